This design comes from an exercise in tuning for small area, a short achievable clock period and few clock cycles per item on the open sky130 flow, not from production work. RTL that was checked went through simulation tests only; none was proved equivalent to the original. Order is by start time. A run may have started before the one above it ended, and the first run may already hold edits. Not every run is shown, and edits may drop behaviour that the tests do not exercise. For runs 3 to 5 and 7, only the layout was checked, not whether the RTL still works. Power figures rest on the tool's default switching activity, not on a simulated workload.

===== flow/run.sh =====
#!/bin/bash
# synth_recipe.tcl (not shown) runs the flow's synth.tcl, then flattens the netlist and writes it again
# the make line also repeats each setting of config.mk as NAME=value (left out here)
make -C /OpenROAD-flow-scripts/flow DESIGN_CONFIG=/design/flow/config.mk WORK_HOME=/design/flow/orfs CLKGATE_MAP_FILE= SYNTH_SCRIPT=/design/flow/synth_recipe.tcl finish

===== flow/config.mk =====
export PLATFORM = sky130hd
export DESIGN_NAME = second_chance_expiry_table_core
export DESIGN_NICKNAME = second_chance_expiry_table_core
export VERILOG_FILES = /design/flow/design.v
export SDC_FILE = /design/flow/constraint.sdc
export NUM_CORES = 4
export LEC_CHECK = 0
export CAP_MARGIN = 20
export CORE_MARGIN = 2
export CORE_UTILIZATION = 40
export SLEW_MARGIN = 20

===== flow/constraint.sdc =====
create_clock -name core_clock -period 5.0 [get_ports {aclk}]
set_input_delay 1.0000 -clock core_clock [delete_from_list [all_inputs] [get_ports {aclk}]]
set_output_delay 1.0000 -clock core_clock [all_outputs]
set_load 0.01 [all_outputs]

===== flow/design.v =====
package scet_pkg;
    localparam int KEY_W     = 64;
    localparam int VALUE_W   = 32;
    localparam int OPCODE_W  = 2;
    localparam int COUNT_W   = 5;
    localparam int S_DATA_W  = 96;
    localparam int M_DATA_W  = 8;
    localparam int ENTRIES_DEF    = 16;
    localparam int KEY_BITS_DEF   = 64;
    localparam int VALUE_BITS_DEF = 32;
    typedef logic [OPCODE_W-1:0] opcode_t;
    localparam opcode_t OP_INSERT = 2'd0;
    localparam opcode_t OP_REMOVE = 2'd1;
    localparam opcode_t OP_SEARCH = 2'd2;
    localparam opcode_t OP_PRUNE  = 2'd3;
    typedef logic [COUNT_W-1:0] count_t;
    localparam count_t COUNT_MAX = 5'd31;
endpackage
module scet_ram #(
    parameter int WIDTH = 8,
    parameter int DEPTH = 16
) (
    input  logic                   aclk,
    input  logic [DEPTH-1:0]       we,
    input  logic [WIDTH-1:0]       wdata,
    output logic [DEPTH*WIDTH-1:0] rdata
);
    logic [WIDTH-1:0] mem [DEPTH];
    always_ff @(posedge aclk) begin
        for (int i = 0; i < DEPTH; i++) begin
            if (we[i]) begin
                mem[i] <= wdata;
            end
        end
    end
    always_comb begin
        for (int i = 0; i < DEPTH; i++) begin
            rdata[i*WIDTH +: WIDTH] = mem[i];
        end
    end
endmodule
import scet_pkg::*;
module second_chance_expiry_table_core
#(
    parameter int ENTRIES    = scet_pkg::ENTRIES_DEF,
    parameter int KEY_BITS   = scet_pkg::KEY_BITS_DEF,
    parameter int VALUE_BITS = scet_pkg::VALUE_BITS_DEF
) (
    input  logic                aclk,
    input  logic                aresetn,
    input  logic                s_tvalid,
    output logic                s_tready,
    input  logic [scet_pkg::S_DATA_W-1:0] s_tdata,    
    input  logic [scet_pkg::OPCODE_W-1:0] s_tuser,    
    output logic                m_tvalid,
    input  logic                m_tready,
    output logic [scet_pkg::M_DATA_W-1:0] m_tdata     
);
    localparam int RES_W = 2 + scet_pkg::COUNT_W;   
    localparam int QD    = 3;                       
    logic                  v0_reg;
    scet_pkg::opcode_t     op0_reg;
    logic [KEY_BITS-1:0]   key0_reg;
    logic [VALUE_BITS-1:0] val0_reg;
    logic                  rdy_reg;
    logic                  acc;
    assign acc = s_tvalid && rdy_reg;
    always_ff @(posedge aclk) begin
        op0_reg  <= s_tuser;
        key0_reg <= s_tdata[KEY_BITS-1:0];
        val0_reg <= s_tdata[scet_pkg::KEY_W +: VALUE_BITS];
    end
    logic [ENTRIES-1:0]            valid_reg, recent_reg, hit_reg;
    logic [ENTRIES*KEY_BITS-1:0]   keys;
    logic [ENTRIES*VALUE_BITS-1:0] vals;
    logic [ENTRIES-1:0]            key_we, val_we;
    logic [ENTRIES-1:0]            match, veq, ffree;
    logic                          found, anyfree, vhit;
    logic                          is_ins, is_rem, is_srch, is_prn;
    logic [ENTRIES-1:0]            valid_next, recent_next, hit_next;
    logic [ENTRIES-1:0]            setm;
    logic [RES_W-1:0]              res;
    scet_pkg::count_t              evicted;
    scet_ram #(.WIDTH(KEY_BITS), .DEPTH(ENTRIES)) u_keys (
        .aclk(aclk), .we(key_we), .wdata(key0_reg), .rdata(keys)
    );
    scet_ram #(.WIDTH(VALUE_BITS), .DEPTH(ENTRIES)) u_vals (
        .aclk(aclk), .we(val_we), .wdata(val0_reg), .rdata(vals)
    );
    assign is_ins  = v0_reg && (op0_reg == OP_INSERT);
    assign is_rem  = v0_reg && (op0_reg == OP_REMOVE);
    assign is_srch = v0_reg && (op0_reg == OP_SEARCH);
    assign is_prn  = v0_reg && (op0_reg == OP_PRUNE);
    always_comb begin
        for (int i = 0; i < ENTRIES; i++) begin
            match[i] = valid_reg[i] && (keys[i*KEY_BITS +: KEY_BITS] == key0_reg);
            veq[i]   = (vals[i*VALUE_BITS +: VALUE_BITS] == val0_reg);
        end
        for (int i = 0; i < ENTRIES; i++) begin
            ffree[i] = !valid_reg[i];
            for (int j = 0; j < i; j++) begin
                if (!valid_reg[j]) ffree[i] = 1'b0;
            end
        end
    end
    assign found   = |match;
    assign anyfree = ~&valid_reg;
    assign vhit    = |(match & veq);
    assign key_we = is_ins ? ffree : '0;
    assign val_we = is_ins ? (match | ffree) : '0;
    always_comb begin
        evicted = '0;
        for (int i = 0; i < ENTRIES; i++) begin
            evicted = evicted + scet_pkg::count_t'(valid_reg[i] && !recent_reg[i]);
        end
    end
    always_comb begin
        setm        = '0;
        valid_next  = valid_reg;
        recent_next = recent_reg;
        hit_next    = hit_reg;
        if (is_ins) setm = found ? match : ffree;
        if (is_srch) setm = match;
        if (is_rem) begin
            valid_next  = valid_reg & ~match;
        end
        if (is_prn) begin
            valid_next  = valid_reg & recent_reg;
            recent_next = recent_reg & hit_reg;
            hit_next    = '0;
        end
        valid_next  = valid_next | (is_ins ? setm : '0);
        recent_next = recent_next | setm;
        hit_next    = hit_next | setm;
    end
    always_comb begin
        res = '0;
        unique case (op0_reg)
            OP_INSERT: res = {scet_pkg::count_t'(0), !found && !anyfree, !found};
            OP_REMOVE: res = {scet_pkg::count_t'(0), 1'b0, found};
            OP_SEARCH: res = {scet_pkg::count_t'(0), 1'b0, vhit};
            OP_PRUNE:  res = {evicted, 1'b0, 1'b0};
        endcase
    end
    logic [RES_W-1:0] q_reg [QD];
    logic [1:0]       qn_reg, qn_next, qn_keep;
    logic             deliv;
    assign deliv   = (qn_reg != 2'd0) && m_tready;
    assign qn_keep = qn_reg - 2'(deliv);
    assign qn_next = qn_keep + 2'(v0_reg);
    always_ff @(posedge aclk) begin
        for (int i = 0; i < QD; i++) begin
            if (v0_reg && qn_keep == i) begin
                q_reg[i] <= res;
            end else if (deliv && i + 1 < QD) begin
                q_reg[i] <= q_reg[i+1];
            end
        end
    end
    always_ff @(posedge aclk) begin
        if (!aresetn) begin
            v0_reg     <= 1'b0;
            rdy_reg    <= 1'b1;
            qn_reg     <= 2'd0;
            valid_reg  <= '0;
            recent_reg <= '0;
            hit_reg    <= '0;
        end else begin
            v0_reg     <= acc;
            rdy_reg    <= (3'(acc) + 3'(qn_next)) < 3'(QD);
            qn_reg     <= qn_next;
            valid_reg  <= valid_next;
            recent_reg <= recent_next;
            hit_reg    <= hit_next;
        end
    end
    assign s_tready = rdy_reg;
    assign m_tvalid = (qn_reg != 2'd0);
    assign m_tdata  = {1'b0, q_reg[0]};
endmodule

==> results of run 1 <==
## Yosys cell counts (all sizes together) (18+ instances only)
cell type	count	share of area, %
dfxtp	150	4.2
edfxtp	1557	66
nand2	65	0.34
o21ai	31	0.22
nor2	30	0.16
inv	25	0.13
buf	165	2.1
nor4	307	2.9
a21oi	25	0.18
xor2	1025	13
and2	18	0.16
clkbuf	61	0.32
xnor2	515	6.4
nand4	212	1.9
## through the flow
| step | instance area [um^2] | TNS (ns) | hold slack [ns] | worst slack (ns) |
|---|---|---|---|---|
| 2_1_floorplan | 70800 | -415.75 | 0.433 | -1.98 |
| 3_3_place_gp | 75800 | 0 | 0.440 | 0.809 |
| 3_5_place_dp | 75800 | 0 | 0.454 | 0.799 |
| 4_1_cts | 81500 | 0 | 0.462 | 0.804 |
| 5_1_grt | 81500 | 0 | 0.500 | 0.596 |
| 6_report | 81500 | 0 | 0.463 | 0.800 |
## worst max-delay path: cells and delay by family, from the launching register on
family / cells / cell delay (ns)
buffers and inverters: 3 / 0.25
DFF: 1 / 0.47
muxes: 1 / 0.27
adders and majority gates: 6 / 2.39
and+or+nand+nor: 3 / 0.56
## layer usage
| metal | share of wire, % | routed length, um |
|---|---|---|
| met2 | 45 | 85000 |
| met3 | 6.9 | 13100 |
| met1 | 46 | 86700 |
| met5 | 0.016 | 31 |
| met4 | 2.3 | 4320 |
## path summary, 6_finish.rpt
kind                            start               endpoint  slack, ns  cells past startpoint
max          valid_reg[11]$_SDFF_PN0_  q_reg[0][4]$_DFFE_PP_       0.80                     13
min             hit_reg[3]$_SDFF_PN0_  hit_reg[3]$_SDFF_PN0_       0.46                      2
max reg2reg  valid_reg[11]$_SDFF_PN0_  q_reg[0][4]$_DFFE_PP_       0.80                     13
min reg2reg     hit_reg[3]$_SDFF_PN0_  hit_reg[3]$_SDFF_PN0_       0.46                      2
## logic make-up (layout without fill, tap and decap cells)
| group | count (synthesis) | after routing | synth area share (%) |
|---|---|---|---|
| AO/OA/AOI/OAI | 151 | 151 | 1.50 |
| XOR/XNOR | 1540 | 1540 | 19.1 |
| adder cells (fa/ha/maj) | 19 | 19 | 0.442 |
| buffers and inverters | 251 | 713 | 2.59 |
| flip-flops | 1707 | 1707 | 70.3 |
| multiplexers | 4 | 4 | 0.0637 |
| other | 1 | 8 | 0.00530 |
| AND/OR/NAND/NOR | 692 | 692 | 6.01 |
## power groups by stage
stage	Sequential [uW]	Clock (uW)	Combinational [uW]
floorplan	16100	0	1010
global placement	16400	0	1590
detailed placement	16400	0	1600
CTS	16100	13000	1610
global route	16100	13600	1730
finish	16100	12800	1600
## final cells by class
| class | instances | area (um^2) | area share, % |
|---|---|---|---|
| sequential | 1707 | 49900 | 61.2 |
| multi-input combinational | 2407 | 19500 | 23.9 |
| clock buffer | 270 | 5140 | 6.31 |
| timing repair buffer | 357 | 3480 | 4.27 |
| tap | 2340 | 2930 | 3.59 |
| clock inverter | 61 | 468 | 0.574 |
| inverter | 25 | 93.8 | 0.115 |
| antenna | 7 | 17.5 | 0.0215 |
==> impl_metrics.toml, run 1 <==
[outcome]
status = "no timing/DRC/antenna violations"

[floorplanning]
die_x_um = 425
ios = 112
core.rowCount = 154
chipHeight_um = 425
dieArea_um2 = 180000
core_um2 = 176000
initial_utilization_pct = 40.2

[routing]
routedWlPerCell_um = 26.4
drtAntennaViolNets = 0
postRouteWirelength_um = 189000
dr_total_vias = 37200
dr.pass1.iters = 5
drtIter0Drc = 3879
vias_per_cell = 5.19
drc_errors = 0

[pwr]
seq_power_share_pct = 52.8
pwr-share-clk_pct = 42.0
vdd_drop_max_v = 0.000267
combPwrFrac_pct = 5.2
p_leak_uw = 0.0266
finalPower_uw = 30500
p_int_uw = 23600
power_density_nw_per_um2 = 374
sw_frac_of_total_pct = 22.4
switchingPower_uw = 6840

[clock_tree]
post_cts_buffers = 0
cts_hold_buf = 0
worstSkewPairLatency_ns = 0.82
clockRootBuffer = "clkbuf_16"
cts_max_path_buffers = 3
cts_tree = "built"
cts-buffers-inserted = 179
htreeDepth = 4
cts.reportedPaths.clkPinSlew_ns = 0.06
ctsResizeCount = 0
cts.sinks = 1707

[setup_path]
cp_cell_sequence = "nor2b_1 -> fa_1 -> inv_1 -> fa_1 -> fa_1 -> fa_1 -> inv_1 -> ha_1 -> inv_1 -> fa_1 -> nor2b_1 -> nor3_1 -> mux2_2"
cp-end-kind = "register"
cp-start-kind = "register"
critical_path.max_stage_delay_ns = 0.51
crit_fanout = 7
cp.required_ns = 5.56
crit_arrival_ns = 4.76
cp_slowest_cell = "fa_1"
worstSetupPathType = "reg2reg"
cp_common_cell = "fa_1"

[grt]
grt_use_total_pct = 20.8
gr-usage-met2_pct = 31.6
grt_pass1_vias = 36000
grtUsageMet3_pct = 3.91
globalRouteOverflowTotal = 0
antenna_found_initial = 9
grt_most_used_layer = "met2"
grt_start_max_net_pins = 68
grtUsageMet1_pct = 30.7
grt_pass1_wl_um = 268000

[place]
dp_hpwl_um = 121000
place.gp.congestion = 0.858
placed_cells = 6836
numPortBuffers = 110

[synth]
synthCells = 4365
synthFlopType = "edfxtp_1"
syn_area_um2 = 70700
yosysWarnings = 6
synth-async-reset-ratio_pct = 0
yosysSeqAreaShare_pct = 70.3
syn-num-nets = 4486
ys_ff_latch = 1707
ys_types = 57
synth_edf_count = 1557
synth_area_per_cell_um2 = 16.2

[run]
cap_violations = 0

[sta]
post-route-period-util_pct = 84.0
clock_skew_ns = 0.0355
finalHoldViolations = 0
rsz0062_at_grt = "no"
min_period_ns = 4.20
tightestPinTransition_ns = 1.22
slew-limit-headroom_pct = 18.1
finalSetupViolCount = 0
slew_violations = 0
timing.fmax_mhz = 238

[final_layout]
layout.cells.non_filler = 7174
finish.utilization_pct = 46.3
mostFrequentLayoutCells = "1557 x edfxtp_1, 1025 x xor2_1, 515 x xnor2_1"
drive_above_1_share_pct = 13.6
final_nets = 4798
largest_reg_flops = 1024
num-fill-cells = 15000
final_common_cell = "edfxtp_1"
areaGrowthSynthToFinish_pct = 15.2

[worst_hold_path]
min_path_type = "reg2reg"
Testbench counts, summed over its fixed seeds: cycles 4,016, items 4,000.
==> inputs of run 2 (changes only) <==
--- a/flow/design.v
+++ b/flow/design.v
@@ -58,17 +58,15 @@
 );
     localparam int RES_W = 2 + scet_pkg::COUNT_W;   
-    localparam int QD    = 3;                       
-    logic                  v0_reg;
-    scet_pkg::opcode_t     op0_reg;
-    logic [KEY_BITS-1:0]   key0_reg;
-    logic [VALUE_BITS-1:0] val0_reg;
-    logic                  rdy_reg;
+    logic [KEY_BITS-1:0]   key_in;
+    logic [VALUE_BITS-1:0] val_in;
     logic                  acc;
-    assign acc = s_tvalid && rdy_reg;
-    always_ff @(posedge aclk) begin
-        op0_reg  <= s_tuser;
-        key0_reg <= s_tdata[KEY_BITS-1:0];
-        val0_reg <= s_tdata[scet_pkg::KEY_W +: VALUE_BITS];
-    end
+    logic                  is_ins, is_rem, is_srch, is_prn;
+    assign key_in  = s_tdata[KEY_BITS-1:0];
+    assign val_in  = s_tdata[scet_pkg::KEY_W +: VALUE_BITS];
+    assign acc     = s_tvalid && s_tready;
+    assign is_ins  = acc && (s_tuser == OP_INSERT);
+    assign is_rem  = acc && (s_tuser == OP_REMOVE);
+    assign is_srch = acc && (s_tuser == OP_SEARCH);
+    assign is_prn  = acc && (s_tuser == OP_PRUNE);
     logic [ENTRIES-1:0]            valid_reg, recent_reg, hit_reg;
     logic [ENTRIES*KEY_BITS-1:0]   keys;
@@ -77,23 +75,16 @@
     logic [ENTRIES-1:0]            match, veq, ffree;
     logic                          found, anyfree, vhit;
-    logic                          is_ins, is_rem, is_srch, is_prn;
     logic [ENTRIES-1:0]            valid_next, recent_next, hit_next;
     logic [ENTRIES-1:0]            setm;
-    logic [RES_W-1:0]              res;
-    scet_pkg::count_t              evicted;
     scet_ram #(.WIDTH(KEY_BITS), .DEPTH(ENTRIES)) u_keys (
-        .aclk(aclk), .we(key_we), .wdata(key0_reg), .rdata(keys)
+        .aclk(aclk), .we(key_we), .wdata(key_in), .rdata(keys)
     );
     scet_ram #(.WIDTH(VALUE_BITS), .DEPTH(ENTRIES)) u_vals (
-        .aclk(aclk), .we(val_we), .wdata(val0_reg), .rdata(vals)
+        .aclk(aclk), .we(val_we), .wdata(val_in), .rdata(vals)
     );
-    assign is_ins  = v0_reg && (op0_reg == OP_INSERT);
-    assign is_rem  = v0_reg && (op0_reg == OP_REMOVE);
-    assign is_srch = v0_reg && (op0_reg == OP_SEARCH);
-    assign is_prn  = v0_reg && (op0_reg == OP_PRUNE);
     always_comb begin
         for (int i = 0; i < ENTRIES; i++) begin
-            match[i] = valid_reg[i] && (keys[i*KEY_BITS +: KEY_BITS] == key0_reg);
-            veq[i]   = (vals[i*VALUE_BITS +: VALUE_BITS] == val0_reg);
+            match[i] = valid_reg[i] && (keys[i*KEY_BITS +: KEY_BITS] == key_in);
+            veq[i]   = (vals[i*VALUE_BITS +: VALUE_BITS] == val_in);
         end
         for (int i = 0; i < ENTRIES; i++) begin
@@ -109,10 +100,4 @@
     assign key_we = is_ins ? ffree : '0;
     assign val_we = is_ins ? (match | ffree) : '0;
-    always_comb begin
-        evicted = '0;
-        for (int i = 0; i < ENTRIES; i++) begin
-            evicted = evicted + scet_pkg::count_t'(valid_reg[i] && !recent_reg[i]);
-        end
-    end
     always_comb begin
         setm        = '0;
@@ -134,47 +119,73 @@
         hit_next    = hit_next | setm;
     end
+    scet_pkg::count_t c1_reg, c2_reg, c3_reg;
+    scet_pkg::count_t c1_next, c2_next, c3_next;
+    logic             f1, f2, f3;    
+    logic             to3;           
+    assign f1  = |(match & ~recent_reg);
+    assign f2  = |(match & recent_reg & ~hit_reg);
+    assign f3  = |(match & recent_reg & hit_reg);
+    assign to3 = is_srch ? found : (is_ins && (found || anyfree));
+    always_comb begin
+        c1_next = c1_reg;
+        c2_next = c2_reg;
+        c3_next = c3_reg;
+        if (is_prn) begin
+            c1_next = c2_reg;
+            c2_next = c3_reg;
+            c3_next = '0;
+        end else if (is_ins || is_srch || is_rem) begin
+            c1_next = c1_reg - scet_pkg::count_t'(f1);
+            c2_next = c2_reg - scet_pkg::count_t'(f2);
+            c3_next = c3_reg - scet_pkg::count_t'(f3) + scet_pkg::count_t'(to3 && !is_rem);
+        end
+    end
+    logic [RES_W-1:0] res;
+    logic [RES_W-1:0] q0_reg, q1_reg;
+    logic [1:0]       qn_reg, qn_keep, qn_next;
+    logic             deliv;
     always_comb begin
         res = '0;
-        unique case (op0_reg)
+        unique case (s_tuser)
             OP_INSERT: res = {scet_pkg::count_t'(0), !found && !anyfree, !found};
             OP_REMOVE: res = {scet_pkg::count_t'(0), 1'b0, found};
             OP_SEARCH: res = {scet_pkg::count_t'(0), 1'b0, vhit};
-            OP_PRUNE:  res = {evicted, 1'b0, 1'b0};
+            OP_PRUNE:  res = {c1_reg, 1'b0, 1'b0};
         endcase
     end
-    logic [RES_W-1:0] q_reg [QD];
-    logic [1:0]       qn_reg, qn_next, qn_keep;
-    logic             deliv;
-    assign deliv   = (qn_reg != 2'd0) && m_tready;
+    assign deliv   = qn_reg[0] | qn_reg[1] ? m_tready : 1'b0;
     assign qn_keep = qn_reg - 2'(deliv);
-    assign qn_next = qn_keep + 2'(v0_reg);
+    assign qn_next = qn_keep + 2'(acc);
     always_ff @(posedge aclk) begin
-        for (int i = 0; i < QD; i++) begin
-            if (v0_reg && qn_keep == i) begin
-                q_reg[i] <= res;
-            end else if (deliv && i + 1 < QD) begin
-                q_reg[i] <= q_reg[i+1];
-            end
+        if (acc && qn_keep == 2'd0) begin
+            q0_reg <= res;
+        end else if (deliv) begin
+            q0_reg <= q1_reg;
+        end
+        if (acc && qn_keep == 2'd1) begin
+            q1_reg <= res;
         end
     end
     always_ff @(posedge aclk) begin
         if (!aresetn) begin
-            v0_reg     <= 1'b0;
-            rdy_reg    <= 1'b1;
             qn_reg     <= 2'd0;
             valid_reg  <= '0;
             recent_reg <= '0;
             hit_reg    <= '0;
+            c1_reg     <= '0;
+            c2_reg     <= '0;
+            c3_reg     <= '0;
         end else begin
-            v0_reg     <= acc;
-            rdy_reg    <= (3'(acc) + 3'(qn_next)) < 3'(QD);
             qn_reg     <= qn_next;
             valid_reg  <= valid_next;
             recent_reg <= recent_next;
             hit_reg    <= hit_next;
+            c1_reg     <= c1_next;
+            c2_reg     <= c2_next;
+            c3_reg     <= c3_next;
         end
     end
-    assign s_tready = rdy_reg;
-    assign m_tvalid = (qn_reg != 2'd0);
-    assign m_tdata  = {1'b0, q_reg[0]};
+    assign s_tready = !qn_reg[1];
+    assign m_tvalid = qn_reg[0] | qn_reg[1];
+    assign m_tdata  = {1'b0, q0_reg};
 endmodule
==> run 2 against run 1 <==
Effect of this change:
- still clean
- flip-flop and latch count fell by 92
- setup slack worse by 0.46 ns
- wire length increased by 3.6%
- synthesized cell count fell by 0.76%
- global-route usage rose by 1.5 points
- total power down 4.3%
- critical path type is now in2reg
- critical endpoint is now c3_reg[4]$_SDFFE_PP0P_
==> impl_metrics.toml, run 2 <==
[outcome]
status = "no timing/DRC/antenna violations"

[final_layout]
final_common_cell = "edfxtp_1"
finish.utilization_pct = 48.9
largest_register = "u_keys.mem"
drive_above_1_share_pct = 20.1
mostFrequentLayoutCells = "1550 x edfxtp_1, 1025 x xor2_1, 517 x xnor2_1"
multi_input_comb_area_um2 = 19400
areaGrowthSynthToFinish_pct = 21.1
num-fill-cells = 14200
final_nets = 5171
layout.cells.non_filler = 7407
largest_reg_flops = 1024
seqCellArea_um2 = 47800

[sta]
slew_violations = 0
finalHoldViolations = 0
tightestPinTransition_ns = 1.07
finalSetupViolCount = 0
clock_skew_ns = 0.0314
post-route-period-util_pct = 93.3
timing.fmax_mhz = 214
rsz0062_at_grt = "no"
min_period_ns = 4.67
hold_ws_ns = 0.455
slew-limit-headroom_pct = 28.1

[synth]
synthCells = 4332
synth_area_per_cell_um2 = 15.8
ys_types = 56
syn-num-nets = 4446
synth_top_area_cell = "edfxtp_1"
netlist_top_cells_area = "edfxtp_1 68%, xor2_1 13%, xnor2_1 6.6%"
netlist_top_cells_count = "1550 x edfxtp_1, 1025 x xor2_1, 517 x xnor2_1"
yosysSeqAreaShare_pct = 69.8
synthFlopType = "edfxtp_1"
synth_top_area_share_pct = 67.9
synth_edf_count = 1550
ys_ff_latch = 1615
synth-async-reset-ratio_pct = 0
syn_area_um2 = 68600
yosysWarnings = 5
yosysMostFrequentCell = "edfxtp_1"

[floorplanning]
core_um2 = 170000
initial_utilization_pct = 40.4
dieArea_um2 = 175000
chipHeight_um = 418
ios = 112
core.rowCount = 151
die_x_um = 418

[grt]
grt_pass1_vias = 38000
antenna_found_initial = 7
globalRouteOverflowTotal = 0
grt_pass1_wl_um = 281000
grt_start_max_net_pins = 67
grt_use_total_pct = 22.4

[place]
dp_hpwl_um = 133000
place.gp.congestion = 0.918
placed_cells = 7109
numPortBuffers = 110

[clock_tree]
htreeDepth = 4
cts-buffers-inserted = 164
cts_max_path_buffers = 3
clockRootBuffer = "clkbuf_16"
post_cts_buffers = 0
cts_hold_buf = 0
worstSkewPairLatency_ns = 0.82
cts_tree = "built"
cts.sinks = 1615
cts.reportedPaths.clkPinSlew_ns = 0.06
ctsResizeCount = 0

[worst_hold_path]
min_path_type = "in2reg"
min-delay-start = "s_tdata[18]"
holdPathStages = 1
holdPathEnd = "u_keys.mem[5][18]$_DFFE_PP_"

[pwr]
vdd_drop_max_v = 0.000378
seq_power_share_pct = 51.4
combPwrFrac_pct = 8.0
pwr-share-clk_pct = 40.6
p_leak_uw = 0.0279
sw_frac_of_total_pct = 22.9
power_density_nw_per_um2 = 351
switchingPower_uw = 6670
p_int_uw = 22500

[setup_path]
cp_common_cell = "inv_1"
r2r_cells = 24
cp-startpoint = "s_tdata[17]"
worstSetupPathType = "in2reg"
crit_fanout = 18
cp.required_ns = 5.67
cp_slowest_cell = "nor4_1"
critical_path.max_stage_delay_ns = 0.55
rrSetupSlack_ns = 0.54
rr_endpoint = "c3_reg[4]$_SDFFE_PP0P_"
cp_cell_sequence = "buf_2 -> buf_12 -> buf_4 -> xor2_1 -> nor4_1 -> nand4_1 -> nor4_1 -> buf_4 -> and2_1 -> a32oi_1 -> nand3_1 -> or4_1 -> ha_1 -> inv_1 -> ha_1 -> inv_1 -> fa_1 -> inv_1 -> a21o_1 -> a21oi_1 -> xnor2_1 -> o21ai_0 -> nand2_1 -> a21oi_1"
cp-start-kind = "primary input"
crit_arrival_ns = 5.33
cp-end-kind = "register"
worstReg2RegStart = "u_keys.mem[10][41]$_DFFE_PP_"

[routing]
vias_per_cell = 5.30
dr_total_vias = 39300
dr.pass1.iters = 6
routedWlPerCell_um = 26.5
drc_errors = 0
postRouteWirelength_um = 196000
drtIter0Drc = 4267
drtAntennaViolNets = 0

[run]
cap_violations = 0
==> run 2: cell count changes after synthesis, moves of 14 or more <==
cell,change
a21oi_1,+39
buf_2,-44
buf_4,+61
buf_6,-46
clkbuf_1,+37
dfxtp_1,-85
nand2_1,+20
nor4_1,+14
o31a_1,-16
==> run 2: worst max path at each step <==
| stage | to | cells after the start |
|---|---|---|
| 2_1_floorplan | valid_reg[6]$_SDFF_PN0_ | 9 |
| 3_3_place_gp | c3_reg[4]$_SDFFE_PP0P_ | 25 |
| 6_report | c3_reg[4]$_SDFFE_PP0P_ | 24 |
| 3_5_place_dp | c3_reg[4]$_SDFFE_PP0P_ | 24 |
| 5_1_grt | c3_reg[4]$_SDFFE_PP0P_ | 25 |
| 4_1_cts | c3_reg[4]$_SDFFE_PP0P_ | 24 |
==> run 2: area by class of cell <==
| class | count | area share (%) |
|---|---|---|
| Sequential cell | 1615 | 57.6 |
| Clock buffer | 209 | 5.28 |
| Multi-Input combinational cell | 2453 | 23.4 |
| Inverter | 33 | 0.155 |
| Antenna cell | 2 | 0.00603 |
| Tap cell | 2218 | 3.34 |
| Clock inverter | 87 | 0.817 |
| Timing Repair Buffer | 790 | 9.41 |
==> run 2: routing by layer <==
| layer | track usage, % | vias up | share of wire (%) |
|---|---|---|---|
| met2 | 34.3 | 1470 | 46 |
| met3 | 3.43 | 234 | 6.9 |
| met1 | 33.3 | 20200 | 45 |
| met4 | 5.32 | 2 | 2.0 |
| li1 | - | 17400 | - |
| met5 | 0 | - | 0.0036 |
==> run 2: per-stage QoR <==
stage	total power (uW)	setup WS, ns	TNS [ns]	cell area [um^2]
after floorplan	16300	-0.265	-32.48	68800
after global placement	17600	-0.771	-1.86	77900
after detailed placement	17600	-0.614	-1.78	77900
after CTS	29400	0.264	0	83000
after global routing	30000	0.00667	0	83000
final	29200	0.335	0	83000
==> run 2: cell families after synthesis <==
kind of cell             after synthesis  synth area share, %
AO/OA/AOI/OAI                        195                 1.81
XOR/XNOR                            1542                 19.7
adder cells (fa/ha/maj)               12                0.230
buffers and inverters                264                 2.46
flip-flops                          1615                 69.8
multiplexers                           5               0.0821
other                                  1              0.00547
AND/OR/NAND/NOR                      698                 5.97
==> run 2: power groups by stage <==
stage,clock [uW],combinational [uW],sequential (uW)
6_report,11800,2340,15000
3_3_place_gp,0,2330,15300
4_1_cts,12000,2360,15000
5_1_grt,12500,2500,15000
2_1_floorplan,0,1060,15300
3_5_place_dp,0,2350,15300
==> run 2: worst max-delay path: cells and delay by family <==
family / cells / cell delay (ns)
fa+ha+maj: 3 / 0.81
simple gates: 7 / 1.78
xor+xnor: 2 / 0.32
compound gates: 5 / 0.43
buf+inv: 7 / 0.93
Testbench counts for the RTL of run 2, summed over its fixed seeds: cycles 4,008, items 4,000.
==> inputs of run 3 (changes only) <==
--- a/flow/design.v
+++ b/flow/design.v
@@ -58,34 +58,55 @@
 );
     localparam int RES_W = 2 + scet_pkg::COUNT_W;   
+    localparam int QD    = 3;                       
     logic [KEY_BITS-1:0]   key_in;
     logic [VALUE_BITS-1:0] val_in;
+    logic                  rdy_reg;
     logic                  acc;
-    logic                  is_ins, is_rem, is_srch, is_prn;
-    assign key_in  = s_tdata[KEY_BITS-1:0];
-    assign val_in  = s_tdata[scet_pkg::KEY_W +: VALUE_BITS];
-    assign acc     = s_tvalid && s_tready;
-    assign is_ins  = acc && (s_tuser == OP_INSERT);
-    assign is_rem  = acc && (s_tuser == OP_REMOVE);
-    assign is_srch = acc && (s_tuser == OP_SEARCH);
-    assign is_prn  = acc && (s_tuser == OP_PRUNE);
+    assign key_in = s_tdata[KEY_BITS-1:0];
+    assign val_in = s_tdata[scet_pkg::KEY_W +: VALUE_BITS];
+    assign acc    = s_tvalid && rdy_reg;
     logic [ENTRIES-1:0]            valid_reg, recent_reg, hit_reg;
+    logic [ENTRIES-1:0]            valid_next, recent_next, hit_next;
     logic [ENTRIES*KEY_BITS-1:0]   keys;
     logic [ENTRIES*VALUE_BITS-1:0] vals;
     logic [ENTRIES-1:0]            key_we, val_we;
-    logic [ENTRIES-1:0]            match, veq, ffree;
-    logic                          found, anyfree, vhit;
-    logic [ENTRIES-1:0]            valid_next, recent_next, hit_next;
-    logic [ENTRIES-1:0]            setm;
+    logic [ENTRIES-1:0]    keq_a, veq_a;
+    logic                  vB_reg;
+    scet_pkg::opcode_t     opB_reg;
+    logic [ENTRIES-1:0]    keqB_reg, veqB_reg;
+    logic [VALUE_BITS-1:0] valB_reg;
+    logic                  sameB_reg;
+    logic [ENTRIES-1:0]    wprev_reg;
+    always_comb begin
+        for (int i = 0; i < ENTRIES; i++) begin
+            keq_a[i] = (keys[i*KEY_BITS +: KEY_BITS] == key_in);
+            veq_a[i] = (vals[i*VALUE_BITS +: VALUE_BITS] == val_in);
+        end
+    end
+    always_ff @(posedge aclk) begin
+        opB_reg   <= s_tuser;
+        keqB_reg  <= keq_a;
+        veqB_reg  <= veq_a;
+        valB_reg  <= val_in;
+        sameB_reg <= (val_in == valB_reg);
+        wprev_reg <= val_we;
+    end
     scet_ram #(.WIDTH(KEY_BITS), .DEPTH(ENTRIES)) u_keys (
         .aclk(aclk), .we(key_we), .wdata(key_in), .rdata(keys)
     );
     scet_ram #(.WIDTH(VALUE_BITS), .DEPTH(ENTRIES)) u_vals (
-        .aclk(aclk), .we(val_we), .wdata(val_in), .rdata(vals)
+        .aclk(aclk), .we(val_we), .wdata(valB_reg), .rdata(vals)
     );
-    always_comb begin
-        for (int i = 0; i < ENTRIES; i++) begin
-            match[i] = valid_reg[i] && (keys[i*KEY_BITS +: KEY_BITS] == key_in);
-            veq[i]   = (vals[i*VALUE_BITS +: VALUE_BITS] == val_in);
-        end
+    assign key_we = ~valid_next;
+    logic [ENTRIES-1:0] match, veq, ffree, setm;
+    logic               found, anyfree, vhit;
+    logic               is_ins, is_rem, is_srch, is_prn;
+    assign is_ins  = vB_reg && (opB_reg == OP_INSERT);
+    assign is_rem  = vB_reg && (opB_reg == OP_REMOVE);
+    assign is_srch = vB_reg && (opB_reg == OP_SEARCH);
+    assign is_prn  = vB_reg && (opB_reg == OP_PRUNE);
+    assign match = valid_reg & keqB_reg;
+    assign veq   = (wprev_reg & {ENTRIES{sameB_reg}}) | (~wprev_reg & veqB_reg);
+    always_comb begin
         for (int i = 0; i < ENTRIES; i++) begin
             ffree[i] = !valid_reg[i];
@@ -98,5 +119,4 @@
     assign anyfree = ~&valid_reg;
     assign vhit    = |(match & veq);
-    assign key_we = is_ins ? ffree : '0;
     assign val_we = is_ins ? (match | ffree) : '0;
     always_comb begin
@@ -121,31 +141,36 @@
     scet_pkg::count_t c1_reg, c2_reg, c3_reg;
     scet_pkg::count_t c1_next, c2_next, c3_next;
+    scet_pkg::count_t c1_dn, c2_dn, c3_dn, c3_up;
     logic             f1, f2, f3;    
-    logic             to3;           
-    assign f1  = |(match & ~recent_reg);
-    assign f2  = |(match & recent_reg & ~hit_reg);
-    assign f3  = |(match & recent_reg & hit_reg);
-    assign to3 = is_srch ? found : (is_ins && (found || anyfree));
-    always_comb begin
-        c1_next = c1_reg;
-        c2_next = c2_reg;
-        c3_next = c3_reg;
+    logic             up3, dn3, act;
+    assign act = is_ins || is_srch || is_rem;
+    assign f1  = act && |(match & ~recent_reg);
+    assign f2  = act && |(match & recent_reg & ~hit_reg);
+    assign f3  = act && |(match & recent_reg & hit_reg);
+    assign up3 = (is_srch && (f1 || f2)) ||
+                 (is_ins && (f1 || f2 || (!found && anyfree)));
+    assign dn3 = is_rem && f3;
+    assign c1_dn = c1_reg - 5'd1;
+    assign c2_dn = c2_reg - 5'd1;
+    assign c3_dn = c3_reg - 5'd1;
+    assign c3_up = c3_reg + 5'd1;
+    always_comb begin
         if (is_prn) begin
             c1_next = c2_reg;
             c2_next = c3_reg;
             c3_next = '0;
-        end else if (is_ins || is_srch || is_rem) begin
-            c1_next = c1_reg - scet_pkg::count_t'(f1);
-            c2_next = c2_reg - scet_pkg::count_t'(f2);
-            c3_next = c3_reg - scet_pkg::count_t'(f3) + scet_pkg::count_t'(to3 && !is_rem);
+        end else begin
+            c1_next = f1 ? c1_dn : c1_reg;
+            c2_next = f2 ? c2_dn : c2_reg;
+            c3_next = up3 ? c3_up : dn3 ? c3_dn : c3_reg;
         end
     end
     logic [RES_W-1:0] res;
-    logic [RES_W-1:0] q0_reg, q1_reg;
+    logic [RES_W-1:0] q_reg [QD];
     logic [1:0]       qn_reg, qn_keep, qn_next;
     logic             deliv;
     always_comb begin
         res = '0;
-        unique case (s_tuser)
+        unique case (opB_reg)
             OP_INSERT: res = {scet_pkg::count_t'(0), !found && !anyfree, !found};
             OP_REMOVE: res = {scet_pkg::count_t'(0), 1'b0, found};
@@ -154,19 +179,20 @@
         endcase
     end
-    assign deliv   = qn_reg[0] | qn_reg[1] ? m_tready : 1'b0;
+    assign deliv   = (qn_reg != 2'd0) && m_tready;
     assign qn_keep = qn_reg - 2'(deliv);
-    assign qn_next = qn_keep + 2'(acc);
-    always_ff @(posedge aclk) begin
-        if (acc && qn_keep == 2'd0) begin
-            q0_reg <= res;
-        end else if (deliv) begin
-            q0_reg <= q1_reg;
-        end
-        if (acc && qn_keep == 2'd1) begin
-            q1_reg <= res;
+    assign qn_next = qn_keep + 2'(vB_reg);
+    always_ff @(posedge aclk) begin
+        for (int i = 0; i < QD; i++) begin
+            if (vB_reg && qn_keep == i) begin
+                q_reg[i] <= res;
+            end else if (deliv && i + 1 < QD) begin
+                q_reg[i] <= q_reg[i+1];
+            end
         end
     end
     always_ff @(posedge aclk) begin
         if (!aresetn) begin
+            vB_reg     <= 1'b0;
+            rdy_reg    <= 1'b1;
             qn_reg     <= 2'd0;
             valid_reg  <= '0;
@@ -177,4 +203,6 @@
             c3_reg     <= '0;
         end else begin
+            vB_reg     <= acc;
+            rdy_reg    <= (3'(acc) + 3'(qn_next)) < 3'(QD);
             qn_reg     <= qn_next;
             valid_reg  <= valid_next;
@@ -186,6 +214,6 @@
         end
     end
-    assign s_tready = !qn_reg[1];
-    assign m_tvalid = qn_reg[0] | qn_reg[1];
-    assign m_tdata  = {1'b0, q0_reg};
+    assign s_tready = rdy_reg;
+    assign m_tvalid = (qn_reg != 2'd0);
+    assign m_tdata  = {1'b0, q_reg[0]};
 endmodule
--- a/flow/config.mk
+++ b/flow/config.mk
@@ -8,4 +8,5 @@
 export CAP_MARGIN = 20
 export CORE_MARGIN = 2
-export CORE_UTILIZATION = 40
+export CORE_UTILIZATION = 60
+export SETUP_SLACK_MARGIN = 2.5
 export SLEW_MARGIN = 20
==> run 3 against run 2 <==
Effect of this change:
- largest cell class unchanged
- global-route usage is 13 points higher
- non-clock buffer count fell by 310
- die area decreased by 31%
- critical path type is now reg2reg
- critical endpoint unchanged
- via count is 3.5% higher
- flip-flop and latch count increased by 92
- wire length grew 8.8%
- cell area fell by 0.20%
- register-to-register slack better by 1.7 ns
- combinational power about the same
- first-iteration DRC count increased by 12%
==> impl_metrics.toml, run 3 <==
[synth]
synth-async-reset-ratio_pct = 0
ys_types = 59
yosysWarnings = 6
ys_ff_latch = 1707
syn-num-nets = 4628
yosysMostFrequentCell = "xor2_1"
synth_area_per_cell_um2 = 15.6
synth_top_area_share_pct = 66.4
synthCells = 4516
yosysSeqAreaShare_pct = 70.6
synth_top_area_cell = "edfxtp_1"
synth_edf_count = 1557
syn_area_um2 = 70400
netlist_top_cells_count = "1572 x xor2_1, 1557 x edfxtp_1, 412 x nor4_1"
netlist_top_cells_area = "edfxtp_1 66%, xor2_1 20%, dfxtp_1 4.3%"
synthFlopType = "edfxtp_1"

[place]
numPortBuffers = 110
placed_cells = 6202
place.gp.congestion = 0.940
place_area_um2 = 75000
dp_hpwl_um = 132000

[floorplanning]
ios = 112
die_x_um = 347
core_um2 = 116000
core.rowCount = 125
chipHeight_um = 347
initial_utilization_pct = 60.5
dieArea_um2 = 120000

[grt]
grtUsageMet1_pct = 45.0
grtUsageMet3_pct = 5.30
grt_use_total_pct = 35.2
grt_pass1_vias = 39300
grt_pass1_wl_um = 295000
grt_start_max_net_pins = 66
antenna_found_initial = 7
grt_most_used_layer = "met2"
globalRouteOverflowTotal = 0
gr-usage-met2_pct = 58.9

[worst_hold_path]
holdPathEnd = "u_vals.mem[11][21]$_DFFE_PP_"
min-delay-start = "valB_reg[21]$_DFF_P_"
holdPathStages = 0
min_path_type = "reg2reg"

[sta]
slew_violations = 0
slew-limit-headroom_pct = 24.5
rsz0062_at_grt = "yes"
clock_skew_ns = 0.0341
fin_setup_tns_ns = 0
tightestPinTransition_ns = 1.13
post-route-period-util_pct = 55.4
timing.fmax_mhz = 361
finalHoldViolations = 0
finalSetupViolCount = 0
min_period_ns = 2.77
hold_ws_ns = 0.431

[setup_path]
worstSetupPathType = "reg2reg"
worstReg2RegStart = "keqB_reg[11]$_DFF_P_"
rr_endpoint = "c3_reg[4]$_SDFFE_PP0P_"
r2r_cells = 12
cp_cell_sequence = "nand3b_1 -> o2111ai_1 -> nor4_4 -> nor2_2 -> o31a_4 -> buf_6 -> fa_2 -> inv_2 -> a21o_1 -> a21oi_2 -> mux2i_4 -> mux2i_1"
cp-start-kind = "register"
cp-end-kind = "register"
cp_slowest_cell = "dfxtp_2"
crit_arrival_ns = 3.43
cp.required_ns = 5.66
critical_path.max_stage_delay_ns = 0.40
worstSetupPathDepth = 12
path_delay_family = "compound AO/OA/AOI/OAI gates"
rrSetupSlack_ns = 2.23
critPathBufInv = 2
crit_fanout = 5

[final_layout]
final_nets = 5067
num-fill-cells = 7649
final_area_um2 = 82900
drive_above_1_share_pct = 17.1
mostFrequentLayoutCells = "1572 x xor2_1, 1557 x edfxtp_1, 384 x nor4_1"
final_common_cell = "xor2_1"
largest_reg_flops = 1024
areaGrowthSynthToFinish_pct = 17.6
layout.cells.non_filler = 6622

[clock_tree]
cts_max_path_buffers = 3
cts_tree = "built"
cts_hold_buf = 0
clockRootBuffer = "clkbuf_16"
htreeDepth = 4
cts.reportedPaths.clkPinSlew_ns = 0.06
cts.sinks = 1707
cts-buffers-inserted = 171
worstSkewPairLatency_ns = 0.79

[routing]
postRouteWirelength_um = 213000
drtIter0Drc = 4796
dr_total_vias = 40600
drtAntennaViolNets = 0
routedWlPerCell_um = 32.2
dr.pass1.iters = 5
drc_errors = 0
vias_per_cell = 6.14

[pwr]
vdd_drop_max_v = 0.000424
power_density_nw_per_um2 = 381
p_leak_uw = 0.0304
finalPower_uw = 31600

[run]
cap_violations = 0

[outcome]
status = "no timing/DRC/antenna violations"
## run 3: changes by cell type after synthesis, moves of 85 or more
cell	before	now
clkbuf_1	98	190
dfxtp_1	65	150
nand4_1	211	114
nor4_1	305	412
xnor2_1	517	7
xor2_1	1025	1572
## run 3: routing by layer
layer | vias to the layer above | part of all wire, %
met4 | 0 | 6.1
met1 | 20800 | 38
met5 | - | 0
li1 | 17500 | -
met2 | 1948 | 49
met3 | 438 | 7.2
## run 3: cell families (layout without fill, tap and decap cells)
| kind of cell | count (synthesis) | in the layout | synth area share (%) |
|---|---|---|---|
| compound gates | 195 | 209 | 1.54 |
| xor+xnor | 1579 | 1579 | 19.6 |
| fa+ha+maj | 10 | 10 | 0.188 |
| buf+inv | 248 | 815 | 1.35 |
| flops | 1707 | 1707 | 70.6 |
| mux | 22 | 22 | 0.334 |
| other cells | 1 | 2 | 0.00532 |
| simple gates | 754 | 754 | 6.31 |
## run 3: how the worst max path moves through the flow
stage | startpoint | endpoint | slack [ns]
detailed placement | s_tdata[21] | keqB_reg[4]$_DFF_P_ | 0.74
CTS | valid_reg[7]$_SDFF_PN0_ | c3_reg[4]$_SDFFE_PP0P_ | 2.22
floorplan | valid_reg[3]$_SDFF_PN0_ | u_keys.mem[0][0]$_DFFE_PN_ | 1.81
global route | valid_reg[0]$_SDFF_PN0_ | c3_reg[4]$_SDFFE_PP0P_ | 2.18
global placement | s_tdata[57] | keqB_reg[5]$_DFF_P_ | 0.21
finish | keqB_reg[11]$_DFF_P_ | c3_reg[4]$_SDFFE_PP0P_ | 2.23
## run 3: stage by stage
step,util [%],setup slack (ns)
floorplan,-,1.81
global placement,64.4,0.210
detailed placement,64.4,0.742
CTS,70.6,2.22
global route,71.2,2.18
finish,71.2,2.23
## run 3: layout make-up
class                   count  area [um^2]  share of cell area (%)
diodes                      1         2.50                 0.00302
clock buffers             236         4850                    5.85
clock inverters            79          783                   0.945
inverters                  20         77.6                  0.0936
multi-input cells        2575        20900                    25.2
flip-flops and latches   1707        49900                    60.2
well taps                1524         1910                    2.30
repair buffers            480         4530                    5.47
## run 3: repair_timing
item | 4_1_cts | 5_1_grt
pin swaps | 37 | 33
cloned | 14 | 13
gates resized for setup | 233 | 92
endpoints found under the setup margin | 1528 | 948
setup buffers | 55 | 22
## run 3: power by group
part,total [uW],internal (uW),switching [uW]
sequential,16400,16100,242
clock,12900,7540,5360
combinational,2340,821,1520
==> inputs of run 4 (changes only) <==
--- a/flow/design.v
+++ b/flow/design.v
@@ -71,15 +71,12 @@
     logic [ENTRIES*VALUE_BITS-1:0] vals;
     logic [ENTRIES-1:0]            key_we, val_we;
-    logic [ENTRIES-1:0]    keq_a, veq_a;
+    logic [ENTRIES-1:0]    keq_a;
     logic                  vB_reg;
     scet_pkg::opcode_t     opB_reg;
-    logic [ENTRIES-1:0]    keqB_reg, veqB_reg;
+    logic [ENTRIES-1:0]    keqB_reg;
     logic [VALUE_BITS-1:0] valB_reg;
-    logic                  sameB_reg;
-    logic [ENTRIES-1:0]    wprev_reg;
     always_comb begin
         for (int i = 0; i < ENTRIES; i++) begin
             keq_a[i] = (keys[i*KEY_BITS +: KEY_BITS] == key_in);
-            veq_a[i] = (vals[i*VALUE_BITS +: VALUE_BITS] == val_in);
         end
     end
@@ -87,8 +84,5 @@
         opB_reg   <= s_tuser;
         keqB_reg  <= keq_a;
-        veqB_reg  <= veq_a;
         valB_reg  <= val_in;
-        sameB_reg <= (val_in == valB_reg);
-        wprev_reg <= val_we;
     end
     scet_ram #(.WIDTH(KEY_BITS), .DEPTH(ENTRIES)) u_keys (
@@ -99,5 +93,6 @@
     );
     assign key_we = ~valid_next;
-    logic [ENTRIES-1:0] match, veq, ffree, setm;
+    logic [ENTRIES-1:0] match, ffree, setm;
+    logic [VALUE_BITS-1:0] fval;
     logic               found, anyfree, vhit;
     logic               is_ins, is_rem, is_srch, is_prn;
@@ -107,5 +102,10 @@
     assign is_prn  = vB_reg && (opB_reg == OP_PRUNE);
     assign match = valid_reg & keqB_reg;
-    assign veq   = (wprev_reg & {ENTRIES{sameB_reg}}) | (~wprev_reg & veqB_reg);
+    always_comb begin
+        fval = '0;
+        for (int i = 0; i < ENTRIES; i++) begin
+            fval = fval | (vals[i*VALUE_BITS +: VALUE_BITS] & {VALUE_BITS{match[i]}});
+        end
+    end
     always_comb begin
         for (int i = 0; i < ENTRIES; i++) begin
@@ -118,5 +118,5 @@
     assign found   = |match;
     assign anyfree = ~&valid_reg;
-    assign vhit    = |(match & veq);
+    assign vhit    = found && (fval == valB_reg);
     assign val_we = is_ins ? (match | ffree) : '0;
     always_comb begin
--- a/flow/config.mk
+++ b/flow/config.mk
@@ -9,4 +9,3 @@
 export CORE_MARGIN = 2
 export CORE_UTILIZATION = 60
-export SETUP_SLACK_MARGIN = 2.5
 export SLEW_MARGIN = 20
==> run 4 against run 3 <==
Effect of this change:
- global-route usage down 2.0 points
- cell area down 6.8%
- final cell count down 3.8%
- sequential power about the same
- setup slack worse by 1.1 ns
- non-clock buffer count down 116
- clock power down 6%
- largest power group unchanged
- highest routed layer is now met5
==> impl_metrics.toml, run 4 <==
[outcome]
status = "no timing/DRC/antenna violations"

[clock_tree]
cts.sinks = 1674
worstSkewPairLatency_ns = 0.79
clockRootBuffer = "clkbuf_16"
cts_tree = "built"
ctsResizeCount = 0
post_cts_buffers = 0
cts-buffers-inserted = 168
cts_max_path_buffers = 3
htreeDepth = 4
cts.reportedPaths.clkPinSlew_ns = 0.06
cts_hold_buf = 0

[floorplanning]
dieArea_um2 = 116000
chipHeight_um = 340
core_um2 = 112000
initial_utilization_pct = 60.4
core.rowCount = 123
die_x_um = 340
ios = 112

[synth]
yosysWarnings = 6
synth_top_area_share_pct = 69.0
syn_area_um2 = 67800
ys_ff_latch = 1674
synthFlopType = "edfxtp_1"
syn-num-nets = 4591
netlist_top_cells_area = "edfxtp_1 69%, xor2_1 13%, nand3_1 3.8%"
synthCells = 4479
synth-async-reset-ratio_pct = 0
synth_top_area_cell = "edfxtp_1"
synth_area_per_cell_um2 = 15.1
netlist_top_cells_count = "1557 x edfxtp_1, 983 x xor2_1, 515 x nand3_1"
yosysMostFrequentCell = "edfxtp_1"
synth_edf_count = 1557
yosysSeqAreaShare_pct = 72.5
ys_types = 63

[run]
cap_violations = 0

[final_layout]
final_common_cell = "edfxtp_1"
mostFrequentLayoutCells = "1557 x edfxtp_1, 983 x xor2_1, 514 x nand3_1"
seqCellArea_um2 = 49100
num-fill-cells = 7596
largest_reg_flops = 1024
final_nets = 4843
antenna_cells = 0
multi_input_comb_area_um2 = 17700
drive_above_1_share_pct = 12.9
areaGrowthSynthToFinish_pct = 14.0

[routing]
drc_errors = 0
routedWlPerCell_um = 30.1
drtIter0Drc = 4687
postRouteWirelength_um = 192000
drtAntennaViolNets = 0
dr_total_vias = 40100
vias_per_cell = 6.30
dr.pass1.iters = 13

[sta]
clock_skew_ns = 0.0252
timing.fmax_mhz = 258
min_period_ns = 3.87
rsz0062_at_grt = "no"
tightestPinTransition_ns = 1.18
slew-limit-headroom_pct = 20.5
post-route-period-util_pct = 77.4
finalSetupViolCount = 0
fin_setup_tns_ns = 0
setup_slack_ns = 1.13
slew_violations = 0
finalHoldViolations = 0

[place]
numPortBuffers = 110
dp_slack_ns = 1.10
place.gp.congestion = 0.928
dp_hpwl_um = 121000

[pwr]
finalPower_uw = 29900
power_density_nw_per_um2 = 387
p_leak_uw = 0.0274
vdd_drop_max_v = 0.000394

[grt]
globalRouteOverflowTotal = 0
grt_start_max_net_pins = 66
grt_pass1_wl_um = 274000
grt_use_total_pct = 33.2
grt_pass1_vias = 38600
antenna_found_initial = 5

[setup_path]
setup.worst_path.end = "u_keys.mem[14][24]$_DFFE_PN_"
rr_endpoint = "u_keys.mem[14][24]$_DFFE_PN_"
rrSetupSlack_ns = 1.13
r2r_cells = 9
cp-end-kind = "register"
worstReg2RegStart = "keqB_reg[2]$_DFF_P_"
worstSetupPathType = "reg2reg"
cp.required_ns = 5.44
crit_arrival_ns = 4.31
cp-start-kind = "register"
crit_fanout = 31
cp-startpoint = "keqB_reg[2]$_DFF_P_"

[worst_hold_path]
min_path_type = "reg2reg"
==> run 4: cell types whose count changed in the layout (fill, tap and decap cells not counted), moves of 71 or more <==
cell     before  now
buf_4       314  219
xor2_1     1572  983
nand4_1     114  208
nand3_1      16  514
nor4_1      384  300
xnor2_1       7   78
==> run 4: final cells by class <==
type	instances	area share, %
clock buffer	218	6.00
clock inverter	90	0.850
inverter	27	0.131
multi-input combinational	2496	22.9
sequential	1674	63.6
tap	1500	2.43
timing repair buffer	364	4.04
==> run 4: cells by family (layout without fill, tap and decap cells) <==
logic type	Yosys count	count (layout)	share of synthesized area (%)
AOI/OAI and AO/OA	190	190	1.82
muxes	5	5	0.0776
xor gates and xnor gates	1061	1061	13.7
DFF	1674	1674	72.5
other	1	1	0.00553
buffers and inverters	309	699	1.82
adders and majority gates	10	10	0.196
and+or+nand+nor	1229	1229	9.90
==> run 4: worst max-delay path: stages, from the launching register on <==
cell and delay (ns):
dfxtp_2 0.61, nand2_1 0.29, nand4_1 0.16, or3_1 0.52
o21ai_1 0.17, buf_4 0.23, nor2_1 0.06, a21oi_1 0.30
a2bb2oi_4 0.64, buf_4 0.45
==> run 4: worst min-delay path by stage <==
stage	startpoint	to	slack [ns]	depth (start not counted)
2_1_floorplan	c3_reg[1]$_SDFFE_PP0P_	c2_reg[1]$_SDFFE_PN0P_	0.45	2
3_3_place_gp	hit_reg[3]$_SDFF_PN0_	hit_reg[3]$_SDFF_PN0_	0.48	2
3_5_place_dp	rdy_reg$_SDFF_PN1_	vB_reg$_SDFF_PN0_	0.49	1
4_1_cts	rdy_reg$_SDFF_PN1_	vB_reg$_SDFF_PN0_	0.50	1
5_1_grt	rdy_reg$_SDFF_PN1_	vB_reg$_SDFF_PN0_	0.52	1
6_report	rdy_reg$_SDFF_PN1_	vB_reg$_SDFF_PN0_	0.49	1
==> run 4: layer usage <==
metal	part of all wire [%]	wire (um)	vias to the layer above	GRT usage, %
li1	-	-	17400	-
met1	40	76400	20300	45.1
met2	49	93900	2047	55.0
met3	7.2	13900	418	4.29
met4	4.0	7730	2	13.1
met5	0.0068	13	-	0
==> run 4: where the power goes <==
part	internal (uW)	total [uW]	switching [uW]	leakage (uW)
Combinational	642	1680	1040	0.00821
Sequential	15800	16100	265	0.0166
Clock	6930	12100	5210	0.00260
Total	23400	29900	6520	0.0274
==> run 4: metrics by stage <==
step	utilization [%]	hold WS [ns]	area [um^2]	cells
6_report	68.9	0.491	77300	6369
5_1_grt	68.9	0.521	77300	6369
4_1_cts	68.8	0.498	77200	6368
3_5_place_dp	64.1	0.490	71900	6060
3_3_place_gp	64.1	0.477	71900	6059
2_1_floorplan	-	0.449	67800	4479
==> inputs of run 5 (changes only) <==
--- a/flow/design.v
+++ b/flow/design.v
@@ -93,5 +93,7 @@
     );
     assign key_we = ~valid_next;
-    logic [ENTRIES-1:0] match, ffree, setm;
+    logic [ENTRIES-1:0] match, setm;
+    logic [ENTRIES-1:0] cand_reg, cand_next;    
+    logic [ENTRIES-1:0] low_other, low_kept;
     logic [VALUE_BITS-1:0] fval;
     logic               found, anyfree, vhit;
@@ -108,16 +110,27 @@
         end
     end
-    always_comb begin
+    function automatic logic [ENTRIES-1:0] lowest(input logic [ENTRIES-1:0] x);
+        logic [ENTRIES-1:0] r;
+        logic               seen;
+        r    = '0;
+        seen = 1'b0;
         for (int i = 0; i < ENTRIES; i++) begin
-            ffree[i] = !valid_reg[i];
-            for (int j = 0; j < i; j++) begin
-                if (!valid_reg[j]) ffree[i] = 1'b0;
-            end
-        end
+            r[i] = x[i] && !seen;
+            seen = seen || x[i];
+        end
+        lowest = r;
+    endfunction
+    assign low_other = lowest(~valid_reg & ~cand_reg);       
+    assign low_kept  = lowest(~(valid_reg & recent_reg));    
+    always_comb begin
+        cand_next = cand_reg;
+        if (is_ins && !found && anyfree) cand_next = low_other;
+        if (is_rem && !anyfree) cand_next = match;
+        if (is_prn) cand_next = low_kept;
     end
     assign found   = |match;
     assign anyfree = ~&valid_reg;
     assign vhit    = found && (fval == valB_reg);
-    assign val_we = is_ins ? (match | ffree) : '0;
+    assign val_we = is_ins ? (match | cand_reg) : '0;
     always_comb begin
         setm        = '0;
@@ -125,5 +138,5 @@
         recent_next = recent_reg;
         hit_next    = hit_reg;
-        if (is_ins) setm = found ? match : ffree;
+        if (is_ins) setm = found ? match : cand_reg;
         if (is_srch) setm = match;
         if (is_rem) begin
@@ -140,8 +153,8 @@
     end
     scet_pkg::count_t c1_reg, c2_reg, c3_reg;
-    scet_pkg::count_t c1_next, c2_next, c3_next;
-    scet_pkg::count_t c1_dn, c2_dn, c3_dn, c3_up;
+    scet_pkg::count_t c1_now;
     logic             f1, f2, f3;    
     logic             up3, dn3, act;
+    logic             f1C_reg, f2C_reg, up3C_reg, dn3C_reg, prnC_reg;
     assign act = is_ins || is_srch || is_rem;
     assign f1  = act && |(match & ~recent_reg);
@@ -151,17 +164,29 @@
                  (is_ins && (f1 || f2 || (!found && anyfree)));
     assign dn3 = is_rem && f3;
-    assign c1_dn = c1_reg - 5'd1;
-    assign c2_dn = c2_reg - 5'd1;
-    assign c3_dn = c3_reg - 5'd1;
-    assign c3_up = c3_reg + 5'd1;
-    always_comb begin
-        if (is_prn) begin
-            c1_next = c2_reg;
-            c2_next = c3_reg;
-            c3_next = '0;
+    assign c1_now = prnC_reg ? c2_reg : f1C_reg ? c1_reg - 5'd1 : c1_reg;
+    always_ff @(posedge aclk) begin
+        if (!aresetn) begin
+            f1C_reg  <= 1'b0;
+            f2C_reg  <= 1'b0;
+            up3C_reg <= 1'b0;
+            dn3C_reg <= 1'b0;
+            prnC_reg <= 1'b0;
+            c1_reg   <= '0;
+            c2_reg   <= '0;
+            c3_reg   <= '0;
         end else begin
-            c1_next = f1 ? c1_dn : c1_reg;
-            c2_next = f2 ? c2_dn : c2_reg;
-            c3_next = up3 ? c3_up : dn3 ? c3_dn : c3_reg;
+            f1C_reg  <= f1;
+            f2C_reg  <= f2;
+            up3C_reg <= up3;
+            dn3C_reg <= dn3;
+            prnC_reg <= is_prn;
+            c1_reg   <= c1_now;
+            if (prnC_reg) begin
+                c2_reg <= c3_reg;
+                c3_reg <= '0;
+            end else begin
+                c2_reg <= f2C_reg ? c2_reg - 5'd1 : c2_reg;
+                c3_reg <= up3C_reg ? c3_reg + 5'd1 : dn3C_reg ? c3_reg - 5'd1 : c3_reg;
+            end
         end
     end
@@ -176,5 +201,5 @@
             OP_REMOVE: res = {scet_pkg::count_t'(0), 1'b0, found};
             OP_SEARCH: res = {scet_pkg::count_t'(0), 1'b0, vhit};
-            OP_PRUNE:  res = {c1_reg, 1'b0, 1'b0};
+            OP_PRUNE:  res = {c1_now, 1'b0, 1'b0};
         endcase
     end
@@ -197,9 +222,7 @@
             qn_reg     <= 2'd0;
             valid_reg  <= '0;
+            cand_reg   <= ENTRIES'(1);
             recent_reg <= '0;
             hit_reg    <= '0;
-            c1_reg     <= '0;
-            c2_reg     <= '0;
-            c3_reg     <= '0;
         end else begin
             vB_reg     <= acc;
@@ -207,9 +230,7 @@
             qn_reg     <= qn_next;
             valid_reg  <= valid_next;
+            cand_reg   <= cand_next;
             recent_reg <= recent_next;
             hit_reg    <= hit_next;
-            c1_reg     <= c1_next;
-            c2_reg     <= c2_next;
-            c3_reg     <= c3_next;
         end
     end
--- a/flow/config.mk
+++ b/flow/config.mk
@@ -9,3 +9,4 @@
 export CORE_MARGIN = 2
 export CORE_UTILIZATION = 60
+export SETUP_SLACK_MARGIN = 2.5
 export SLEW_MARGIN = 20
==> run 5 against run 4 <==
Effect of this change:
- worst hold slack improved by 0.0022 ns
- wire length rose by 24%
- critical path type unchanged
- fmax rose by 29%
- cell area rose by 12%
- utilization rose by 6.7 points
- synthesized cell count rose by 3.3%
- final cell count rose by 8.1%
- still clean
- clock skew rose by 0.010 ns
- setup slack improved by 0.86 ns
==> impl_metrics.toml, run 5 <==
[synth]
synthFlopType = "edfxtp_1"
ys_ff_latch = 1695
netlist_top_cells_area = "edfxtp_1 68%, xor2_1 13%, dfxtp_1 4.0%"
synth_top_area_cell = "edfxtp_1"
ys_types = 58
syn_area_um2 = 68700
synth_edf_count = 1557
yosysSeqAreaShare_pct = 72.0
syn-num-nets = 4738
synthCells = 4626
yosysMostFrequentCell = "edfxtp_1"
synth_area_per_cell_um2 = 14.9
synth_top_area_share_pct = 68.0
netlist_top_cells_count = "1557 x edfxtp_1, 1030 x xor2_1, 473 x nand3_1"
yosysWarnings = 6
synth-async-reset-ratio_pct = 0

[pwr]
p_leak_uw = 0.0316
power_density_nw_per_um2 = 358
vdd_drop_max_v = 0.000403

[floorplanning]
ios = 112
initial_utilization_pct = 60.3
core_um2 = 114000
die_x_um = 342
chipHeight_um = 342
core.rowCount = 124
dieArea_um2 = 117000

[place]
place.gp.congestion = 0.977
dp_hpwl_um = 125000
numPortBuffers = 110
place_area_um2 = 72600

[setup_path]
crit_arrival_ns = 3.69
cp-end-kind = "register"
cp.required_ns = 5.68
crit_fanout = 7
worstSetupPathType = "reg2reg"
cp-start-kind = "register"

[sta]
post-route-period-util_pct = 60.1
tightestPinTransition_ns = 1.07
finalSetupViolCount = 0
fin_setup_tns_ns = 0
timing.fmax_mhz = 333
slew-limit-headroom_pct = 28.2
rsz0062_at_grt = "yes"
clock_skew_ns = 0.0353
slew_violations = 0
hold_ws_ns = 0.493
min_period_ns = 3.01
finalHoldViolations = 0

[routing]
drtIter0Drc = 6565
dr_total_vias = 45400
routedWlPerCell_um = 34.7
drc_errors = 0
postRouteWirelength_um = 239000
drtAntennaViolNets = 0
dr.pass1.iters = 11
vias_per_cell = 6.59

[grt]
antenna_found_initial = 4
grt_use_total_pct = 40.4
grt_pass1_vias = 43100
grt_pass1_wl_um = 328000
globalRouteOverflowTotal = 0
grt_start_max_net_pins = 43

[final_layout]
final_area_um2 = 86200
drive_above_1_share_pct = 21.5
largest_reg_flops = 1024
final_nets = 5348
areaGrowthSynthToFinish_pct = 25.4
final_common_cell = "edfxtp_1"
mostFrequentLayoutCells = "1557 x edfxtp_1, 1029 x xor2_1, 465 x nand3_1"

[outcome]
status = "no timing/DRC/antenna violations"

[run]
cap_violations = 0

[clock_tree]
cts_hold_buf = 0
cts.sinks = 1695
clockRootBuffer = "clkbuf_16"
cts_tree = "built"
cts-buffers-inserted = 171
htreeDepth = 4
worstSkewPairLatency_ns = 0.82
cts_max_path_buffers = 3
cts.reportedPaths.clkPinSlew_ns = 0.06

[worst_hold_path]
min_path_type = "reg2reg"
[run 5: changes by cell type after synthesis, moves of 13 or more]
cell,change
dfxtp_1,+21
clkbuf_1,+51
buf_1,-14
a22oi_1,+35
and2_1,+18
xor2_1,+47
nand3_1,-42
nor2_1,+55
xnor2_1,-40
a21oi_1,+34
buf_2,-26
a32oi_1,-13
nand2_1,+35
[run 5: path summary, 6_finish.rpt]
kind | startpoint | endpoint | slack, ns | cells past startpoint
hold reg to reg | rdy_reg$_SDFF_PN1_ | vB_reg$_SDFF_PN0_ | 0.49 | 1
setup / recovery | valid_reg[7]$_SDFF_PN0_ | q_reg[0][0]$_DFFE_PP_ | 1.99 | 11
setup reg to reg | valid_reg[7]$_SDFF_PN0_ | q_reg[0][0]$_DFFE_PP_ | 1.99 | 11
hold / removal | rdy_reg$_SDFF_PN1_ | vB_reg$_SDFF_PN0_ | 0.49 | 1
[run 5: cell type report]
type	instances	area, um^2
inverters	15	56.3
clock inverters	80	561
multi-input cells	2635	19400
repair buffers	718	9900
well taps	1512	1890
diodes	1	2.50
fillers	6787	27800
flip-flops and latches	1695	49600
clock buffers	232	4730
[run 5: cells by family (layout without fill, tap and decap cells)]
group                      count (synthesis)  after routing  share of synthesized area (%)
adders and majority gates                 10             10                          0.193
and+or+nand+nor                         1294           1301                           10.1
other                                      1              2                        0.00546
xor gates and xnor gates                1068           1068                           13.6
AOI/OAI and AO/OA                        247            250                           2.26
DFF                                     1695           1695                           72.0
buffers and inverters                    306           1045                           1.70
muxes                                      5              5                         0.0801
[run 5: metrics by stage]
step,utilization [%],total power [uW],setup slack (ns),instances
CTS,74.4,30800,2.10,6827
floorplan,-,17700,1.56,4626
detailed placement,63.7,18600,0.842,6196
global route,75.6,31700,2.00,6887
finish,75.6,30900,1.99,6888
global placement,63.7,18500,1.05,6196
[run 5: critical path: stages, from the launching register on]
cell and delay, ns:
dfxtp_4 0.37, buf_12 0.14, buf_8 0.14, buf_6 0.12
nand3_1 0.07, nand4_1 0.09, nor4_2 0.37, xnor2_1 0.13
nor4_2 0.44, nand4_1 0.41, o31ai_4 0.40, mux2_4 0.21
[run 5: routing by layer]
layer / wire length [um] / track usage [%] / vias to the layer above
li1: - / - / 18600
met1: 83100 / 50.9 / 22600
met2: 108000 / 62.6 / 3299
met3: 27000 / 9.72 / 900
met4: 20900 / 27.2 / 2
met5: 18 / 0 / -
[run 5: report_power, final]
part / internal, uW / total, uW / switching, uW / leakage, uW
Sequential: 16100 / 16400 / 340 / 0.0168
Combinational: 842 / 2160 / 1320 / 0.0122
Clock: 6920 / 12300 / 5360 / 0.00259
Total: 23900 / 30900 / 7020 / 0.0316
[run 5: repair_timing]
action                     in CTS  in global routing
setup endpoints to repair    1592               1181
gates resized for setup       511                150
cloned                        127                 14
pin swaps                      87                 67
setup buffers                 192                 46
==> inputs of run 6 (changes only) <==
--- a/flow/design.v
+++ b/flow/design.v
@@ -58,5 +58,5 @@
 );
     localparam int RES_W = 2 + scet_pkg::COUNT_W;   
-    localparam int QD    = 3;                       
+    localparam int QD    = 4;                       
     logic [KEY_BITS-1:0]   key_in;
     logic [VALUE_BITS-1:0] val_in;
@@ -97,5 +97,5 @@
     logic [ENTRIES-1:0] low_other, low_kept;
     logic [VALUE_BITS-1:0] fval;
-    logic               found, anyfree, vhit;
+    logic               found, anyfree;
     logic               is_ins, is_rem, is_srch, is_prn;
     assign is_ins  = vB_reg && (opB_reg == OP_INSERT);
@@ -125,5 +125,5 @@
     always_comb begin
         cand_next = cand_reg;
-        if (is_ins && !found && anyfree) cand_next = low_other;
+        if (is_ins && anyfree) cand_next = (low_other != '0) ? low_other : match;
         if (is_rem && !anyfree) cand_next = match;
         if (is_prn) cand_next = low_kept;
@@ -131,6 +131,5 @@
     assign found   = |match;
     assign anyfree = ~&valid_reg;
-    assign vhit    = found && (fval == valB_reg);
-    assign val_we = is_ins ? (match | cand_reg) : '0;
+    assign val_we = is_ins ? (anyfree ? cand_reg : match) : '0;
     always_comb begin
         setm        = '0;
@@ -138,7 +137,7 @@
         recent_next = recent_reg;
         hit_next    = hit_reg;
-        if (is_ins) setm = found ? match : cand_reg;
+        if (is_ins) setm = anyfree ? cand_reg : match;
         if (is_srch) setm = match;
-        if (is_rem) begin
+        if (is_rem || (is_ins && anyfree)) begin
             valid_next  = valid_reg & ~match;
         end
@@ -191,8 +190,7 @@
         end
     end
-    logic [RES_W-1:0] res;
-    logic [RES_W-1:0] q_reg [QD];
-    logic [1:0]       qn_reg, qn_keep, qn_next;
-    logic             deliv;
+    logic [RES_W-1:0]      res, resC_reg, resq;
+    logic                  vC_reg, srchC_reg, foundC_reg;
+    logic [VALUE_BITS-1:0] vdiffC_reg;
     always_comb begin
         res = '0;
@@ -200,15 +198,25 @@
             OP_INSERT: res = {scet_pkg::count_t'(0), !found && !anyfree, !found};
             OP_REMOVE: res = {scet_pkg::count_t'(0), 1'b0, found};
-            OP_SEARCH: res = {scet_pkg::count_t'(0), 1'b0, vhit};
+            OP_SEARCH: res = '0;
             OP_PRUNE:  res = {c1_now, 1'b0, 1'b0};
         endcase
     end
-    assign deliv   = (qn_reg != 2'd0) && m_tready;
-    assign qn_keep = qn_reg - 2'(deliv);
-    assign qn_next = qn_keep + 2'(vB_reg);
+    always_ff @(posedge aclk) begin
+        resC_reg   <= res;
+        srchC_reg  <= (opB_reg == OP_SEARCH);
+        foundC_reg <= found;
+        vdiffC_reg <= fval ^ valB_reg;
+    end
+    assign resq = srchC_reg ? RES_W'(foundC_reg && !(|vdiffC_reg)) : resC_reg;
+    logic [RES_W-1:0] q_reg [QD];
+    logic [2:0]       qn_reg, qn_keep, qn_next;
+    logic             deliv;
+    assign deliv   = (qn_reg != 3'd0) && m_tready;
+    assign qn_keep = qn_reg - 3'(deliv);
+    assign qn_next = qn_keep + 3'(vC_reg);
     always_ff @(posedge aclk) begin
         for (int i = 0; i < QD; i++) begin
-            if (vB_reg && qn_keep == i) begin
-                q_reg[i] <= res;
+            if (vC_reg && qn_keep == i) begin
+                q_reg[i] <= resq;
             end else if (deliv && i + 1 < QD) begin
                 q_reg[i] <= q_reg[i+1];
@@ -219,6 +227,7 @@
         if (!aresetn) begin
             vB_reg     <= 1'b0;
+            vC_reg     <= 1'b0;
             rdy_reg    <= 1'b1;
-            qn_reg     <= 2'd0;
+            qn_reg     <= 3'd0;
             valid_reg  <= '0;
             cand_reg   <= ENTRIES'(1);
@@ -227,5 +236,6 @@
         end else begin
             vB_reg     <= acc;
-            rdy_reg    <= (3'(acc) + 3'(qn_next)) < 3'(QD);
+            vC_reg     <= vB_reg;
+            rdy_reg    <= (3'(acc) + 3'(vB_reg) + qn_next) < 3'(QD);
             qn_reg     <= qn_next;
             valid_reg  <= valid_next;
@@ -236,5 +246,5 @@
     end
     assign s_tready = rdy_reg;
-    assign m_tvalid = (qn_reg != 2'd0);
+    assign m_tvalid = (qn_reg != 3'd0);
     assign m_tdata  = {1'b0, q_reg[0]};
 endmodule
--- a/flow/config.mk
+++ b/flow/config.mk
@@ -9,4 +9,6 @@
 export CORE_MARGIN = 2
 export CORE_UTILIZATION = 60
+export CTS_CLUSTER_DIAMETER = 80
+export CTS_CLUSTER_SIZE = 30
 export SETUP_SLACK_MARGIN = 2.5
 export SLEW_MARGIN = 20
==> run 6 against run 5 <==
Effect of this change:
- highest routed layer is now met4
- wire length decreased by 24%
- critical path type unchanged
- fmax up 17%
- global-route usage is 9.9 points lower
- synthesized cell count fell by 6.6%
- critical path depth down 2
- count of clock-buffer cells in the layout decreased by 130
- clock skew down 0.0039 ns
- die area up 0.73%
- largest cell class unchanged
- area after synthesis up 0.74%
- worst hold slack got worse by 0.0067 ns
- sequential power rose by 3%
==> impl_metrics.toml, run 6 <==
[final_layout]
num-fill-cells = 7992
final_common_cell = "edfxtp_1"
antenna_cells = 0
final_nets = 4589
areaGrowthSynthToFinish_pct = 10.2
largest_reg_flops = 1024
mostFrequentLayoutCells = "1564 x edfxtp_1, 885 x xor2_1, 241 x nor4_1"
drive_above_1_share_pct = 11.4
largest_register = "u_keys.mem"

[place]
numPortBuffers = 110
dp_slack_ns = 1.47
place.gp.congestion = 0.897
dp_hpwl_um = 105000

[floorplanning]
core_um2 = 114000
ios = 112
chipHeight_um = 344
die_x_um = 344
core.rowCount = 124
initial_utilization_pct = 60.6
dieArea_um2 = 118000

[sta]
min_period_ns = 2.58
tightestPinTransition_ns = 1.07
clock_skew_ns = 0.0314
finalSetupViolCount = 0
timing.fmax_mhz = 388
slew-limit-headroom_pct = 27.9
finalHoldViolations = 0
slew_violations = 0
rsz0062_at_grt = "yes"
post-route-period-util_pct = 51.6
fin_setup_tns_ns = 0
setup_slack_ns = 2.42

[setup_path]
rrSetupSlack_ns = 2.42
crit_fanout = 9
r2r_cells = 9
worstReg2RegStart = "valid_reg[0]$_SDFF_PN0_"
worstSetupPathType = "reg2reg"
cp-end-kind = "register"
cp-start-kind = "register"
crit_arrival_ns = 3.00
cp.required_ns = 5.42
rr_endpoint = "u_keys.mem[8][24]$_DFFE_PN_"

[routing]
drtIter0Drc = 4427
drtAntennaViolNets = 0
routedWlPerCell_um = 30.1
postRouteWirelength_um = 182000
dr.pass1.iters = 6
dr_total_vias = 38000
drc_errors = 0
vias_per_cell = 6.29

[synth]
synth_xor_area_share_pct = 13.4
yosysWarnings = 6
synth_top_area_share_pct = 67.8
yosysSeqAreaShare_pct = 73.1
netlist_top_cells_count = "1564 x edfxtp_1, 885 x xor2_1, 250 x nor4_1"
synth_comb_area_leader = "XOR/XNOR gates"
synth_compound_area_share_pct = 5.67
synthFlopType = "edfxtp_1"
synthCells = 4320
synth_edf_count = 1564
synth_area_per_cell_um2 = 16.0
syn_area_um2 = 69200
ys_ff_latch = 1745
synthAdderAreaFrac_pct = 0.210
muxShareOfSynthArea_pct = 0.407
synthSimpleGateAreaFrac_pct = 5.69
synth_top_area_cell = "edfxtp_1"
yosysMostFrequentCell = "edfxtp_1"
synth-async-reset-ratio_pct = 0
syn-num-nets = 4433
netlist_top_cells_area = "edfxtp_1 68%, xor2_1 11%, dfxtp_1 5.2%"
ys_types = 66

[grt]
grt_start_max_net_pins = 65
grt_use_total_pct = 30.5
grt_pass1_vias = 36000
globalRouteOverflowTotal = 0
grt_pass1_wl_um = 258000
antenna_found_initial = 1

[pwr]
seq_power_share_pct = 64.0
pwr-share-clk_pct = 28.7
finalPower_uw = 26500
power_density_nw_per_um2 = 347
vdd_drop_max_v = 0.000311
switchingPower_uw = 6050
combPwrFrac_pct = 7.3
p_leak_uw = 0.0265
p_int_uw = 20400
sw_frac_of_total_pct = 22.9

[clock_tree]
cts_hold_buf = 0
htreeDepth = 3
cts_tree = "built"
clockRootBuffer = "clkbuf_16"
cts.reportedPaths.clkPinSlew_ns = 0.12
cts.sinks = 1745
cts-buffers-inserted = 73
worstSkewPairLatency_ns = 0.70
cts_max_path_buffers = 3

[worst_hold_path]
min-delay-start = "hit_reg[15]$_SDFF_PN0_"
holdPathEnd = "hit_reg[15]$_SDFF_PN0_"
min_path_type = "reg2reg"
holdPathStages = 2

[run]
cap_violations = 0

[outcome]
status = "no timing/DRC/antenna violations"
## run 6: timing repair
item / in CTS / in global routing
pin swaps: 14 / 9
setup buffers: 31 / 12
cloned: 8 / 7
endpoints found under the setup margin: 1666 / 1375
resized for setup: 153 / 85
## run 6: per-stage QoR
step,hold WS (ns),util (%),instance area [um^2],cells
6_report,0.487,66.7,76300,6042
5_1_grt,0.518,66.7,76300,6042
4_1_cts,0.485,66.2,75800,6023
3_5_place_dp,0.469,63.4,72400,5855
3_3_place_gp,0.465,63.4,72400,5855
2_1_floorplan,0.449,-,69600,4320
## run 6: critical path, stage by stage, from the launching register on
cell and delay, ns:
dfxtp_4 0.41, nand4_1 0.18, or4_4 0.64, buf_4 0.19, nand2_2 0.09, a21oi_4 0.08, nor2_4 0.12, buf_12 0.15
buf_12 0.15, bufbuf_16 0.27
## run 6: layer usage
layer	vias to the layer above	wire, um	global-route usage (%)
met5	-	0	0
met2	1541	91000	52.5
met3	283	11900	3.07
li1	16700	-	-
met1	19500	73600	42.1
met4	0	5190	7.40
## run 6: final cells by class
type	count	area [um^2]	share of cell area, %
timing repair buffer	323	3240	4.25
tap	1512	1890	2.48
sequential	1745	50600	66.4
clock inverter	27	359	0.471
inverter	29	111	0.146
multi-input combinational	2304	18100	23.7
clock buffer	102	1970	2.58
## run 6: cells by family after synthesis
kind of cell / count (synthesis)
flip-flops: 1745
XOR/XNOR: 1057
AND/OR/NAND/NOR: 680
AO/OA/AOI/OAI: 528
buffers and inverters: 273
multiplexers: 25
adder cells (fa/ha/maj): 11
other: 1
## run 6: worst max path at each step
stage / cells after the start / slack (ns) / startpoint / to
global placement: 8 / 1.49 / m_tready / q_reg[3][0]$_DFFE_PP_
CTS: 2 / 2.41 / qn_reg[1]$_SDFF_PN0_ / m_tvalid
global route: 10 / 2.39 / valid_reg[6]$_SDFF_PN0_ / u_keys.mem[8][32]$_DFFE_PN_
floorplan: 7 / 1.86 / valid_reg[0]$_SDFF_PN0_ / u_keys.mem[1][0]$_DFFE_PN_
detailed placement: 8 / 1.47 / m_tready / q_reg[0][1]$_DFFE_PP_
finish: 9 / 2.42 / valid_reg[0]$_SDFF_PN0_ / u_keys.mem[8][24]$_DFFE_PN_
## run 6: power by group through the flow
stage	logic (uW)	registers, uW	clock network, uW
floorplan	1120	17200	0
global placement	1830	17300	0
detailed placement	1850	17300	0
CTS	1890	16900	7710
global route	2080	17000	8130
finish	1920	16900	7600
Testbench counts for the RTL of run 6, summed over its fixed seeds: cycles 4,024, items 4,000.
==> inputs of run 7 (changes only) <==
--- a/flow/design.v
+++ b/flow/design.v
@@ -71,12 +71,17 @@
     logic [ENTRIES*VALUE_BITS-1:0] vals;
     logic [ENTRIES-1:0]            key_we, val_we;
-    logic [ENTRIES-1:0]    keq_a;
+    localparam int KP = 4;                  
+    localparam int KPW = KEY_BITS / KP;
+    logic [ENTRIES*KP-1:0] keq_a;
     logic                  vB_reg;
     scet_pkg::opcode_t     opB_reg;
-    logic [ENTRIES-1:0]    keqB_reg;
+    logic [ENTRIES*KP-1:0] keqB_reg;
+    logic [ENTRIES-1:0]    keqB;
     logic [VALUE_BITS-1:0] valB_reg;
     always_comb begin
         for (int i = 0; i < ENTRIES; i++) begin
-            keq_a[i] = (keys[i*KEY_BITS +: KEY_BITS] == key_in);
+            for (int j = 0; j < KP; j++) begin
+                keq_a[i*KP+j] = (keys[i*KEY_BITS+j*KPW +: KPW] == key_in[j*KPW +: KPW]);
+            end
         end
     end
@@ -98,4 +103,5 @@
     logic [VALUE_BITS-1:0] fval;
     logic               found, anyfree;
+    logic               anyfree_reg;         
     logic               is_ins, is_rem, is_srch, is_prn;
     assign is_ins  = vB_reg && (opB_reg == OP_INSERT);
@@ -103,5 +109,10 @@
     assign is_srch = vB_reg && (opB_reg == OP_SEARCH);
     assign is_prn  = vB_reg && (opB_reg == OP_PRUNE);
-    assign match = valid_reg & keqB_reg;
+    always_comb begin
+        for (int i = 0; i < ENTRIES; i++) begin
+            keqB[i] = &keqB_reg[i*KP +: KP];
+        end
+    end
+    assign match = valid_reg & keqB;
     always_comb begin
         fval = '0;
@@ -130,5 +141,5 @@
     end
     assign found   = |match;
-    assign anyfree = ~&valid_reg;
+    assign anyfree = anyfree_reg;
     assign val_we = is_ins ? (anyfree ? cand_reg : match) : '0;
     always_comb begin
@@ -211,6 +222,7 @@
     logic [RES_W-1:0] q_reg [QD];
     logic [2:0]       qn_reg, qn_keep, qn_next;
+    logic             mv_reg;
     logic             deliv;
-    assign deliv   = (qn_reg != 3'd0) && m_tready;
+    assign deliv   = mv_reg && m_tready;
     assign qn_keep = qn_reg - 3'(deliv);
     assign qn_next = qn_keep + 3'(vC_reg);
@@ -230,5 +242,7 @@
             rdy_reg    <= 1'b1;
             qn_reg     <= 3'd0;
+            mv_reg     <= 1'b0;
             valid_reg  <= '0;
+            anyfree_reg <= 1'b1;
             cand_reg   <= ENTRIES'(1);
             recent_reg <= '0;
@@ -239,5 +253,7 @@
             rdy_reg    <= (3'(acc) + 3'(vB_reg) + qn_next) < 3'(QD);
             qn_reg     <= qn_next;
+            mv_reg     <= (qn_next != 3'd0);
             valid_reg  <= valid_next;
+            anyfree_reg <= ~&valid_next;
             cand_reg   <= cand_next;
             recent_reg <= recent_next;
@@ -246,5 +262,5 @@
     end
     assign s_tready = rdy_reg;
-    assign m_tvalid = (qn_reg != 3'd0);
+    assign m_tvalid = mv_reg;
     assign m_tdata  = {1'b0, q_reg[0]};
 endmodule
==> run 7 against run 6 <==
Effect of this change:
- die area up 1.2%
- via count fell by 0.14%
- setup slack got worse by 0.057 ns
- combinational power is essentially flat
- final cell count grew 2.4%
- non-clock buffer count shrank 52
- largest cell class unchanged
==> impl_metrics.toml, run 7 <==
[routing]
drtAntennaViolNets = 0
routedWlPerCell_um = 28.3
vias_per_cell = 6.13
dr.pass1.iters = 6
postRouteWirelength_um = 175000
drtIter0Drc = 4146
drc_errors = 0
dr_total_vias = 37900

[place]
place_area_um2 = 73200
placed_cells = 5981
dp_hpwl_um = 95300
dp_slack_ns = 1.42
place.gp.congestion = 0.921
numPortBuffers = 110

[synth]
syn-num-nets = 4581
ys_ff_latch = 1795
muxShareOfSynthArea_pct = 0.0625
synth_edf_count = 1564
yosysSeqAreaShare_pct = 73.6
synthAdderAreaFrac_pct = 0.207
yosysMostFrequentCell = "edfxtp_1"
synth_top_area_cell = "edfxtp_1"
synth_xor_area_share_pct = 13.4
syn_area_um2 = 70100
synthFlopType = "edfxtp_1"
synth-async-reset-ratio_pct = 0
yosysWarnings = 6
ys_types = 65
synth_area_per_cell_um2 = 15.7
synth_top_area_share_pct = 67.0
synth_compound_area_share_pct = 4.72
synth_comb_area_leader = "XOR/XNOR gates"
synthCells = 4468
netlist_top_cells_area = "edfxtp_1 67%, xnor2_1 13%, dfxtp_1 6.6%"
netlist_top_cells_count = "1564 x edfxtp_1, 1065 x xnor2_1, 298 x nand4_1"
synthSimpleGateAreaFrac_pct = 6.51

[sta]
clock_skew_ns = 0.0455
hold_ws_ns = 0.488
setup_slack_ns = 2.37
rsz0062_at_grt = "yes"
min_period_ns = 2.64
timing.fmax_mhz = 380
slew_violations = 0
fin_setup_tns_ns = 0
finalSetupViolCount = 0
slew-limit-headroom_pct = 34.1
post-route-period-util_pct = 52.7
finalHoldViolations = 0
tightestPinTransition_ns = 0.988

[setup_path]
cp_cell_sequence = "nor4bb_4 -> buf_6 -> nand2_1 -> o21a_2 -> nor4_1 -> nand4_1 -> or3_1"
cp_slowest_cell = "o21a_2"
worstSetupPathType = "reg2reg"
critical_path.max_stage_delay_ns = 0.44
crit_fanout = 15
crit_arrival_ns = 3.24
cp-end-kind = "register"
cp.required_ns = 5.60
cp-start-kind = "register"

[pwr]
power_density_nw_per_um2 = 355
seq_power_share_pct = 63.8
p_leak_uw = 0.0249
pwr-share-clk_pct = 29.1
combPwrFrac_pct = 7.2
sw_frac_of_total_pct = 22.2
p_int_uw = 21200
switchingPower_uw = 6040
vdd_drop_max_v = 0.000330

[clock_tree]
cts_tree = "built"
clockRootBuffer = "clkbuf_16"
cts-buffers-inserted = 76
cts.reportedPaths.clkPinSlew_ns = 0.11
htreeDepth = 3
worstSkewPairLatency_ns = 0.71
cts_max_path_buffers = 3
cts.sinks = 1795

[final_layout]
areaGrowthSynthToFinish_pct = 9.38
final_nets = 4713
final_area_um2 = 76700
mostFrequentLayoutCells = "1564 x edfxtp_1, 1063 x xnor2_1, 298 x nand4_1"
final_common_cell = "edfxtp_1"
largest_reg_flops = 1024
layout.cells.non_filler = 6189
drive_above_1_share_pct = 10.2

[floorplanning]
dieArea_um2 = 120000
core_um2 = 116000
ios = 112
core.rowCount = 125
initial_utilization_pct = 60.4
chipHeight_um = 346
die_x_um = 346

[grt]
grt_pass1_wl_um = 252000
grt_start_max_net_pins = 61
globalRouteOverflowTotal = 0
grt_pass1_vias = 36400
grt_use_total_pct = 29.0
antenna_found_initial = 5

[worst_hold_path]
min_path_type = "reg2reg"

[outcome]
status = "no timing/DRC/antenna violations"

[run]
cap_violations = 0
run 7: changes by cell type after synthesis, moves of 129 or more:
cell	previous run	this run
a221oi_1	134	5
a22o_1	133	3
a22oi_1	4	256
nand4_1	155	298
nor4_1	250	105
xnor2_1	172	1065
xor2_1	885	8
run 7: final timing paths:
check / from / endpoint / slack, ns / cells past startpoint
worst max-delay path: opB_reg[1]$_DFF_P_ / anyfree_reg$_SDFF_PN1_ / 2.37 / 7
worst min-delay path: hit_reg[8]$_SDFF_PN0_ / hit_reg[8]$_SDFF_PN0_ / 0.49 / 2
worst max register to register: opB_reg[1]$_DFF_P_ / anyfree_reg$_SDFF_PN1_ / 2.37 / 7
worst min register to register: hit_reg[8]$_SDFF_PN0_ / hit_reg[8]$_SDFF_PN0_ / 0.49 / 2
run 7: logic make-up after synthesis:
logic type                 after synthesis
AOI/OAI and AO/OA                      485
buffers and inverters                  268
adders and majority gates               11
xor gates and xnor gates              1073
and+or+nand+nor                        831
DFF                                   1795
other                                    1
muxes                                    4
run 7: cell type report:
cell class / count / area [um^2]
inverters: 31 / 141
multi-input cells: 2423 / 18300
diodes: 1 / 2.50
well taps: 1524 / 1910
clock inverters: 26 / 392
repair inverters: 2 / 15.0
clock buffers: 116 / 2150
repair buffers: 271 / 2160
flip-flops and latches: 1795 / 51600
fillers: 8161 / 39400
run 7: worst max-delay path, delay by kind of cell, from the launching register on:
kind | cells | cell delay [ns]
compound gates | 1 | 0.44
buf+inv | 1 | 0.22
flops | 1 | 0.43
simple gates | 5 | 1.45
run 7: power by group through the flow:
stage / clock [uW] / sequential, uW / combinational [uW]
after CTS: 8060 / 17300 / 1950
after global routing: 8540 / 17400 / 2120
after detailed placement: 0 / 17700 / 1900
final: 7910 / 17300 / 1950
after global placement: 0 / 17700 / 1880
after floorplan: 0 / 17600 / 1320
run 7: through the flow:
step | power, uW | utilization (%)
finish | 27200 | 66.1
global route | 28100 | 66.1
CTS | 27300 | 65.9
detailed placement | 19600 | 63.0
global placement | 19500 | 63.0
floorplan | 18900 | -
run 7: what timing repair did:
action                                  4_1_cts  5_1_grt
hold buffers                                  0        0
cloned                                       20        2
endpoints found under the setup margin     1541      449
endpoints found under the hold margin         0        0
resized for setup                           111       27
pin swaps                                    20        2
setup buffers                                34        9
run 7: layer usage:
layer / wire length [um] / track usage (%) / vias to the layer above
met5: 12 / 0 / -
met4: 4480 / 7.74 / 2
met1: 76600 / 42.3 / 19300
met3: 12400 / 4.78 / 247
met2: 81400 / 45.7 / 1397
li1: - / - / 16900
==> inputs of run 8 (changes only) <==
--- a/flow/design.v
+++ b/flow/design.v
@@ -104,9 +104,11 @@
     logic               found, anyfree;
     logic               anyfree_reg;         
+    logic               anyfree_next;
     logic               is_ins, is_rem, is_srch, is_prn;
-    assign is_ins  = vB_reg && (opB_reg == OP_INSERT);
-    assign is_rem  = vB_reg && (opB_reg == OP_REMOVE);
-    assign is_srch = vB_reg && (opB_reg == OP_SEARCH);
-    assign is_prn  = vB_reg && (opB_reg == OP_PRUNE);
+    logic insB_reg, remB_reg, srchB_reg, prnB_reg;
+    assign is_ins  = insB_reg;
+    assign is_rem  = remB_reg;
+    assign is_srch = srchB_reg;
+    assign is_prn  = prnB_reg;
     always_comb begin
         for (int i = 0; i < ENTRIES; i++) begin
@@ -142,4 +144,10 @@
     assign found   = |match;
     assign anyfree = anyfree_reg;
+    always_comb begin
+        anyfree_next = anyfree_reg;
+        if (is_ins) anyfree_next = anyfree_reg && ((|(~valid_reg & ~cand_reg)) || found);
+        if (is_rem) anyfree_next = anyfree_reg || found;
+        if (is_prn) anyfree_next = ~&(valid_reg & recent_reg);
+    end
     assign val_we = is_ins ? (anyfree ? cand_reg : match) : '0;
     always_comb begin
@@ -203,5 +211,6 @@
     logic [RES_W-1:0]      res, resC_reg, resq;
     logic                  vC_reg, srchC_reg, foundC_reg;
-    logic [VALUE_BITS-1:0] vdiffC_reg;
+    localparam int VG = VALUE_BITS / 4;       
+    logic [VG-1:0]         vdiffC_reg;
     always_comb begin
         res = '0;
@@ -217,5 +226,7 @@
         srchC_reg  <= (opB_reg == OP_SEARCH);
         foundC_reg <= found;
-        vdiffC_reg <= fval ^ valB_reg;
+        for (int g = 0; g < VG; g++) begin
+            vdiffC_reg[g] <= (fval[g*4 +: 4] != valB_reg[g*4 +: 4]);
+        end
     end
     assign resq = srchC_reg ? RES_W'(foundC_reg && !(|vdiffC_reg)) : resC_reg;
@@ -239,4 +250,8 @@
         if (!aresetn) begin
             vB_reg     <= 1'b0;
+            insB_reg   <= 1'b0;
+            remB_reg   <= 1'b0;
+            srchB_reg  <= 1'b0;
+            prnB_reg   <= 1'b0;
             vC_reg     <= 1'b0;
             rdy_reg    <= 1'b1;
@@ -250,4 +265,8 @@
         end else begin
             vB_reg     <= acc;
+            insB_reg   <= acc && (s_tuser == OP_INSERT);
+            remB_reg   <= acc && (s_tuser == OP_REMOVE);
+            srchB_reg  <= acc && (s_tuser == OP_SEARCH);
+            prnB_reg   <= acc && (s_tuser == OP_PRUNE);
             vC_reg     <= vB_reg;
             rdy_reg    <= (3'(acc) + 3'(vB_reg) + qn_next) < 3'(QD);
@@ -255,5 +274,5 @@
             mv_reg     <= (qn_next != 3'd0);
             valid_reg  <= valid_next;
-            anyfree_reg <= ~&valid_next;
+            anyfree_reg <= anyfree_next;
             cand_reg   <= cand_next;
             recent_reg <= recent_next;
==> run 8 against run 7 <==
Effect of this change:
- sequential share of layout area shrank 0.78 points
- utilization grew 0.25 points
- via count grew 2.6%
- wire length grew 1.0%
- synthesized cell count grew 1.9%
- final cell count grew 1.7%
- area after synthesis grew 0.14%
- clock skew shrank 0.010 ns
- register-to-register slack gained 0.11 ns
- total power shrank 1.8%
- die area grew 0.14%
- cell area grew 0.37%
==> impl_metrics.toml, run 8 <==
[outcome]
status = "no timing/DRC/antenna violations"

[sta]
clock_skew_ns = 0.0352
tightestPinTransition_ns = 0.961
finalSetupViolCount = 0
fin_setup_tns_ns = 0
finalHoldViolations = 0
timing.fmax_mhz = 396
setup_slack_ns = 2.47
hold_ws_ns = 0.482
min_period_ns = 2.53
rsz0062_at_grt = "no"
post-route-period-util_pct = 50.6
slew_violations = 0
slew-limit-headroom_pct = 35.3

[final_layout]
largest_reg_flops = 1024
final_nets = 4822
mostFrequentLayoutCells = "1564 x edfxtp_1, 1048 x xnor2_1, 321 x nand4_1"
areaGrowthSynthToFinish_pct = 9.63
drive_above_1_share_pct = 10.7
final_common_cell = "edfxtp_1"
finish.utilization_pct = 66.3

[pwr]
vdd_drop_max_v = 0.000324
p_int_uw = 20800
seq_power_share_pct = 64.0
switchingPower_uw = 5950
pwr-share-clk_pct = 28.9
combPwrFrac_pct = 7.2
power_density_nw_per_um2 = 347
p_leak_uw = 0.0247
sw_frac_of_total_pct = 22.3

[synth]
syn_area_um2 = 70200
ys_ff_latch = 1775
synth_top_area_cell = "edfxtp_1"
yosysSeqAreaShare_pct = 72.9
synthCells = 4555
synth-async-reset-ratio_pct = 0
yosysWarnings = 6
yosysMostFrequentCell = "edfxtp_1"
ys_types = 69
synth_edf_count = 1564
syn-num-nets = 4668
netlist_top_cells_count = "1564 x edfxtp_1, 1053 x xnor2_1, 321 x nand4_1"
synthFlopType = "edfxtp_1"
synth_top_area_share_pct = 66.9
netlist_top_cells_area = "edfxtp_1 67%, xnor2_1 13%, dfxtp_1 6.0%"
synth_area_per_cell_um2 = 15.4

[place]
numPortBuffers = 110
place.gp.congestion = 0.971
dp_slack_ns = 1.30
dp_hpwl_um = 104000

[floorplanning]
chipHeight_um = 346
die_x_um = 346
initial_utilization_pct = 60.5
ios = 112
core.rowCount = 125
core_um2 = 116000
dieArea_um2 = 120000

[setup_path]
cp-start-kind = "register"
rrSetupSlack_ns = 2.47
cp.required_ns = 5.39
crit_fanout = 12
cp-end-kind = "register"
critical_path.max_stage_delay_ns = 0.49
cp_cell_sequence = "and4_2 -> nand2_1 -> nor2_1 -> o21a_4 -> buf_4"
crit_arrival_ns = 2.91
cp_slowest_cell = "dfxtp_2"
worstReg2RegStart = "keqB_reg[46]$_DFF_P_"
r2r_cells = 5
worstSetupPathType = "reg2reg"
rr_endpoint = "u_vals.mem[11][2]$_DFFE_PP_"
path_delay_family = "simple AND/OR/NAND/NOR gates"
critPathBufInv = 1

[routing]
postRouteWirelength_um = 177000
routedWlPerCell_um = 28.1
drc_errors = 0
vias_per_cell = 6.18
drtAntennaViolNets = 0
dr.pass1.iters = 7
drtIter0Drc = 4835
dr_total_vias = 38900

[worst_hold_path]
min-delay-start = "vB_reg$_SDFF_PN0_"
holdPathEnd = "vC_reg$_SDFF_PN0_"
min_path_type = "reg2reg"
holdPathStages = 1

[clock_tree]
cts.sinks = 1775
cts_hold_buf = 0
cts_max_path_buffers = 3
cts.reportedPaths.clkPinSlew_ns = 0.11
worstSkewPairLatency_ns = 0.70
cts-buffers-inserted = 74
clockRootBuffer = "clkbuf_16"
cts_tree = "built"
htreeDepth = 3

[grt]
grt_pass1_wl_um = 257000
antenna_found_initial = 5
grt_start_max_net_pins = 66
globalRouteOverflowTotal = 0
grt_pass1_vias = 37200
grt_use_total_pct = 29.3

[run]
cap_violations = 0
## run 8: per-stage QoR
step / std cells / cell area, um^2 / power, uW
final: 6294 / 76900 / 26700
after floorplan: 4555 / 70500 / 18600
after CTS: 6276 / 76600 / 26800
after detailed placement: 6093 / 73500 / 19300
after global routing: 6292 / 76900 / 27600
after global placement: 6091 / 73400 / 19300
## run 8: worst max path at each step
stage	start	depth (start not counted)	to	slack (ns)
after global placement	s_tdata[60]	5	keqB_reg[47]$_DFF_P_	0.87
after floorplan	anyfree_reg$_SDFFE_PN1P_	6	u_keys.mem[1][0]$_DFFE_PN_	1.78
after CTS	prnB_reg$_SDFF_PN0_	5	u_keys.mem[5][63]$_DFFE_PN_	2.41
final	keqB_reg[46]$_DFF_P_	5	u_vals.mem[11][2]$_DFFE_PP_	2.47
after global routing	valid_reg[8]$_SDFF_PN0_	6	anyfree_reg$_SDFFE_PN1P_	2.46
after detailed placement	m_tready	8	q_reg[0][0]$_DFFE_PP_	1.30
## run 8: power by group through the flow
| stage | logic (uW) | clock network, uW | registers, uW |
|---|---|---|---|
| 2_1_floorplan | 1270 | 0 | 17300 |
| 3_3_place_gp | 1850 | 0 | 17400 |
| 3_5_place_dp | 1880 | 0 | 17400 |
| 4_1_cts | 1900 | 7850 | 17100 |
| 5_1_grt | 2090 | 8320 | 17200 |
| 6_report | 1910 | 7710 | 17100 |
## run 8: cell type report
type / count / area (um^2)
Timing Repair Buffer: 309 / 2600
Timing Repair inverter: 1 / 5.00
Inverter: 29 / 113
Multi-Input combinational cell: 2519 / 18700
Tap cell: 1524 / 1910
Clock inverter: 16 / 238
Antenna cell: 2 / 5.00
Fill cell: 8223 / 39100
Sequential cell: 1775 / 51200
Clock buffer: 119 / 2150
## run 8: per-layer routing
metal	routed length (um)	GRT usage, %
met1	76500	43.6
met3	12900	4.20
met2	82500	46.2
met5	11	0
met4	4870	7.37
## run 8: repair_timing
action	4_1_cts	5_1_grt
gates resized for setup	92	50
cloned	8	2
pin swaps	15	13
endpoints found under the setup margin	1436	906
setup buffers	40	14
## run 8: worst reg2reg max path: cells and delay by family (launching register included)
family / cells / cell delay (ns)
compound gates: 1 / 0.44
simple gates: 3 / 0.95
flops: 1 / 0.49
buf+inv: 1 / 0.34
## run 8: kinds of logic (layout without fill, tap and decap cells)
kind of cell | Yosys count | after routing | share of synthesized area (%)
other | 1 | 3 | 0.00534
and+or+nand+nor | 907 | 915 | 6.92
AOI/OAI and AO/OA | 517 | 518 | 5.01
DFF | 1775 | 1775 | 72.9
xor gates and xnor gates | 1071 | 1071 | 13.4
buffers and inverters | 270 | 474 | 1.50
muxes | 3 | 3 | 0.0446
adders and majority gates | 11 | 11 | 0.207
Testbench counts for the RTL of run 8, summed over its fixed seeds: cycles 4,024, items 4,000.
==> inputs of run 9 (changes only) <==
--- a/flow/config.mk
+++ b/flow/config.mk
@@ -8,7 +8,7 @@
 export CAP_MARGIN = 20
 export CORE_MARGIN = 2
-export CORE_UTILIZATION = 60
+export CORE_UTILIZATION = 70
 export CTS_CLUSTER_DIAMETER = 80
 export CTS_CLUSTER_SIZE = 30
-export SETUP_SLACK_MARGIN = 2.5
+export SETUP_SLACK_MARGIN = 2.7
 export SLEW_MARGIN = 20
==> run 9 against run 8 <==
Effect of this change:
- area after synthesis is the same
- via count grew 2.0%
- clock skew shrank 0.0083 ns
- setup slack gained 0.18 ns
- critical path type unchanged
- non-clock buffer count grew 21
- worst hold slack gained 0.0066 ns
- clock power shrank 8.7%
- largest cell class unchanged
- register-to-register slack gained 0.18 ns
==> impl_metrics.toml, run 9 <==
[clock_tree]
cts.sinks = 1775
cts_tree = "built"
htreeDepth = 3
cts_max_path_buffers = 3
cts-buffers-inserted = 69
cts.reportedPaths.clkPinSlew_ns = 0.12
worstSkewPairLatency_ns = 0.69
clockRootBuffer = "clkbuf_16"

[run]
cap_violations = 0

[floorplanning]
chipHeight_um = 321
core_um2 = 99700
ios = 112
die_x_um = 321
core.rowCount = 116
dieArea_um2 = 103000
initial_utilization_pct = 70.4

[setup_path]
critPathBufInv = 0
cp-end-kind = "register"
path_delay_family = "compound AO/OA/AOI/OAI gates"
rr_endpoint = "cand_reg[7]$_SDFFE_PN0P_"
cp_cell_sequence = "o22ai_1 -> nor4_2 -> nand2_1 -> o21ai_2 -> nand3_1 -> a31oi_1"
critical_path.max_stage_delay_ns = 0.60
rrSetupSlack_ns = 2.65
cp-start-kind = "register"
crit_fanout = 13
crit_arrival_ns = 2.97
worstSetupPathType = "reg2reg"
worstReg2RegStart = "valid_reg[12]$_SDFF_PN0_"
r2r_cells = 6
cp_slowest_cell = "dfxtp_2"
cp.required_ns = 5.62

[sta]
tightestPinTransition_ns = 0.968
fin_setup_tns_ns = 0
slew_violations = 0
rsz0062_at_grt = "yes"
slew-limit-headroom_pct = 34.9
timing.fmax_mhz = 426
post-route-period-util_pct = 46.9
min_period_ns = 2.35
finalSetupViolCount = 0
setup_slack_ns = 2.65
finalHoldViolations = 0
clock_skew_ns = 0.0269

[grt]
grt_pass1_wl_um = 251000
grt_use_total_pct = 33.6
grt_pass1_vias = 37800
antenna_found_initial = 8
globalRouteOverflowTotal = 0
grt_start_max_net_pins = 66

[worst_hold_path]
holdPathStages = 1
min_path_type = "reg2reg"
min-delay-start = "vB_reg$_SDFF_PN0_"
holdPathEnd = "vC_reg$_SDFF_PN0_"

[final_layout]
multi_input_comb_area_um2 = 19000
final_common_cell = "edfxtp_1"
mostFrequentLayoutCells = "1564 x edfxtp_1, 1048 x xnor2_1, 321 x nand4_1"
layout.cells.non_filler = 6071
drive_above_1_share_pct = 11.8
finish.utilization_pct = 77.2
largest_reg_flops = 1024
seqCellArea_um2 = 51200
final_nets = 4836
areaGrowthSynthToFinish_pct = 9.69
num-fill-cells = 5764

[pwr]
sw_frac_of_total_pct = 21.7
p_leak_uw = 0.0248
vdd_drop_max_v = 0.000319
combPwrFrac_pct = 7.6
switchingPower_uw = 5680
p_int_uw = 20400
seq_power_share_pct = 65.5
pwr-share-clk_pct = 27.0
power_density_nw_per_um2 = 339

[synth]
yosysMostFrequentCell = "edfxtp_1"
synthCells = 4555
synth_top_area_share_pct = 66.9
netlist_top_cells_area = "edfxtp_1 67%, xnor2_1 13%, dfxtp_1 6.0%"
yosysSeqAreaShare_pct = 72.9
syn-num-nets = 4668
synth_top_area_cell = "edfxtp_1"
netlist_top_cells_count = "1564 x edfxtp_1, 1053 x xnor2_1, 321 x nand4_1"
yosysWarnings = 6
ys_ff_latch = 1775
synth_area_per_cell_um2 = 15.4
syn_area_um2 = 70200
synth-async-reset-ratio_pct = 0
synth_edf_count = 1564
ys_types = 69
synthFlopType = "edfxtp_1"

[place]
dp_slack_ns = 1.38
place.gp.congestion = 0.969
placed_cells = 5870
numPortBuffers = 110
dp_hpwl_um = 102000

[routing]
vias_per_cell = 6.54
postRouteWirelength_um = 173000
routedWlPerCell_um = 28.6
drtIter0Drc = 5699
drtAntennaViolNets = 0
dr_total_vias = 39700
drc_errors = 0
dr.pass1.iters = 8

[outcome]
status = "no timing/DRC/antenna violations"
==> run 9: through the flow <==
stage / area [um^2] / power [uW] / hold slack (ns)
after floorplan: 70500 / 18600 / 0.421
after detailed placement: 73200 / 19300 / 0.464
after global routing: 77000 / 26900 / 0.499
final: 77000 / 26100 / 0.489
after CTS: 76500 / 26100 / 0.483
after global placement: 73100 / 19200 / 0.467
==> run 9: cells by family (layout without fill, tap and decap cells) <==
family	after synthesis	in the layout	synth area share, %
and+or+nand+nor	907	914	6.92
adders and majority gates	11	11	0.207
xor gates and xnor gates	1071	1071	13.4
muxes	3	3	0.0446
other	1	5	0.00534
buffers and inverters	270	476	1.50
DFF	1775	1775	72.9
AOI/OAI and AO/OA	517	518	5.01
==> run 9: power groups by stage <==
| stage | Clock [uW] | Sequential [uW] | Combinational [uW] |
|---|---|---|---|
| floorplan | 0 | 17300 | 1270 |
| global placement | 0 | 17400 | 1820 |
| detailed placement | 0 | 17400 | 1870 |
| CTS | 7090 | 17100 | 1940 |
| global route | 7550 | 17200 | 2140 |
| finish | 7040 | 17100 | 1980 |
==> run 9: worst max-delay path by stage <==
stage          cells past startpoint                     start  slack, ns                    endpoint
2_1_floorplan                      6  anyfree_reg$_SDFFE_PN1P_       1.78  u_keys.mem[1][0]$_DFFE_PN_
3_3_place_gp                       5               s_tdata[32]       1.12        keqB_reg[46]$_DFF_P_
3_5_place_dp                       8                  m_tready       1.38       q_reg[1][0]$_DFFE_PP_
4_1_cts                            6   valid_reg[0]$_SDFF_PN0_       2.65    cand_reg[7]$_SDFFE_PN0P_
5_1_grt                            7  valid_reg[12]$_SDFF_PN0_       2.65    cand_reg[0]$_SDFFE_PN1P_
6_report                           6  valid_reg[12]$_SDFF_PN0_       2.65    cand_reg[7]$_SDFFE_PN0P_
==> run 9: cell type report <==
type	count	share of cell area, %
flip-flops and latches	1775	66.6
multi-input cells	2518	24.6
repair buffers	330	3.89
clock buffers	113	2.58
well taps	1298	2.11
inverters	29	0.151
clock inverters	4	0.0520
diodes	4	0.0130
==> run 9: what timing repair did <==
item                                   in CTS  in global routing
resized for setup                         188                 79
setup buffers                              55                 12
pin swaps                                  29                 22
setup endpoints to repair                1490               1011
cloned                                      9                  4
endpoints found under the hold margin       0                  0
hold buffers                                0                  0
==> run 9: worst register-to-register path, stage by stage, from the launching register on <==
cell and delay [ns]:
dfxtp_2 0.60, o22ai_1 0.24, nor4_2 0.33, nand2_1 0.23, o21ai_2 0.43, nand3_1 0.25
a31oi_1 0.19
==> run 9: layer usage <==
metal | up-vias | part of all wire, % | global-route usage (%)
met4 | 4 | 4.2 | 12.4
met1 | 19800 | 40 | 48.4
met5 | - | 0.015 | 0
met2 | 2148 | 46 | 52.1
met3 | 377 | 10 | 6.07
li1 | 17300 | - | -
==> inputs of run 10 (changes only) <==
--- a/flow/config.mk
+++ b/flow/config.mk
@@ -8,7 +8,7 @@
 export CAP_MARGIN = 20
 export CORE_MARGIN = 2
-export CORE_UTILIZATION = 70
-export CTS_CLUSTER_DIAMETER = 80
-export CTS_CLUSTER_SIZE = 30
-export SETUP_SLACK_MARGIN = 2.7
+export CORE_UTILIZATION = 75
+export CTS_CLUSTER_DIAMETER = 70
+export CTS_CLUSTER_SIZE = 24
+export SETUP_SLACK_MARGIN = 2.85
 export SLEW_MARGIN = 20
==> run 10 against run 9 <==
Effect of this change:
- still clean on timing, DRC and antenna
- flip-flop and latch count is the same
- cell area grew 3.3%
- area after synthesis is the same
- synthesized cell count is the same
- sequential share of layout area shrank 2.1 points
- critical path depth grew 4
- non-clock buffer count grew 95
- combinational power grew 3%
- fmax shrank 9.4%
==> impl_metrics.toml, run 10 <==
[routing]
drtAntennaViolNets = 0
dr_total_vias = 42600
routedWlPerCell_um = 30.8
drtIter0Drc = 7281
vias_per_cell = 6.90
drc_errors = 0
postRouteWirelength_um = 190000
dr.pass1.iters = 8

[setup_path]
crit_fanout = 5
worstSetupPathType = "reg2reg"
crit_arrival_ns = 3.16
r2r_cells = 10
cp-end-kind = "register"
worstReg2RegStart = "keqB_reg[59]$_DFF_P_"
cp-start-kind = "register"
cp.required_ns = 5.57
rrSetupSlack_ns = 2.41
rr_endpoint = "vdiffC_reg[0]$_DFF_P_"

[pwr]
seq_power_share_pct = 62.3
vdd_drop_max_v = 0.000445
combPwrFrac_pct = 7.4
p_int_uw = 21300
pwr-share-clk_pct = 30.3
power_density_nw_per_um2 = 345
sw_frac_of_total_pct = 22.4
switchingPower_uw = 6140
p_leak_uw = 0.0261

[floorplanning]
ios = 112
initial_utilization_pct = 75.4
core_um2 = 93000
die_x_um = 310
dieArea_um2 = 96000
chipHeight_um = 310
core.rowCount = 112

[place]
numPortBuffers = 110
dp_slack_ns = 1.38
dp_hpwl_um = 101000
placed_cells = 5817
place.gp.congestion = 1.01

[sta]
finalHoldViolations = 0
timing.fmax_mhz = 386
slew-limit-headroom_pct = 32.2
slew_violations = 0
post-route-period-util_pct = 51.8
rsz0062_at_grt = "yes"
fin_setup_tns_ns = 0
hold_ws_ns = 0.476
tightestPinTransition_ns = 1.01
setup_slack_ns = 2.41
finalSetupViolCount = 0
clock_skew_ns = 0.0350
min_period_ns = 2.59

[synth]
yosysSeqAreaShare_pct = 72.9
synth_edf_count = 1564
synthCells = 4555
synth_top_area_cell = "edfxtp_1"
synthFlopType = "edfxtp_1"
yosysWarnings = 6
syn-num-nets = 4668
netlist_top_cells_area = "edfxtp_1 67%, xnor2_1 13%, dfxtp_1 6.0%"
synth_top_area_share_pct = 66.9
netlist_top_cells_count = "1564 x edfxtp_1, 1053 x xnor2_1, 321 x nand4_1"
ys_ff_latch = 1775
synth-async-reset-ratio_pct = 0
yosysMostFrequentCell = "edfxtp_1"
synth_area_per_cell_um2 = 15.4
syn_area_um2 = 70200
ys_types = 69

[grt]
grt_start_max_net_pins = 66
grt_pass1_wl_um = 265000
globalRouteOverflowTotal = 0
grt_pass1_vias = 40200
grt_use_total_pct = 38.3
antenna_found_initial = 7

[clock_tree]
cts_tree = "built"
cts.reportedPaths.clkPinSlew_ns = 0.10
clockRootBuffer = "clkbuf_16"
worstSkewPairLatency_ns = 0.72
cts-buffers-inserted = 89
cts_max_path_buffers = 3
htreeDepth = 3
cts_hold_buf = 0
cts.sinks = 1775

[final_layout]
areaGrowthSynthToFinish_pct = 13.3
layout.cells.non_filler = 6169
finish.utilization_pct = 85.5
mostFrequentLayoutCells = "1564 x edfxtp_1, 1045 x xnor2_1, 321 x nand4_1"
final_nets = 4952
drive_above_1_share_pct = 16.1
final_common_cell = "edfxtp_1"
largest_reg_flops = 1024

[worst_hold_path]
min_path_type = "reg2reg"
min-delay-start = "vB_reg$_SDFF_PN0_"
holdPathStages = 1
holdPathEnd = "vC_reg$_SDFF_PN0_"

[run]
cap_violations = 0

[outcome]
status = "no timing/DRC/antenna violations"
## run 10: changes by cell type in the layout (fill, tap and decap cells not counted), moves of 14 or more
cell	before	now
a221oi_1	40	26
a22oi_1	119	103
a22oi_2	5	21
buf_12	27	45
buf_2	72	55
buf_4	162	217
buf_6	17	37
clkbuf_16	76	97
dfxtp_1	185	157
dfxtp_2	16	36
## run 10: cells by family (layout without fill, tap and decap cells)
kind of cell               count (synthesis)  count (layout)  share of synthesized area, %
AOI/OAI and AO/OA                        517             520                          5.01
other                                      1               4                       0.00534
and+or+nand+nor                          907             913                          6.92
xor gates and xnor gates                1071            1071                          13.4
buffers and inverters                    270             618                          1.50
adders and majority gates                 11              11                         0.207
DFF                                     1775            1775                          72.9
muxes                                      3               3                        0.0446
## run 10: worst max path at each step
stage	from	endpoint	slack, ns	cells past startpoint
2_1_floorplan	anyfree_reg$_SDFFE_PN1P_	u_keys.mem[1][0]$_DFFE_PN_	1.78	6
3_3_place_gp	s_tdata[41]	keqB_reg[26]$_DFF_P_	1.18	5
3_5_place_dp	m_tready	q_reg[1][5]$_DFFE_PP_	1.38	8
4_1_cts	keqB_reg[59]$_DFF_P_	anyfree_reg$_SDFFE_PN1P_	2.71	8
5_1_grt	keqB_reg[57]$_DFF_P_	vdiffC_reg[0]$_DFF_P_	2.38	10
6_report	keqB_reg[59]$_DFF_P_	vdiffC_reg[0]$_DFF_P_	2.41	10
## run 10: worst max-delay path, cell delays in order (launching register included)
cell and delay [ns]:
dfxtp_4 0.38, and4_4 0.19, and2_4 0.18, buf_12 0.13, buf_12 0.14, buf_4 0.14
a22oi_2 0.38, nand4_1 0.18, nand4b_1 0.28, xnor2_2 0.25, o2111ai_1 0.16
## run 10: repair_timing
action	in CTS	in global routing
cloned	21	8
pin swaps	62	64
resized for setup	353	143
setup buffers	102	54
setup endpoints to repair	1579	1074
## run 10: power groups by stage
stage | Sequential [uW] | Combinational, uW | Clock (uW)
3_5_place_dp | 17400 | 1870 | 0
4_1_cts | 17100 | 1990 | 8270
5_1_grt | 17200 | 2180 | 8780
6_report | 17100 | 2040 | 8320
2_1_floorplan | 17300 | 1270 | 0
3_3_place_gp | 17400 | 1810 | 0
## run 10: stage by stage
step / area [um^2] / total power, uW
final: 79500 / 27500
after global routing: 79500 / 28100
after CTS: 78400 / 27300
after detailed placement: 73000 / 19300
after global placement: 73000 / 19200
after floorplan: 70500 / 18600
## run 10: layer usage
metal / part of all wire [%] / vias up / track usage [%] / wire length [um]
li1: - / 17600 / - / -
met1: 35 / 20900 / 51.9 / 67100
met2: 45 / 3271 / 59.0 / 86400
met3: 13 / 832 / 8.83 / 24200
met4: 6.4 / 12 / 20.1 / 12300
met5: 0.085 / - / 0 / 161
## run 10: cell type report
class	instances	area [um^2]
Sequential cell	1775	51300
Multi-Input combinational cell	2519	19500
Fill cell	4318	13500
Timing Repair Buffer	425	4280
Clock buffer	139	2470
Tap cell	1254	1570
Clock inverter	25	322
Inverter	29	120
Antenna cell	3	7.51
==> inputs of run 11 (changes only) <==
--- a/flow/config.mk
+++ b/flow/config.mk
@@ -8,7 +8,7 @@
 export CAP_MARGIN = 20
 export CORE_MARGIN = 2
-export CORE_UTILIZATION = 75
-export CTS_CLUSTER_DIAMETER = 70
-export CTS_CLUSTER_SIZE = 24
-export SETUP_SLACK_MARGIN = 2.85
+export CORE_UTILIZATION = 78
+export CTS_CLUSTER_DIAMETER = 80
+export CTS_CLUSTER_SIZE = 30
+export SETUP_SLACK_MARGIN = 2.7
 export SLEW_MARGIN = 20
==> run 11 against run 10 <==
Effect of this change:
- worst hold slack got worse by 0.0075 ns
- fmax up 6.2%
- cell area is 3.0% lower
- via count decreased by 2.9%
==> impl_metrics.toml, run 11 <==
[outcome]
status = "no timing/DRC/antenna violations"

[clock_tree]
cts_tree = "built"
cts_max_path_buffers = 3
cts-buffers-inserted = 71
cts_hold_buf = 0
cts.sinks = 1775
worstSkewPairLatency_ns = 0.71
cts.reportedPaths.clkPinSlew_ns = 0.11
clockRootBuffer = "clkbuf_16"
htreeDepth = 3

[synth]
synth-async-reset-ratio_pct = 0
yosysWarnings = 6
yosysMostFrequentCell = "edfxtp_1"
syn-num-nets = 4668
yosysSeqAreaShare_pct = 72.9
netlist_top_cells_count = "1564 x edfxtp_1, 1053 x xnor2_1, 321 x nand4_1"
synth_top_area_cell = "edfxtp_1"
netlist_top_cells_area = "edfxtp_1 67%, xnor2_1 13%, dfxtp_1 6.0%"
synth_area_per_cell_um2 = 15.4
synthCells = 4555
synth_edf_count = 1564
synth_top_area_share_pct = 66.9
ys_ff_latch = 1775
syn_area_um2 = 70200
synthFlopType = "edfxtp_1"
ys_types = 69

[setup_path]
cp.required_ns = 5.34
cp-start-kind = "register"
crit_arrival_ns = 2.78
critical_path.max_stage_delay_ns = 0.44
cp_cell_sequence = "and4_2 -> nand2_1 -> nor2_1 -> o21a_4 -> buf_4"
cp-end-kind = "register"
cp_slowest_cell = "and4_2"
crit_fanout = 18
worstSetupPathType = "reg2reg"
r2r_cells = 5

[sta]
slew_violations = 0
timing.fmax_mhz = 410
min_period_ns = 2.44
fin_setup_tns_ns = 0
setup_slack_ns = 2.56
clock_skew_ns = 0.0494
finalSetupViolCount = 0
hold_ws_ns = 0.469
tightestPinTransition_ns = 0.945
slew-limit-headroom_pct = 37.0
rsz0062_at_grt = "yes"
finalHoldViolations = 0
post-route-period-util_pct = 48.7

[floorplanning]
dieArea_um2 = 92400
die_x_um = 304
core_um2 = 89600
initial_utilization_pct = 78.3
core.rowCount = 110
ios = 112
chipHeight_um = 304

[place]
dp_slack_ns = 1.29
place_area_um2 = 72900
dp_hpwl_um = 99100
place.gp.congestion = 1.01
numPortBuffers = 110

[grt]
globalRouteOverflowTotal = 0
grt_start_max_net_pins = 66
grt_pass1_vias = 39900
grt_pass1_wl_um = 259000
grt_use_total_pct = 38.3
antenna_found_initial = 7

[final_layout]
multi_input_comb_area_um2 = 19000
final_nets = 4848
num-fill-cells = 3972
final_common_cell = "edfxtp_1"
final_area_um2 = 77100
areaGrowthSynthToFinish_pct = 9.90
largest_reg_flops = 1024
seqCellArea_um2 = 51300
drive_above_1_share_pct = 12.4
mostFrequentLayoutCells = "1564 x edfxtp_1, 1041 x xnor2_1, 321 x nand4_1"

[routing]
dr.pass1.iters = 8
routedWlPerCell_um = 30.0
drc_errors = 0
dr_total_vias = 41300
drtIter0Drc = 6423
drtAntennaViolNets = 0
postRouteWirelength_um = 179000
vias_per_cell = 6.92

[pwr]
finalPower_uw = 26400
power_density_nw_per_um2 = 342
vdd_drop_max_v = 0.000341
p_leak_uw = 0.0250

[worst_hold_path]
holdPathStages = 1
min_path_type = "reg2reg"

[run]
cap_violations = 0
[run 11: area by class of cell]
type / count / area share (%)
Timing Repair inverter: 1 / 0.00649
Antenna cell: 2 / 0.00649
Sequential cell: 1775 / 66.5
Clock inverter: 13 / 0.250
Multi-Input combinational cell: 2519 / 24.6
Timing Repair Buffer: 338 / 4.02
Tap cell: 1176 / 1.91
Clock buffer: 117 / 2.58
Inverter: 29 / 0.154
[run 11: where the power goes]
group / leakage (uW) / internal, uW / switching (uW) / total, uW
Combinational: 0.00649 / 881 / 1130 / 2010
Sequential: 0.0174 / 16700 / 363 / 17100
Clock: 0.00104 / 2860 / 4390 / 7250
[run 11: per-stage QoR]
| step | std cells | utilization (%) |
|---|---|---|
| 2_1_floorplan | 4555 | - |
| 3_3_place_gp | 5730 | 81.3 |
| 3_5_place_dp | 5732 | 81.4 |
| 4_1_cts | 5943 | 85.4 |
| 5_1_grt | 5968 | 86.1 |
| 6_report | 5970 | 86.1 |
[run 11: cells by family after synthesis]
kind of cell	share of synthesized area, %
AOI/OAI and AO/OA	5.01
xor gates and xnor gates	13.4
adders and majority gates	0.207
buffers and inverters	1.50
DFF	72.9
muxes	0.0446
other	0.00534
and+or+nand+nor	6.92
[run 11: critical path, delay by kind of cell, from the launching register on]
family	cells	cell delay, ns
AO/OA/AOI/OAI	1	0.43
AND/OR/NAND/NOR	3	0.80
flip-flops	1	0.42
buffers and inverters	1	0.40
[run 11: metal layers]
| metal | part of all wire (%) | track usage [%] | routed length [um] |
|---|---|---|---|
| met5 | 0.037 | 0 | 66 |
| met4 | 5.5 | 16.5 | 9860 |
| met2 | 46 | 59.4 | 82700 |
| met3 | 13 | 9.64 | 23700 |
| met1 | 35 | 52.6 | 63100 |
[run 11: timing repair]
| action | CTS | global route |
|---|---|---|
| gates resized for setup | 196 | 92 |
| pin swaps | 33 | 38 |
| setup buffers | 67 | 21 |
| endpoints found under the setup margin | 1530 | 644 |
| cloned | 14 | 4 |
[run 11: worst paths after layout]
path	from	to	slack, ns
worst max-delay path	keqB_reg[47]$_DFF_P_	u_vals.mem[11][5]$_DFFE_PP_	2.56
worst min register to register	opB_reg[1]$_DFF_P_	resC_reg[0]$_DFF_P_	0.47
worst max register to register	keqB_reg[47]$_DFF_P_	u_vals.mem[11][5]$_DFFE_PP_	2.56
worst min-delay path	opB_reg[1]$_DFF_P_	resC_reg[0]$_DFF_P_	0.47
==> inputs of run 12 (changes only) <==
--- a/flow/config.mk
+++ b/flow/config.mk
@@ -8,7 +8,7 @@
 export CAP_MARGIN = 20
 export CORE_MARGIN = 2
-export CORE_UTILIZATION = 78
+export CORE_UTILIZATION = 70
 export CTS_CLUSTER_DIAMETER = 80
-export CTS_CLUSTER_SIZE = 30
-export SETUP_SLACK_MARGIN = 2.7
+export CTS_CLUSTER_SIZE = 28
+export SETUP_SLACK_MARGIN = 2.6
 export SLEW_MARGIN = 20
==> run 12 against run 11 <==
Effect of this change:
- total power down 0.33%
- critical path depth up 2
- critical endpoint is now u_keys.mem[13][21]$_DFFE_PN_
- setup slack better by 0.039 ns
- non-clock buffer count down 31
- global-route usage down 5.1 points
- sequential share of layout area up 0.53 points
- fmax up 1.6%
- utilization down 9.4 points
- final cell count up 1.5%
- still clean on timing, DRC and antenna
- register-to-register slack better by 0.04 ns
- via count down 4.6%
- worst hold slack better by 0.019 ns
==> impl_metrics.toml, run 12 <==
[synth]
syn-num-nets = 4668
ys_ff_latch = 1775
netlist_top_cells_area = "edfxtp_1 67%, xnor2_1 13%, dfxtp_1 6.0%"
synthFlopType = "edfxtp_1"
yosysMostFrequentCell = "edfxtp_1"
ys_types = 69
synth-async-reset-ratio_pct = 0
yosysSeqAreaShare_pct = 72.9
syn_area_um2 = 70200
yosysWarnings = 6
synthCells = 4555
synth_top_area_cell = "edfxtp_1"
synth_area_per_cell_um2 = 15.4
netlist_top_cells_count = "1564 x edfxtp_1, 1053 x xnor2_1, 321 x nand4_1"
synth_top_area_share_pct = 66.9
synth_edf_count = 1564

[place]
place.gp.congestion = 0.969
dp_slack_ns = 1.38
dp_hpwl_um = 102000
numPortBuffers = 110

[sta]
post-route-period-util_pct = 48.0
finalHoldViolations = 0
clock_skew_ns = 0.0446
timing.fmax_mhz = 417
slew_violations = 0
finalSetupViolCount = 0
setup_slack_ns = 2.60
slew-limit-headroom_pct = 36.1
tightestPinTransition_ns = 0.950
rsz0062_at_grt = "yes"
min_period_ns = 2.40
fin_setup_tns_ns = 0

[routing]
dr.pass1.iters = 8
routedWlPerCell_um = 28.1
postRouteWirelength_um = 170000
dr_total_vias = 39400
drtIter0Drc = 5393
drtAntennaViolNets = 0
drc_errors = 0
vias_per_cell = 6.50

[floorplanning]
core_um2 = 99700
initial_utilization_pct = 70.4
die_x_um = 321
chipHeight_um = 321
ios = 112
core.rowCount = 116
dieArea_um2 = 103000

[clock_tree]
cts_tree = "built"
cts-buffers-inserted = 73
cts_max_path_buffers = 3
htreeDepth = 3
cts_hold_buf = 0
cts.reportedPaths.clkPinSlew_ns = 0.11
clockRootBuffer = "clkbuf_16"
worstSkewPairLatency_ns = 0.70
cts.sinks = 1775

[outcome]
status = "no timing/DRC/antenna violations"

[grt]
grt_pass1_vias = 37600
globalRouteOverflowTotal = 0
grt_start_max_net_pins = 66
grt_use_total_pct = 33.2
grt_pass1_wl_um = 249000
antenna_found_initial = 7

[final_layout]
largest_reg_flops = 1024
mostFrequentLayoutCells = "1564 x edfxtp_1, 1050 x xnor2_1, 321 x nand4_1"
drive_above_1_share_pct = 10.4
areaGrowthSynthToFinish_pct = 8.94
final_nets = 4815
final_common_cell = "edfxtp_1"

[setup_path]
cp-end-kind = "register"
cp-start-kind = "register"
path_delay_family = "simple AND/OR/NAND/NOR gates"
worstSetupPathType = "reg2reg"
critPathBufInv = 2
cp_slowest_cell = "dfxtp_4"
crit_arrival_ns = 2.76
crit_fanout = 33
cp_cell_sequence = "and4_2 -> and2_1 -> buf_12 -> nand2_1 -> o21ai_0 -> a21oi_4 -> buf_8"
critical_path.max_stage_delay_ns = 0.41
cp.required_ns = 5.36

[run]
cap_violations = 0

[pwr]
p_leak_uw = 0.0246
power_density_nw_per_um2 = 344
vdd_drop_max_v = 0.000382

[worst_hold_path]
min_path_type = "reg2reg"
run 12: cell families (layout without fill, tap and decap cells):
family	Yosys count	in the layout	share of synthesized area, %
flops	1775	1775	72.9
simple gates	907	912	6.92
mux	3	3	0.0446
compound gates	517	518	5.01
other cells	1	3	0.00534
fa+ha+maj	11	11	0.207
xor+xnor	1071	1071	13.4
buf+inv	270	469	1.50
run 12: worst paths after layout:
| kind | endpoint | cells after the start | from | slack [ns] |
|---|---|---|---|---|
| setup reg to reg | u_keys.mem[13][21]$_DFFE_PN_ | 7 | keqB_reg[55]$_DFF_P_ | 2.60 |
| hold / removal | vC_reg$_SDFF_PN0_ | 1 | vB_reg$_SDFF_PN0_ | 0.49 |
| setup / recovery | u_keys.mem[13][21]$_DFFE_PN_ | 7 | keqB_reg[55]$_DFF_P_ | 2.60 |
| hold reg to reg | vC_reg$_SDFF_PN0_ | 1 | vB_reg$_SDFF_PN0_ | 0.49 |
run 12: layout make-up:
| class | instances | area, um^2 |
|---|---|---|
| Sequential cell | 1775 | 51200 |
| Fill cell | 5861 | 23300 |
| Multi-Input combinational cell | 2516 | 18700 |
| Timing Repair Buffer | 307 | 2580 |
| Clock buffer | 130 | 2140 |
| Tap cell | 1298 | 1620 |
| Inverter | 29 | 109 |
| Clock inverter | 3 | 36.3 |
| Antenna cell | 2 | 5.00 |
run 12: report_power, final:
group	switching (uW)	internal, uW	total [uW]	leakage, uW
Combinational	1080	850	1930	0.00612
Clock	4300	2970	7260	0.00103
Sequential	343	16700	17100	0.0174
Total	5720	20600	26300	0.0246
run 12: worst reg2reg max path, cell delays in order, from the launching register on:
cell	delay [ns]
dfxtp_4	0.41
and4_2	0.30
and2_1	0.21
buf_12	0.20
nand2_1	0.10
o21ai_0	0.22
a21oi_4	0.29
buf_8	0.30
run 12: timing repair:
item	in CTS	in global routing
pin swaps	23	8
resized for setup	111	55
setup buffers	41	5
setup endpoints to repair	1387	852
cloned	6	3
run 12: per-stage QoR:
step                std cells  hold WS, ns  cell area (um^2)  total power [uW]  utilization (%)
floorplan                4555        0.421             70500             18600                -
global placement         5865        0.467             73100             19200             73.3
detailed placement       5870        0.464             73200             19300             73.4
CTS                      6050        0.485             76200             26300             76.4
global route             6059        0.501             76500             27100             76.7
finish                   6060        0.488             76500             26300             76.7
run 12: layer usage:
layer / global-route usage (%) / vias up / wire length [um]
li1: - / 17300 / -
met5: 0 / - / 36
met2: 51.5 / 2038 / 78900
met1: 47.7 / 19700 / 68100
met3: 6.55 / 347 / 17200
met4: 11.6 / 8 / 6220

## afterwards: timing with drivers on the ports
The flow's constraints put no driver on any port. The routed layouts listed below were extracted and timed again, unchanged, in two steps.
Step 1 sets driving cells, clkbuf_16 on the clock port and buf_2 on the other inputs (assumed; they add their load-dependent delay and slew).
Step 2 adds t to the input delays and takes it off the output delays; t is the mean of the earliest and latest rising clock arrival at the registers after step 1. Input paths then give back, and output paths get back, about the clock's delay inside the block.
Slacks: ideal ports / drivers / drivers and shift; pairs: ideal ports / drivers.
run	t, ns	slack for setup (ns)	worst data-port slew with drivers (ns)
run 1	0.880	0.800 / 0.800 / 0.800	0.19
run 2	0.887	0.335 / 0.395 / -0.492	0.12
run 3	0.851	2.229 / 2.229 / 1.595	0.08
run 4	0.855	1.130 / 1.130 / 1.130	0.05
run 5	0.885	1.993 / 1.993 / 1.641	0.06
run 6	0.767	2.422 / 2.384 / 1.741	0.07
run 7	0.767	2.365 / 2.365 / 1.883	0.10
run 8	0.760	2.472 / 2.472 / 1.867	0.07
run 9	0.756	2.654 / 2.654 / 2.002	0.10
run 10	0.776	2.411 / 2.411 / 2.133	0.09
run 11	0.752	2.563 / 2.563 / 1.978	0.07
run 12	0.762	2.601 / 2.568 / 1.917	0.10
With both steps, setup timing fails in run 2, where it was met with ideal ports. For run 2, which loses most, drivers alone change the setup slack by +0.060 ns; drivers and shift together by -0.827 ns.
